From an optimization exercise on the open Yosys and OpenROAD flow, aimed at small area, a short achievable clock period and few clock cycles; shortcuts taken in it are not production practice. The RTL was checked by simulation tests, not by an equivalence proof against the original design. Order is by start time. A run may have started before the one above it ended, and the first run may already hold edits. The series may have gaps, and a smaller design here may also do less where the tests do not look. Power and IR drop assume default switching activity.

[design/flow/run.sh]
#!/bin/bash
# synth_recipe.tcl (not shown) runs the flow's synth.tcl, then flattens the netlist and writes it again
# the make line also repeats each setting of config.mk as NAME=value (left out here)
make -C /OpenROAD-flow-scripts/flow DESIGN_CONFIG=/design/flow/config.mk WORK_HOME=/design/flow/orfs CLKGATE_MAP_FILE= SYNTH_SCRIPT=/design/flow/synth_recipe.tcl finish
[design/flow/config.mk]
export PLATFORM = sky130hd
export DESIGN_NAME = alu_multiciclo
export DESIGN_NICKNAME = alu_multiciclo
export VERILOG_FILES = /design/flow/design.v
export SDC_FILE = /design/flow/constraint.sdc
export NUM_CORES = 4
export LEC_CHECK = 0
export CAP_MARGIN = 20
export CORE_MARGIN = 2
export CORE_UTILIZATION = 40
export SLEW_MARGIN = 20
[design/flow/constraint.sdc]
create_clock -name core_clock -period 8.0 [get_ports {clock}]
set_input_delay 1.6000 -clock core_clock [delete_from_list [all_inputs] [get_ports {clock}]]
set_output_delay 1.6000 -clock core_clock [all_outputs]
set_load 0.01 [all_outputs]
[design/flow/design.v]
package alu_pkg;
    localparam logic [4:0] OP_ADD   = 5'b00000;
    localparam logic [4:0] OP_SUB   = 5'b00010;
    localparam logic [4:0] OP_AND   = 5'b00100;
    localparam logic [4:0] OP_OR    = 5'b00101;
    localparam logic [4:0] OP_NOR   = 5'b00110;
    localparam logic [4:0] OP_XOR   = 5'b00111;
    localparam logic [4:0] OP_SLT   = 5'b01000;
    localparam logic [4:0] OP_SLTU  = 5'b01001;
    localparam logic [4:0] OP_SLL   = 5'b01010;
    localparam logic [4:0] OP_SRL   = 5'b01011;
    localparam logic [4:0] OP_SRA   = 5'b01100;
    localparam logic [4:0] OP_MULT  = 5'b10000;
    localparam logic [4:0] OP_MULTU = 5'b10001;
    localparam logic [4:0] OP_DIV   = 5'b10010;
    localparam logic [4:0] OP_DIVU  = 5'b10011;
    localparam logic [4:0] OP_MFHI  = 5'b10100;
    localparam logic [4:0] OP_MFLO  = 5'b10101;
    typedef enum logic [1:0] {
        OCIOSO  = 2'd0,
        MULDIV  = 2'd1,
        CONCLUI = 2'd2
    } estado_t;
    function automatic logic eh_muldiv(input logic [4:0] op);
        eh_muldiv = (op[4:2] == 3'b100);
    endfunction
endpackage
module muldiv_seq
#(
    parameter int LARGURA = 32
) (
    input  logic               clock,
    input  logic               reset,
    input  logic               start,
    input  logic               com_sinal,
    input  logic               divisao,
    input  logic [LARGURA-1:0] a,
    input  logic [LARGURA-1:0] b,
    output logic               ultimo,
    output logic               done,
    output logic [LARGURA-1:0] hi,
    output logic [LARGURA-1:0] lo
);
    localparam int CW = $clog2(LARGURA) + 1;
    logic               busy_q;
    logic [CW-1:0]      cnt_q;
    logic               div_q;
    logic               neg_q;
    logic               neg_rem_q;
    logic               dz_q;
    logic [LARGURA-1:0] a_q;
    logic [LARGURA-1:0] opb_q;
    logic [LARGURA-1:0] acc_q;
    logic [LARGURA-1:0] low_q;
    logic [LARGURA-1:0] hi_q;
    logic [LARGURA-1:0] lo_q;
    logic               done_q;
    logic [LARGURA-1:0]   a_mag;
    logic [LARGURA-1:0]   b_mag;
    logic [LARGURA-1:0]   acc_d;
    logic [LARGURA-1:0]   low_d;
    logic [LARGURA-1:0]   hi_d;
    logic [LARGURA-1:0]   lo_d;
    logic [LARGURA:0]     soma;
    logic [LARGURA:0]     desl;
    logic [LARGURA:0]     dif;
    logic [2*LARGURA-1:0] prod;
    assign a_mag  = (com_sinal && a[LARGURA-1]) ? -a : a;
    assign b_mag  = (com_sinal && b[LARGURA-1]) ? -b : b;
    assign ultimo = busy_q && (cnt_q == CW'(1));
    assign done   = done_q;
    assign hi     = hi_q;
    assign lo     = lo_q;
    always_comb begin
        acc_d = acc_q;
        low_d = low_q;
        soma  = '0;
        desl  = '0;
        dif   = '0;
        prod  = '0;
        hi_d  = hi_q;
        lo_d  = lo_q;
        if (div_q) begin
            desl = {acc_q, low_q[LARGURA-1]};
            dif  = desl - {1'b0, opb_q};
            if (!dif[LARGURA]) begin
                acc_d = dif[LARGURA-1:0];
                low_d = {low_q[LARGURA-2:0], 1'b1};
            end else begin
                acc_d = desl[LARGURA-1:0];
                low_d = {low_q[LARGURA-2:0], 1'b0};
            end
            if (dz_q) begin
                lo_d = '1;
                hi_d = a_q;
            end else begin
                lo_d = neg_q     ? -low_d : low_d;
                hi_d = neg_rem_q ? -acc_d : acc_d;
            end
        end else begin
            soma  = {1'b0, acc_q} + (low_q[0] ? {1'b0, opb_q} : '0);
            acc_d = soma[LARGURA:1];
            low_d = {soma[0], low_q[LARGURA-1:1]};
            prod  = {acc_d, low_d};
            if (neg_q) begin
                prod = -prod;
            end
            hi_d = prod[2*LARGURA-1:LARGURA];
            lo_d = prod[LARGURA-1:0];
        end
    end
    always_ff @(posedge clock) begin
        if (reset) begin
            busy_q    <= 1'b0;
            cnt_q     <= '0;
            div_q     <= 1'b0;
            neg_q     <= 1'b0;
            neg_rem_q <= 1'b0;
            dz_q      <= 1'b0;
            a_q       <= '0;
            opb_q     <= '0;
            acc_q     <= '0;
            low_q     <= '0;
            hi_q      <= '0;
            lo_q      <= '0;
            done_q    <= 1'b0;
        end else begin
            done_q <= ultimo;
            if (start && !busy_q) begin
                busy_q    <= 1'b1;
                cnt_q     <= CW'(LARGURA);
                div_q     <= divisao;
                neg_q     <= com_sinal && (a[LARGURA-1] ^ b[LARGURA-1]);
                neg_rem_q <= com_sinal && a[LARGURA-1];
                dz_q      <= divisao && (b == '0);
                a_q       <= a;
                opb_q     <= b_mag;
                acc_q     <= '0;
                low_q     <= a_mag;
            end else if (busy_q) begin
                acc_q <= acc_d;
                low_q <= low_d;
                cnt_q <= cnt_q - CW'(1);
                if (ultimo) begin
                    busy_q <= 1'b0;
                    hi_q   <= hi_d;
                    lo_q   <= lo_d;
                end
            end
        end
    end
endmodule
module alu_multiciclo
#(
    parameter int LARGURA = 32
) (
    input  logic               clock,
    input  logic               reset,
    input  logic               inicio,
    input  logic [4:0]         controle,
    input  logic [LARGURA-1:0] a,
    input  logic [LARGURA-1:0] b,
    output logic [LARGURA-1:0] saida,
    output logic               zero,
    output logic               overflow,
    output logic [LARGURA-1:0] hi,
    output logic [LARGURA-1:0] lo,
    output logic               ocupado,
    output logic               pronto
);
    localparam int SH = $clog2(LARGURA);
    localparam int M  = LARGURA - 1;
    alu_pkg::estado_t estado_q;
    alu_pkg::estado_t estado_d;
    logic [LARGURA-1:0] saida_q;
    logic               zero_q;
    logic               ovf_q;
    logic               pronto_sc_q;
    logic               emite;
    logic               op_md;
    logic               seq_ultimo;
    logic               seq_done;
    logic [LARGURA-1:0] hi_w;
    logic [LARGURA-1:0] lo_w;
    logic [LARGURA-1:0] res_d;
    logic               ovf_d;
    logic [LARGURA-1:0] soma;
    logic [LARGURA-1:0] dif;
    logic [SH-1:0]      shamt;
    assign op_md = alu_pkg::eh_muldiv(controle);
    assign emite = inicio && (estado_q == alu_pkg::OCIOSO);
    assign soma  = a + b;
    assign dif   = a - b;
    assign shamt = b[SH-1:0];
    muldiv_seq #(
        .LARGURA (LARGURA)
    ) u_seq (
        .clock     (clock),
        .reset     (reset),
        .start     (emite && op_md),
        .com_sinal (!controle[0]),
        .divisao   (controle[1]),
        .a         (a),
        .b         (b),
        .ultimo    (seq_ultimo),
        .done      (seq_done),
        .hi        (hi_w),
        .lo        (lo_w)
    );
    always_comb begin
        res_d = '0;
        ovf_d = 1'b0;
        case (controle)
            alu_pkg::OP_ADD: begin
                res_d = soma;
                ovf_d = (a[M] == b[M]) && (soma[M] != a[M]);
            end
            alu_pkg::OP_SUB: begin
                res_d = dif;
                ovf_d = (a[M] != b[M]) && (dif[M] != a[M]);
            end
            alu_pkg::OP_AND:  res_d = a & b;
            alu_pkg::OP_OR:   res_d = a | b;
            alu_pkg::OP_NOR:  res_d = ~(a | b);
            alu_pkg::OP_XOR:  res_d = a ^ b;
            alu_pkg::OP_SLT:  res_d = {{(LARGURA-1){1'b0}}, ($signed(a) < $signed(b))};
            alu_pkg::OP_SLTU: res_d = {{(LARGURA-1){1'b0}}, (a < b)};
            alu_pkg::OP_SLL:  res_d = a << shamt;
            alu_pkg::OP_SRL:  res_d = a >> shamt;
            alu_pkg::OP_SRA:  res_d = $signed(a) >>> shamt;
            alu_pkg::OP_MFHI: res_d = hi_w;
            alu_pkg::OP_MFLO: res_d = lo_w;
            default: res_d = '0;
        endcase
    end
    always_comb begin
        estado_d = estado_q;
        case (estado_q)
            alu_pkg::OCIOSO:  if (emite && op_md) estado_d = alu_pkg::MULDIV;
            alu_pkg::MULDIV:  if (seq_ultimo) estado_d = alu_pkg::CONCLUI;
            alu_pkg::CONCLUI: estado_d = alu_pkg::OCIOSO;
            default: estado_d = alu_pkg::OCIOSO;
        endcase
    end
    always_ff @(posedge clock) begin
        if (reset) begin
            estado_q <= alu_pkg::OCIOSO;
        end else begin
            estado_q <= estado_d;
        end
    end
    always_ff @(posedge clock) begin
        if (reset) begin
            saida_q     <= '0;
            zero_q      <= 1'b1;
            ovf_q       <= 1'b0;
            pronto_sc_q <= 1'b0;
        end else begin
            pronto_sc_q <= emite && !op_md;
            if (emite && !op_md) begin
                saida_q <= res_d;
                zero_q  <= (res_d == '0);
                ovf_q   <= ovf_d;
            end
        end
    end
    assign saida    = saida_q;
    assign zero     = zero_q;
    assign overflow = ovf_q;
    assign hi       = hi_w;
    assign lo       = lo_w;
    assign ocupado  = (estado_q != alu_pkg::OCIOSO);
    assign pronto   = pronto_sc_q | seq_done;
endmodule
==> results.json, run 1 <==
{
  "status": "finished clean",
  "drt-total-wl_um": 138000,
  "synth_comb_area_leader": "compound AO/OA/AOI/OAI gates",
  "swShare": 0.407,
  "cts_buffer_depth": 3,
  "core_region_area_mm2": 0.0711,
  "setup_tns_ns": 0,
  "vias": 32500,
  "maxCapViolations": 0,
  "synthDistinctLibCells": 87,
  "routed_via_density": 6.62,
  "synth_top_area_frac": 0.169,
  "hold_viol_final": 0,
  "internal_power_mw": 2.75,
  "cp.arrival_ns": 6.96,
  "drive_above_1_share": 0.0751,
  "grt_util_all_layers": 0.358,
  "synthMuxAreaShare": 0.0961,
  "die_width_um": 271,
  "critPathCaptureType": "register",
  "ys.flop_type": "dfxtp_1",
  "first_pass_iters": 9,
  "rows": 98,
  "cts_buffers": 31,
  "startpoint": "a[3]",
  "die_h_um": 271,
  "irDropWorstVdd_mv": 0.178,
  "rsz0062_at_grt": "no",
  "synthAdderAreaFrac": 0.0824,
  "power_switching_mw": 1.88,
  "critPathCapture": "zero_q",
  "p_leak_nw": 11.7,
  "hold_class": "reg -> reg",
  "reg2reg_from": "u_seq.low_q[31]",
  "grt_max_degree": 95,
  "synth_cells": 3976,
  "cp.required_ns": 8.52,
  "nets": 4188,
  "synthesis.area_mm2": 0.0286,
  "period_needed_ns": 6.44,
  "setup_violations": 0,
  "cts_setup_buffers": 0,
  "worstMarginPinSlew_ns": 1.23,
  "ys_ff_latch": 241,
  "cp-start-kind": "primary input",
  "wl_per_cell_um": 28.1,
  "area_growth_pct": 12.0,
  "grt_pass1_wl_um": 201000,
  "reg2regPathDepth": 17,
  "slew_headroom": 0.174,
  "io_pins": 172,
  "seq_power_share": 0.279,
  "cts_sinks": 241,
  "grt_pass1_vias": 29500,
  "fmax_ghz": 0.155,
  "comb_power_share": 0.390,
  "synth-simple-area-share": 0.215,
  "r2r_slack_ns": 2.02,
  "cts.clk_slew.worst_paths_ns": 0.06,
  "drc": 0,
  "synth_top_cells_by_count": "nor2_1 (448), nand2_1 (398), a21oi_1 (336), clkbuf_1 (296), dfxtp_1 (241)",
  "cts_root_buf": "clkbuf_16",
  "timing.rr.end": "u_seq.hi_q[30]",
  "ys.warnings.count": 2,
  "power_density_mw_per_mm2": 144,
  "post-dp-hpwl_um": 106000,
  "yosys.area_share.xor_xnor": 0.0686,
  "synth_area_leaders": "dfxtp_1 (17%), ha_1 (8.0%), a21oi_1 (5.9%), nor2_1 (5.9%), xnor2_1 (5.8%)",
  "p_total_mw": 4.63,
  "ant_nets": 0,
  "place_congestion": 1.06,
  "synth_top_area_cell": "dfxtp_1",
  "fin_crit_sh": 0.805,
  "io_buffers": 171,
  "h-tree-depth": 1,
  "start_util": 0.402,
  "grt-ovfl-total": 0,
  "drt-initial-drc-count": 5101,
  "syn_avg_cell_area_um2": 7.20,
  "async_flop_share": 0,
  "clock_skew_ns": 0.0431,
  "insertion_delay_ns": 0.64,
  "synth-compound-area-share": 0.300,
  "synth-edff-count": 0,
  "dieArea_mm2": 0.0737,
  "syn-num-nets": 4234,
  "antenna_found_initial": 4,
  "pwr-share-clk": 0.331,
  "slew_violations": 0,
  "cts-hold-fix-buffers": 0,
  "cts_tree": "done",
  "cts_resized": 0,
  "crit_fanout": 14,
  "ys_seq_area_frac": 0.169,
  "worstSetupPathType": "in -> reg",
  "yosysMostFrequentCell": "nor2_1"
}
-- worst max-delay path, stage by stage --
cell	delay (ns)
clkdlybuf4s50_1	0.82
inv_1	0.21
ha_1	0.44
a21o_1	0.19
a21oi_1	0.20
a21oi_1	0.20
o21ai_0	0.92
o22ai_1	0.23
o21ai_0	0.60
o21ai_0	0.20
a21o_1	0.24
a2111oi_0	0.41
o41ai_1	0.17
and2_1	0.17
o41ai_1	0.35
-- layout make-up --
type	instances	area [µm²]
Antenna cell	2	5.00
Clock buffer	38	842
Clock inverter	19	233
Fill cell	7400	39100
Inverter	175	657
Multi-Input combinational cell	3215	21900
Sequential cell	241	4830
Tap cell	950	1190
Timing Repair Buffer	266	2420
-- sequential cells by signal, indices dropped and copies added (netlist names), 2 cells and up --
signal and count:
u_seq.a_q 32, u_seq.lo_q 32, saida_q 32, u_seq.hi_q 32, u_seq.opb_q 32, u_seq.cnt_q 6, u_seq.acc_q 32, estado_q 2
u_seq.low_q 32
-- how the worst min path moves through the flow --
stage               slack [ns]     startpoint             to  cells after the start
floorplan                 0.41    estado_q[1]    estado_q[1]                      1
global placement          0.43    estado_q[1]    estado_q[1]                      1
detailed placement        0.44    estado_q[1]    estado_q[1]                      1
CTS                       0.44    estado_q[1]    estado_q[1]                      1
global route              0.47  u_seq.a_q[18]  u_seq.a_q[18]                      2
finish                    0.45    estado_q[1]    estado_q[1]                      1
-- cells in the final DEF (no fill, tap or decap), drive strengths merged, types with 18 or more instances in the layout --
cell type	n
a21o	40
or3	39
nand2b	41
xnor2	190
a211oi	152
o31ai	49
and3	19
nand3	66
o21bai	20
a22oi	23
a221oi	25
mux4	63
o41ai	19
buf	101
o21ai	228
o221ai	51
a2111oi	19
nor4	30
o21a	31
inv	177
clkdlybuf4s50	165
a21oi	336
a31oi	39
nor2b	20
dfxtp	241
mux2i	114
xor2	34
nor3	123
nand4	41
and2	22
ha	182
nor2	448
a221o	18
clkbuf	38
o211ai	48
nand2	398
-- cell families after synthesis --
logic type / Yosys count
xor gates and xnor gates: 224
DFF: 241
AOI/OAI and AO/OA: 1279
adders and majority gates: 186
buffers and inverters: 520
muxes: 194
and+or+nand+nor: 1332
-- power groups by stage --
stage	clock [mW]	combinational, mW	sequential [mW]
after global placement	0	1.74	1.31
after global routing	1.58	1.92	1.29
after detailed placement	0	1.73	1.31
after CTS	1.53	1.74	1.29
after floorplan	0	1.15	1.29
final	1.53	1.81	1.29
-- through the flow --
stage	utilization	instance area (µm²)	worst slack [ns]	cells	hold WS, ns
final	0.451	32100	1.56	4906	0.447
after global placement	0.435	31000	1.24	4847	0.429
after CTS	0.451	32000	1.77	4904	0.445
after global routing	0.451	32000	1.21	4904	0.474
after floorplan	-	28600	2.03	3976	0.411
after detailed placement	0.436	31000	1.15	4847	0.437
-- metal layers --
layer,share of wire,track usage,up-vias
met3,0.11,0.0873,357
met2,0.41,0.512,2022
met5,0.00034,0,-
met4,0.053,0.159,6
met1,0.43,0.505,15600
li1,-,-,14500
Testbench counts, summed over its fixed seeds: cycles 41,575.
==> run 2: changes to the inputs <==
==> design/flow/design.v (replaced) <==
package alu_pkg;
    localparam logic [4:0] OP_ADD   = 5'b00000;
    localparam logic [4:0] OP_SUB   = 5'b00010;
    localparam logic [4:0] OP_AND   = 5'b00100;
    localparam logic [4:0] OP_OR    = 5'b00101;
    localparam logic [4:0] OP_NOR   = 5'b00110;
    localparam logic [4:0] OP_XOR   = 5'b00111;
    localparam logic [4:0] OP_SLT   = 5'b01000;
    localparam logic [4:0] OP_SLTU  = 5'b01001;
    localparam logic [4:0] OP_SLL   = 5'b01010;
    localparam logic [4:0] OP_SRL   = 5'b01011;
    localparam logic [4:0] OP_SRA   = 5'b01100;
    localparam logic [4:0] OP_MULT  = 5'b10000;
    localparam logic [4:0] OP_MULTU = 5'b10001;
    localparam logic [4:0] OP_DIV   = 5'b10010;
    localparam logic [4:0] OP_DIVU  = 5'b10011;
    localparam logic [4:0] OP_MFHI  = 5'b10100;
    localparam logic [4:0] OP_MFLO  = 5'b10101;
    localparam int S_IDLE = 0;   
    localparam int S_NEGA = 1;   
    localparam int S_NEGB = 2;   
    localparam int S_DSET = 3;   
    localparam int S_DIT  = 4;   
    localparam int S_FIXR = 5;   
    localparam int S_FIXQ = 6;   
    localparam int S_MSET = 7;   
    localparam int S_MIT  = 8;   
    localparam int NST    = 9;
    function automatic logic eh_muldiv(input logic [4:0] op);
        eh_muldiv = (op[4:2] == 3'b100);
    endfunction
endpackage
module add_sk #(
    parameter int W = 32
) (
    input  logic [W-1:0] a,
    input  logic [W-1:0] b,
    input  logic         cin,
    output logic [W:0]   s
);
    logic [W-1:0] g, p, gg, pp, c;
    always_comb begin
        g  = a & b;
        p  = a ^ b;
        gg = g;
        pp = p;
        for (int d = 1; d < W; d = d * 2) begin
            for (int i = 0; i < W; i++) begin
                if ((i / d) % 2 == 1) begin
                    gg[i] = gg[i] | (pp[i] & gg[(i / d) * d - 1]);
                    pp[i] = pp[i] & pp[(i / d) * d - 1];
                end
            end
        end
        c = gg | (pp & {W{cin}});
        s[0] = p[0] ^ cin;
        for (int i = 1; i < W; i++) s[i] = p[i] ^ c[i-1];
        s[W] = c[W-1];
    end
endmodule
module incdec #(
    parameter int W = 29
) (
    input  logic [W-1:0] x,
    input  logic         s,
    input  logic         c,
    output logic [W-1:0] y
);
    logic [W-1:0] an, ao;
    always_comb begin
        logic [W-1:0] aa, oo;
        aa = x;
        oo = x;
        for (int d = 1; d < W; d = d * 2) begin
            for (int i = 0; i < W; i++) begin
                if ((i / d) % 2 == 1) begin
                    aa[i] = aa[i] & aa[(i / d) * d - 1];
                    oo[i] = oo[i] | oo[(i / d) * d - 1];
                end
            end
        end
        an = aa;
        ao = oo;
        y[0] = x[0] ^ s ^ c;
        for (int i = 1; i < W; i++)
            y[i] = x[i] ^ s ^ (s ? (c | ao[i-1]) : (c & an[i-1]));
    end
endmodule
module sgnpos (
    input  logic [31:0] x,
    input  logic        sgn,
    output logic [5:0]  p,
    output logic        nz
);
    logic [32:0] v;
    assign v = {sgn ? 1'b0 : x[31], x[31:1] ^ x[30:0], x[0]};
    logic [63:0] vv;
    logic [31:0] ok1; logic [31:0]      ix1;
    logic [15:0] ok2; logic [15:0][1:0] ix2;
    logic [7:0]  ok3; logic [7:0][2:0]  ix3;
    logic [3:0]  ok4; logic [3:0][3:0]  ix4;
    logic [1:0]  ok5; logic [1:0][4:0]  ix5;
    assign vv = {31'b0, v};
    always_comb begin
        for (int i = 0; i < 32; i++) begin
            ok1[i] = vv[2*i+1] | vv[2*i];
            ix1[i] = vv[2*i+1];
        end
        for (int i = 0; i < 16; i++) begin
            ok2[i] = ok1[2*i+1] | ok1[2*i];
            ix2[i] = ok1[2*i+1] ? {1'b1, ix1[2*i+1]} : {1'b0, ix1[2*i]};
        end
        for (int i = 0; i < 8; i++) begin
            ok3[i] = ok2[2*i+1] | ok2[2*i];
            ix3[i] = ok2[2*i+1] ? {1'b1, ix2[2*i+1]} : {1'b0, ix2[2*i]};
        end
        for (int i = 0; i < 4; i++) begin
            ok4[i] = ok3[2*i+1] | ok3[2*i];
            ix4[i] = ok3[2*i+1] ? {1'b1, ix3[2*i+1]} : {1'b0, ix3[2*i]};
        end
        for (int i = 0; i < 2; i++) begin
            ok5[i] = ok4[2*i+1] | ok4[2*i];
            ix5[i] = ok4[2*i+1] ? {1'b1, ix4[2*i+1]} : {1'b0, ix4[2*i]};
        end
        p = ok5[1] ? {1'b1, ix5[1]} : {1'b0, ix5[0]};
    end
    assign nz = |x;
endmodule
module negpow2 (
    input  logic [31:0] x,
    output logic        y
);
    assign y = x[31] && !(|(x[29:0] & ~x[30:1]));
endmodule
module alu_multiciclo
#(
    parameter int LARGURA = 32
) (
    input  logic               clock,
    input  logic               reset,
    input  logic               inicio,
    input  logic [4:0]         controle,
    input  logic [LARGURA-1:0] a,
    input  logic [LARGURA-1:0] b,
    output logic [LARGURA-1:0] saida,
    output logic               zero,
    output logic               overflow,
    output logic [LARGURA-1:0] hi,
    output logic [LARGURA-1:0] lo,
    output logic               ocupado,
    output logic               pronto
);
    logic [alu_pkg::NST-1:0] st_q, st_d;   
    logic        sgn_q;       
    logic        negq_q;      
    logic        negr_q;      
    logic        negb_q;      
    logic        swap_q;      
    logic [31:0] hi_q, lo_q;
    logic [32:0] m_q;         
    logic [35:0] qr_q;        
    logic [4:0]  cnt_q;       
    logic [31:0] saida_q;
    logic        ovf_q;
    logic        pronto_q;
    logic idle, emite, op_md, e_md, e_sc;
    logic s_mit, s_dit, s_mset, s_dset, s_nega, s_negb, s_fixr, s_fixq;
    assign idle   = st_q[alu_pkg::S_IDLE];
    assign s_mit  = st_q[alu_pkg::S_MIT];
    assign s_dit  = st_q[alu_pkg::S_DIT];
    assign s_mset = st_q[alu_pkg::S_MSET];
    assign s_dset = st_q[alu_pkg::S_DSET];
    assign s_nega = st_q[alu_pkg::S_NEGA];
    assign s_negb = st_q[alu_pkg::S_NEGB];
    assign s_fixr = st_q[alu_pkg::S_FIXR];
    assign s_fixq = st_q[alu_pkg::S_FIXQ];
    assign emite  = inicio && idle;
    assign op_md  = alu_pkg::eh_muldiv(controle);
    assign e_md   = emite && op_md;
    assign e_sc   = emite && !op_md;
    logic        sub;
    logic        z1, t1, n1, z0, t0, n0;
    logic [34:0] m35, x1, x0;
    logic [36:0] u, x1w, x0w, cs, cc;
    logic [37:0] sum;
    assign sub = (controle == alu_pkg::OP_SUB) || (controle[4:1] == 4'b0100);
    function automatic logic [5:0] booth2(input logic [4:0] w);
        logic z1f, t1f, z0f, t0f;
        z1f = (w[4:2] == 3'b000) || (w[4:2] == 3'b111);
        t1f = (w[4:2] == 3'b011) || (w[4:2] == 3'b100);
        z0f = (w[2:0] == 3'b000) || (w[2:0] == 3'b111);
        t0f = (w[2:0] == 3'b011) || (w[2:0] == 3'b100);
        booth2 = {z1f, t1f, w[4] && !z1f, z0f, t0f, w[2] && !z0f};
    endfunction
    logic [5:0] dctl_q, dctl_d;
    assign {z1, t1, n1, z0, t0, n0} = dctl_q;
    assign m35 = {{2{m_q[32]}}, m_q};
    assign x1  = z1 ? '0 : ((t1 ? {m35[33:0], 1'b0} : m35) ^ {35{n1}});
    assign x0  = z0 ? '0 : ((t0 ? {m35[33:0], 1'b0} : m35) ^ {35{n0}});
    assign u   = ({37{s_mit}}           & {hi_q[0], lo_q, 1'b0, n1, 2'b00})
               | ({37{s_dit}}           & {5'b0, hi_q})
               | ({37{s_nega | s_fixr}} & {5'b0, ~hi_q})
               | ({37{s_fixq}}          & {5'b0, ~lo_q});
    assign x1w = {x1, 2'b00};
    assign x0w = {{2{x0[34]}}, x0};
    assign cs  = u ^ x1w ^ x0w;
    assign cc  = (u & x1w) | (u & x0w) | (x1w & x0w);
    add_sk #(.W(37)) u_add (.a(cs), .b({cc[35:0], 1'b0}), .cin(n0), .s(sum));
    logic [1:0]  up_pos, up_neg;
    logic        up_inc, up_dec;
    logic [26:0] p_up;
    assign up_pos = {1'b0, sum[37]} + {1'b0, cc[36]};
    assign up_neg = {1'b0, x1[34]} + {1'b0, x0[34]};
    assign up_inc = (up_pos == up_neg + 2'd1);
    assign up_dec = (up_neg == up_pos + 2'd1);
    incdec #(.W(27)) u_up (.x(hi_q[27:1]), .s(up_dec), .c(up_inc), .y(p_up));
    logic [31:0] bx;
    logic [32:0] asum;
    logic        ovf_raw, slt, sltu;
    assign bx      = b ^ {32{sub}};
    add_sk #(.W(32)) u_alu_add (.a(a), .b(bx), .cin(sub), .s(asum));
    assign ovf_raw = (a[31] == bx[31]) && (asum[31] != a[31]);
    assign slt     = asum[31] ^ ovf_raw;
    assign sltu    = !asum[32];
    logic [31:0] sh_in, sh_r, sh_out, sh_src;
    logic [4:0]  sh_amt;
    logic        sh_fill;
    logic [31:0] sv [6];
    logic [31:0] mp, mc;
    assign mp = swap_q ? hi_q : m_q[31:0];
    assign mc = swap_q ? m_q[31:0] : hi_q;
    always_comb begin
        sh_src  = s_dset ? m_q[31:0] : mp;
        sh_fill = (controle == alu_pkg::OP_SRA) && a[31] && idle;
        for (int i = 0; i < 32; i++) begin
            if (idle) sh_in[i] = (controle == alu_pkg::OP_SLL) ? a[31-i] : a[i];
            else      sh_in[i] = sh_src[31-i];
        end
        if (idle)        sh_amt = b[4:0];
        else if (s_dset) sh_amt = cnt_q;
        else             sh_amt = {~cnt_q[2:0], 2'b00};
        sv[0] = sh_in;
        for (int k = 0; k < 5; k++) begin
            for (int i = 0; i < 32; i++) begin
                if (i + (1 << k) < 32)
                    sv[k+1][i] = sh_amt[k] ? sv[k][i + (1 << k)] : sv[k][i];
                else
                    sv[k+1][i] = sh_amt[k] ? sh_fill : sv[k][i];
            end
        end
        sh_r = sv[5];
        for (int i = 0; i < 32; i++) sh_out[i] = sh_r[31-i];
    end
    logic [31:0] lg, lp, lop;
    assign lg = a & bx;
    assign lp = a ^ bx;
    always_comb begin
        case (controle[1:0])
            2'b00:   lop = lg;
            2'b01:   lop = lg | lp;
            2'b10:   lop = ~(lg | lp);
            default: lop = lp;
        endcase
    end
    logic [31:0] res_d;
    logic        ovf_d;
    always_comb begin
        res_d = '0;
        case (controle)
            alu_pkg::OP_ADD, alu_pkg::OP_SUB: res_d = asum[31:0];
            alu_pkg::OP_AND, alu_pkg::OP_OR,
            alu_pkg::OP_NOR, alu_pkg::OP_XOR: res_d = lop;
            alu_pkg::OP_SLT:  res_d = {31'b0, slt};
            alu_pkg::OP_SLTU: res_d = {31'b0, sltu};
            alu_pkg::OP_SLL:  res_d = sh_out;
            alu_pkg::OP_SRL, alu_pkg::OP_SRA: res_d = sh_r;
            alu_pkg::OP_MFHI: res_d = hi_q;
            alu_pkg::OP_MFLO: res_d = lo_q;
            default: res_d = '0;
        endcase
        ovf_d = ((controle == alu_pkg::OP_ADD) || (controle == alu_pkg::OP_SUB)) && ovf_raw;
    end
    logic       sg;
    logic [5:0] pa, pb, pa_d, pb_d, dshift;
    logic       a_nz, b_nz, a_p2, b_p2;
    logic       swap;
    assign sg = !controle[0];
    sgnpos  u_pa (.x(a), .sgn(sg), .p(pa), .nz(a_nz));
    sgnpos  u_pb (.x(b), .sgn(sg), .p(pb), .nz(b_nz));
    negpow2 u_a2 (.x(a), .y(a_p2));
    negpow2 u_b2 (.x(b), .y(b_p2));
    assign swap   = (pa < pb);
    assign pa_d   = pa + {5'b0, sg && a_p2};
    assign pb_d   = pb + {5'b0, sg && b_p2};
    assign dshift = pa_d - pb_d;
    logic e_q0, e_dz, e_mz, e_fast;
    assign e_q0   = (pa_d < pb_d);
    assign e_dz   = !b_nz;
    assign e_mz   = !(a_nz && b_nz);
    assign e_fast = controle[1] ? (e_q0 || e_dz) : e_mz;
    logic last;
    assign last = (cnt_q == 5'd0);
    logic done;
    always_comb begin
        st_d = '0;
        done = 1'b0;
        if (idle) begin
            if (e_md && !e_fast) begin
                if (!controle[1])                  st_d[alu_pkg::S_MSET] = 1'b1;
                else if (!controle[0] && a[31])    st_d[alu_pkg::S_NEGA] = 1'b1;
                else if (!controle[0] && b[31])    st_d[alu_pkg::S_NEGB] = 1'b1;
                else                               st_d[alu_pkg::S_DSET] = 1'b1;
            end else begin
                st_d[alu_pkg::S_IDLE] = 1'b1;
                done = emite;
            end
        end
        if (s_nega) begin
            if (negb_q) st_d[alu_pkg::S_NEGB] = 1'b1;
            else        st_d[alu_pkg::S_DSET] = 1'b1;
        end
        if (s_negb) st_d[alu_pkg::S_DSET] = 1'b1;
        if (s_dset) st_d[alu_pkg::S_DIT] = 1'b1;
        if (s_dit) begin
            if (!last)       st_d[alu_pkg::S_DIT]  = 1'b1;
            else if (negr_q) st_d[alu_pkg::S_FIXR] = 1'b1;
            else if (negq_q) st_d[alu_pkg::S_FIXQ] = 1'b1;
            else             done = 1'b1;
        end
        if (s_fixr) begin
            if (negq_q) st_d[alu_pkg::S_FIXQ] = 1'b1;
            else        done = 1'b1;
        end
        if (s_fixq) done = 1'b1;
        if (s_mset) st_d[alu_pkg::S_MIT] = 1'b1;
        if (s_mit) begin
            if (!last) st_d[alu_pkg::S_MIT] = 1'b1;
            else       done = 1'b1;
        end
        if (done && !idle) st_d[alu_pkg::S_IDLE] = 1'b1;
    end
    always_comb begin
        if (st_d[alu_pkg::S_MIT])
            dctl_d = booth2(s_mset ? ((cnt_q == 5'd8) ? {4'b0000, mp[31]} : sh_out[31:27])
                                   : qr_q[31:27]);
        else
            dctl_d = {3'b100, !(st_d[alu_pkg::S_DIT] || st_d[alu_pkg::S_NEGB]), 2'b01};
    end
    logic        qbit, hi_sum, hi_hold, lo_hold, m_hold;
    logic [31:0] hi_n, lo_n;
    logic [32:0] m_n;
    assign qbit    = !sum[32];
    assign hi_sum  = s_nega || s_fixr || (s_dit && qbit);
    assign hi_hold = !(e_md || hi_sum || s_mit || s_mset);
    assign hi_n    = ({32{e_md && !(e_mz && !controle[1])}} & a)
                   | ({32{hi_sum}}  & sum[31:0])
                   | ({32{s_mit}}   & {p_up, sum[36:32]})
                   | ({32{hi_hold}} & hi_q);
    assign lo_hold = !(s_fixq || s_mit || s_dit || s_dset || s_mset || e_md);
    assign lo_n    = ({32{s_fixq || s_mit}}    & sum[31:0])
                   | ({32{s_dit}}              & {lo_q[30:0], qbit})
                   | ({32{e_md && controle[1] && e_dz}})
                   | ({32{lo_hold}}            & lo_q);
    assign m_hold  = !(e_md || s_negb || s_dset || s_dit || s_mset);
    assign m_n     = ({33{e_md}}                       & {sg && b[31], b})
                   | ({33{s_negb}}                     & {1'b0, sum[31:0]})
                   | ({33{s_dset}}                     & {1'b0, sh_out})
                   | ({33{s_dit}}                      & {1'b0, m_q[32:1]})
                   | ({33{s_mset}}                     & {sgn_q && mc[31], mc})
                   | ({33{m_hold}}                     & m_q);
    always_ff @(posedge clock) begin
        if (reset) begin
            st_q     <= '0;
            st_q[alu_pkg::S_IDLE] <= 1'b1;
            saida_q  <= '0;
            ovf_q    <= 1'b0;
            hi_q     <= '0;
            lo_q     <= '0;
            pronto_q <= 1'b0;
        end else begin
            st_q     <= st_d;
            pronto_q <= done;
            hi_q     <= hi_n;
            lo_q     <= lo_n;
            if (e_sc) begin
                saida_q <= res_d;
                ovf_q   <= ovf_d;
            end
        end
    end
    always_ff @(posedge clock) begin
        m_q <= m_n;
        if (e_md) begin
            sgn_q  <= sg;
            negq_q <= sg && (a[31] ^ b[31]);
            negr_q <= sg && a[31];
            negb_q <= sg && b[31];
            swap_q <= swap;
            cnt_q  <= controle[1] ? dshift[4:0] : {1'b0, swap ? pa[5:2] : pb[5:2]};
        end
        if (s_dit || s_mit) cnt_q <= cnt_q - 5'd1;
        if (s_mset) qr_q <= (cnt_q == 5'd8) ? {4'b0000, mp} : {sh_out, 4'b0000};
        dctl_q <= dctl_d;
        if (s_mit)  qr_q <= {qr_q[31:0], 4'b0000};
    end
    assign saida    = saida_q;
    assign zero     = (saida_q == '0);
    assign overflow = ovf_q;
    assign hi       = hi_q;
    assign lo       = lo_q;
    assign ocupado  = !idle;
    assign pronto   = pronto_q;
endmodule
--- a/design/flow/config.mk
+++ b/design/flow/config.mk
@@ -5,7 +5,9 @@
 export SDC_FILE = /design/flow/constraint.sdc
 export NUM_CORES = 4
 export LEC_CHECK = 0
+export ABC_AREA = 1
 export CAP_MARGIN = 20
 export CORE_MARGIN = 2
 export CORE_UTILIZATION = 40
+export SETUP_SLACK_MARGIN = 2.5
 export SLEW_MARGIN = 20
==> run 2 against run 1 <==
Net effect: still clean on timing, DRC and antenna; register-to-register slack better by 0.44 ns; non-clock buffer count increased by 142; critical path depth grew 14; utilization is 5.8 points higher; power is 19% lower; via count grew 2.2%; synthesized cell count increased by 0.53%; count of clock-buffer cells in the layout fell by 21; combinational power decreased by about 10%; wire length rose by 17%; global-route usage grew 13 points; largest cell class unchanged.
==> results.json, run 2 <==
{
  "antenna_found_initial": 3,
  "top_register": "m_q",
  "drt-initial-drc-count": 5297,
  "final_cell_mix": "nand2_1 (876), nand3_1 (495), inv_1 (359)",
  "cts-hold-fix-buffers": 0,
  "routed_via_density": 6.63,
  "drc": 0,
  "cts_root_buf": "clkbuf_16",
  "timing.hold.ws_ns": 0.475,
  "io_pins": 172,
  "insertion_delay_ns": 0.55,
  "period_needed_ns": 5.54,
  "post-dp-hpwl_um": 121000,
  "fmax_ghz": 0.181,
  "cp.arrival_ns": 5.95,
  "nets": 4477,
  "first_pass_iters": 9,
  "cts_buffer_depth": 2,
  "synth_top_area_cell": "nand2_1",
  "ys_ff_latch": 188,
  "grt_pass1_vias": 29000,
  "ant_nets": 0,
  "fin_crit_sh": 0.692,
  "synth_top_area_frac": 0.139,
  "final_util": 0.509,
  "regArea_mm2": 0.00418,
  "dpl_cell_area_mm2": 0.0270,
  "power_density_mw_per_mm2": 122,
  "hold_viol_final": 0,
  "critPathMaxStageDelay_ns": 0.50,
  "rsz0062_at_grt": "yes",
  "p_leak_nw": 12.8,
  "largest_reg_flops": 33,
  "yosysMostFrequentCell": "nand2_1",
  "synth-edff-count": 38,
  "io_buffers": 171,
  "place_congestion": 1.10,
  "rows": 90,
  "slew_violations": 0,
  "worstMarginPinSlew_ns": 1.24,
  "area_growth_pct": 25.8,
  "syn-num-nets": 4261,
  "slew_headroom": 0.166,
  "cts.clk_slew.worst_paths_ns": 0.10,
  "irDropWorstVdd_mv": 0.199,
  "clock_skew_ns": 0.0306,
  "drive_above_1_share": 0.163,
  "grt_max_degree": 67,
  "cp-start-kind": "register",
  "synth_area_leaders": "nand2_1 (14%), dfxtp_1 (12%), nand3_1 (10%), ha_1 (8.0%), a21oi_1 (6.8%)",
  "grt-ovfl-total": 0,
  "vias": 33200,
  "die_h_um": 251,
  "drt-total-wl_um": 162000,
  "h-tree-depth": 4,
  "p_total_mw": 3.73,
  "synthesis.area_mm2": 0.0244,
  "synth_top_cells_by_count": "nand2_1 (904), nand3_1 (511), inv_1 (416), a21oi_1 (331), o21ai_0 (320)",
  "worstSetupPathType": "reg -> reg",
  "maxCapViolations": 0,
  "crit_fanout": 22,
  "syn_avg_cell_area_um2": 6.11,
  "layout_commonest_cell": "nand2_1",
  "critPathCaptureType": "register",
  "grt_util_all_layers": 0.487,
  "final_area_mm2": 0.0307,
  "fillers": 6360,
  "async_flop_share": 0,
  "cts_buffers": 17,
  "die_width_um": 251,
  "dieArea_mm2": 0.0630,
  "cp.required_ns": 8.41,
  "start_util": 0.404,
  "synthDistinctLibCells": 70,
  "ys.warnings.count": 6,
  "status": "finished clean",
  "cts_sinks": 188,
  "setup_violations": 0,
  "hold_class": "reg -> reg",
  "core_region_area_mm2": 0.0604,
  "cts_tree": "done",
  "grt_pass1_wl_um": 218000,
  "setup_tns_ns": 0,
  "synth_cells": 3997,
  "multi_input_area_mm2": 0.0192,
  "ys.flop_type": "dfxtp_1",
  "wl_per_cell_um": 32.3,
  "ys_seq_area_frac": 0.170,
  "cp_slowest_cell": "fa_1"
}
run 2: changes by cell type in the layout (fill, tap and decap cells not counted), sizes merged, moves of 103 or more:
cell,delta
nand2,+513
nand3,+448
inv,+242
nor2,-192
xnor2,-168
a211oi,-148
buf,+138
mux2i,-114
o21ai,+103
run 2: area by class of cell:
type / instances / share of cell area
Timing Repair Buffer: 408 / 0.126
Timing Repair inverter: 2 / 0.000489
Sequential cell: 188 / 0.136
Antenna cell: 3 / 0.000245
Multi-Input combinational cell: 3148 / 0.627
Inverter: 448 / 0.0591
Clock inverter: 15 / 0.00591
Clock buffer: 17 / 0.0139
Tap cell: 782 / 0.0319
run 2: cells by family (layout without fill, tap and decap cells):
group           Yosys count  count (layout)  share of synthesized area
other cells               0               3                          0
flops                   188             188                      0.170
xor+xnor                 84              84                     0.0301
buf+inv                 662             890                      0.107
fa+ha+maj               192             192                      0.109
simple gates           1849            1850                      0.333
compound gates         1022            1022                      0.250
run 2: worst max-delay path, delay by kind of cell, from the launching register on:
family / cells / cell delay [ns]
adder cells (fa/ha/maj): 3 / 1.07
AO/OA/AOI/OAI: 8 / 1.71
buffers and inverters: 6 / 0.81
AND/OR/NAND/NOR: 11 / 1.22
flip-flops: 1 / 0.39
XOR/XNOR: 1 / 0.19
run 2: path summary, 6_finish.rpt:
check	startpoint	to	slack [ns]	cells past startpoint
hold reg to reg	ovf_q	ovf_q	0.47	2
setup reg to reg	dctl_q[4]	hi_q[31]	2.46	29
hold / removal	ovf_q	ovf_q	0.47	2
setup / recovery	dctl_q[4]	hi_q[31]	2.46	29
run 2: what timing repair did:
item / in CTS / in global routing
setup buffers: 64 / 68
gates cloned: 6 / 5
endpoints found under the setup margin: 57 / 71
resized for setup: 241 / 422
pin swaps: 30 / 94
run 2: stage by stage:
step	setup WS (ns)	cells
4_1_cts	2.46	4935
3_5_place_dp	0.902	4833
6_report	2.46	5011
3_3_place_gp	0.901	4833
5_1_grt	2.31	5008
2_1_floorplan	2.62	3997
run 2: metal layers:
| layer | share of wire | track usage | vias up |
|---|---|---|---|
| met2 | 0.37 | 0.636 | 2725 |
| met1 | 0.39 | 0.646 | 15600 |
| li1 | - | - | 14300 |
| met3 | 0.16 | 0.214 | 582 |
| met4 | 0.075 | 0.303 | 10 |
| met5 | 0.00095 | 0 | - |
run 2: where the power goes:
group | internal [mW] | switching [mW] | leakage, nW
Clock | 0.428 | 0.548 | 0.299
Sequential | 1.03 | 0.110 | 1.58
Combinational | 0.492 | 1.12 | 10.9
Total | 1.95 | 1.78 | 12.8
Testbench counts for the RTL of run 2, summed over its fixed seeds: cycles 9,971.
==> run 3: changes to the inputs <==
--- a/design/flow/config.mk
+++ b/design/flow/config.mk
@@ -9,5 +9,5 @@
 export CAP_MARGIN = 20
 export CORE_MARGIN = 2
 export CORE_UTILIZATION = 40
-export SETUP_SLACK_MARGIN = 2.5
+export SETUP_SLACK_MARGIN = 3.0
 export SLEW_MARGIN = 20
==> run 3 against run 2 <==
Net effect: die area unchanged; critical path type unchanged; synthesized cell count unchanged; critical path depth increased by 4; worst setup slack improved by 0.15 ns; still clean on timing, DRC and antenna; largest cell class unchanged; area after synthesis unchanged; sequential share of layout area decreased by 0.74 points; clock power decreased by 2.4%; highest routed layer unchanged; count of clock-buffer cells in the layout increased by 4.
==> results.json, run 3 <==
{
  "ant_nets": 0,
  "rows": 90,
  "cp-start-kind": "register",
  "hold_path_end": "ovf_q",
  "power_switching_mw": 1.75,
  "drive_above_1_share": 0.229,
  "dieArea_mm2": 0.0630,
  "synth_cells": 3997,
  "largest_reg_flops": 33,
  "reg2regPathDepth": 33,
  "maxCapViolations": 0,
  "ys.warnings.count": 6,
  "rsz0062_at_grt": "yes",
  "power_density_mw_per_mm2": 116,
  "cts.clk_slew.worst_paths_ns": 0.08,
  "period_needed_ns": 5.39,
  "critPathMaxStageDelay_ns": 0.49,
  "insertion_delay_ns": 0.52,
  "start_util": 0.404,
  "hold_depth": 2,
  "p_leak_nw": 13.3,
  "status": "finished clean",
  "setup_tns_ns": 0,
  "crit_fanout": 8,
  "worstMarginPinSlew_ns": 1.23,
  "slew_violations": 0,
  "cts_sinks": 188,
  "swShare": 0.459,
  "final_cell_mix": "nand2_1 (852), nand3_1 (488), inv_1 (322)",
  "setup_violations": 0,
  "nets": 4563,
  "wl_per_cell_um": 30.4,
  "cp.arrival_ns": 5.79,
  "internal_power_mw": 2.05,
  "synth_top_area_cell": "nand2_1",
  "fin_crit_sh": 0.674,
  "place_congestion": 1.10,
  "cts_tree": "done",
  "async_flop_share": 0,
  "post-dp-hpwl_um": 113000,
  "grt-ovfl-total": 0,
  "fillers": 6017,
  "grt_max_degree": 80,
  "grt_pass1_wl_um": 211000,
  "cts-hold-fix-buffers": 0,
  "ys_ff_latch": 188,
  "hp-start": "ovf_q",
  "top_register": "m_q",
  "hold_viol_final": 0,
  "first_pass_iters": 12,
  "worstSetupPathType": "reg -> reg",
  "drt-initial-drc-count": 5723,
  "synth_area_leaders": "nand2_1 (14%), dfxtp_1 (12%), nand3_1 (10%), ha_1 (8.0%), a21oi_1 (6.8%)",
  "timing.rr.end": "hi_q[20]",
  "seq_power_share": 0.302,
  "cts_buffer_depth": 2,
  "area_growth_pct": 33.9,
  "timing.hold.ws_ns": 0.471,
  "r2r_slack_ns": 2.61,
  "synthesis.area_mm2": 0.0244,
  "slew_headroom": 0.172,
  "grt_util_all_layers": 0.467,
  "pwr-share-clk": 0.251,
  "syn_avg_cell_area_um2": 6.11,
  "h-tree-depth": 4,
  "irDropWorstVdd_mv": 0.189,
  "cts_root_buf": "clkbuf_16",
  "clock_skew_ns": 0.0174,
  "drt-total-wl_um": 155000,
  "antenna_found_initial": 6,
  "ys_seq_area_frac": 0.170,
  "vias": 33500,
  "io_pins": 172,
  "die_h_um": 251,
  "comb_power_share": 0.448,
  "final_area_mm2": 0.0327,
  "crit_top_cell": "inv_2",
  "yosysMostFrequentCell": "nand2_1",
  "synthDistinctLibCells": 70,
  "synth_top_area_frac": 0.139,
  "hold_class": "reg -> reg",
  "core_region_area_mm2": 0.0604,
  "synth_top_cells_by_count": "nand2_1 (904), nand3_1 (511), inv_1 (416), a21oi_1 (331), o21ai_0 (320)",
  "critPathCaptureType": "register",
  "grt_pass1_vias": 29400,
  "reg2reg_from": "dctl_q[4]",
  "io_buffers": 171,
  "ys.flop_type": "dfxtp_1",
  "routed_via_density": 6.57,
  "synth-edff-count": 38,
  "dpl_cell_area_mm2": 0.0268,
  "cp_slowest_cell": "fa_1",
  "die_width_um": 251,
  "cp.required_ns": 8.40,
  "fmax_ghz": 0.185,
  "syn-num-nets": 4261,
  "layout_commonest_cell": "nand2_1",
  "drc": 0,
  "cts_buffers": 17
}
run 3: cell types whose count changed in the layout (fill, tap and decap cells not counted), moves of 17 or more:
cell,delta
nand2_2,+18
nand2_1,-24
buf_6,+29
ha_4,+22
inv_1,-37
clkbuf_2,-18
inv_2,+24
buf_4,+52
o21ai_2,+30
a21oi_1,-17
o21ai_0,-50
ha_1,-20
nor2_1,-20
run 3: layout make-up:
type / instances / area, µm² / area share
inverters: 448 / 1920 / 0.0588
multi-input cells: 3155 / 20300 / 0.621
diodes: 4 / 10.0 / 0.000306
well taps: 782 / 978 / 0.0299
repair inverters: 11 / 82.6 / 0.00253
repair buffers: 478 / 4610 / 0.141
flip-flops and latches: 188 / 4200 / 0.129
clock inverters: 11 / 123 / 0.00375
clock buffers: 21 / 470 / 0.0144
run 3: worst max path at each step:
stage,startpoint,slack (ns),endpoint
6_report,dctl_q[4],2.61,hi_q[20]
5_1_grt,dctl_q[4],2.38,hi_q[21]
4_1_cts,st_q[5],2.82,hi_q[21]
3_5_place_dp,dctl_q[0],1.03,hi_q[19]
3_3_place_gp,dctl_q[0],1.11,hi_q[19]
2_1_floorplan,dctl_q[4],3.00,hi_q[21]
run 3: repair_timing:
item	in CTS	in global routing
setup buffers	148	79
resized for setup	697	516
gates cloned	22	9
setup endpoints to repair	81	68
pin swaps	92	152
run 3: kinds of logic (layout without fill, tap and decap cells):
family	Yosys count	after routing	share of synthesized area
XOR/XNOR	84	84	0.0301
flip-flops	188	188	0.170
AO/OA/AOI/OAI	1022	1023	0.250
adder cells (fa/ha/maj)	192	192	0.109
other	0	4	0
AND/OR/NAND/NOR	1849	1856	0.333
buffers and inverters	662	969	0.107
run 3: through the flow:
step                      instances  worst slack, ns  power [mW]  utilization
after detailed placement       4804             1.03        2.48        0.444
after floorplan                3997             3.00        1.92            -
final                          5098             2.61        3.80        0.542
after global routing           5095             2.38        3.89        0.541
after CTS                      5006             2.82        3.54        0.505
after global placement         4804             1.11        2.49        0.444
run 3: critical path, delay by kind of cell (launching register included):
family	cells	cell delay (ns)
and+or+nand+nor	14	1.64
buffers and inverters	10	1.15
adders and majority gates	3	1.00
AOI/OAI and AO/OA	4	0.68
DFF	1	0.40
xor gates and xnor gates	2	0.39
run 3: metal layers:
layer | wire length [µm] | GRT usage | share of wire
met1 | 57400 | 0.598 | 0.37
met2 | 60000 | 0.635 | 0.39
met3 | 24700 | 0.199 | 0.16
met4 | 12400 | 0.295 | 0.080
met5 | 462 | 0.0162 | 0.0030
run 3: power by group through the flow:
stage / Clock, mW / Sequential [mW] / Combinational, mW
2_1_floorplan: 0 / 1.11 / 0.817
3_3_place_gp: 0 / 1.14 / 1.34
3_5_place_dp: 0 / 1.14 / 1.34
4_1_cts: 0.938 / 1.13 / 1.47
5_1_grt: 0.970 / 1.15 / 1.77
6_report: 0.953 / 1.15 / 1.70
==> run 4: changes to the inputs <==
--- a/design/flow/config.mk
+++ b/design/flow/config.mk
@@ -9,5 +9,5 @@
 export CAP_MARGIN = 20
 export CORE_MARGIN = 2
 export CORE_UTILIZATION = 40
-export SETUP_SLACK_MARGIN = 3.0
+export SETUP_SLACK_MARGIN = 2.0
 export SLEW_MARGIN = 20
==> run 4 against run 3 <==
Net effect: still clean on timing, DRC and antenna; synthesized cell count did not move; global-route usage up 0.74 points; maximum frequency down 9.1%.
==> results.json, run 4 <==
{
  "start_util": 0.404,
  "hold_class": "reg -> reg",
  "comb_power_share": 0.412,
  "synth_top_area_cell": "nand2_1",
  "die_h_um": 251,
  "fin_crit_sh": 0.742,
  "dp_slack_ns": 0.902,
  "irDropWorstVdd_mv": 0.202,
  "antenna_found_initial": 4,
  "synthesis.area_mm2": 0.0244,
  "final_area_mm2": 0.0286,
  "grt_pass1_vias": 28300,
  "drive_above_1_share": 0.0839,
  "cts_buffers": 17,
  "cts_buffer_depth": 2,
  "swShare": 0.478,
  "synthDistinctLibCells": 70,
  "largest_reg_flops": 33,
  "synth_area_leaders": "nand2_1 (14%), dfxtp_1 (12%), nand3_1 (10%), ha_1 (8.0%), a21oi_1 (6.8%)",
  "cts_tree": "done",
  "setup_violations": 0,
  "cts-hold-fix-buffers": 0,
  "ys_seq_area_frac": 0.170,
  "slew_headroom": 0.185,
  "io_buffers": 171,
  "nets": 4377,
  "rows": 90,
  "post-dp-hpwl_um": 121000,
  "rsz0062_at_grt": "yes",
  "slew_violations": 0,
  "maxCapViolations": 0,
  "dieArea_mm2": 0.0630,
  "pwr-share-clk": 0.273,
  "core_region_area_mm2": 0.0604,
  "fin_ws_ns": 2.07,
  "cts.clk_slew.worst_paths_ns": 0.08,
  "layout_commonest_cell": "nand2_1",
  "first_pass_iters": 8,
  "die_width_um": 251,
  "startpoint": "a[3]",
  "routed_via_density": 6.60,
  "internal_power_mw": 1.88,
  "syn_avg_cell_area_um2": 6.11,
  "cts_root_buf": "clkbuf_16",
  "grt-ovfl-total": 0,
  "synth_top_cells_by_count": "nand2_1 (904), nand3_1 (511), inv_1 (416), a21oi_1 (331), o21ai_0 (320)",
  "synth_cells": 3997,
  "syn-num-nets": 4261,
  "seq_power_share": 0.315,
  "hold_viol_final": 0,
  "dpl_cell_area_mm2": 0.0270,
  "drt-initial-drc-count": 5585,
  "status": "finished clean",
  "top_register": "m_q",
  "ys.warnings.count": 6,
  "period_needed_ns": 5.93,
  "crit_fanout": 7,
  "drt-total-wl_um": 158000,
  "h-tree-depth": 4,
  "wl_per_cell_um": 32.1,
  "clock_skew_ns": 0.0353,
  "io_pins": 172,
  "fillers": 6555,
  "power_switching_mw": 1.72,
  "async_flop_share": 0,
  "drc": 0,
  "cts_sinks": 188,
  "fin_cells": 4909,
  "grt_max_degree": 72,
  "setup_tns_ns": 0,
  "cp.arrival_ns": 6.34,
  "reg2reg_from": "st_q[8]",
  "area_growth_pct": 17.1,
  "p_leak_nw": 12.2,
  "place_congestion": 1.10,
  "dp.cells": 4833,
  "grt_util_all_layers": 0.474,
  "critPathCaptureType": "register",
  "ant_nets": 0,
  "ys.flop_type": "dfxtp_1",
  "synth-edff-count": 38,
  "yosysMostFrequentCell": "nand2_1",
  "ys_ff_latch": 188,
  "fmax_ghz": 0.168,
  "insertion_delay_ns": 0.56,
  "hp-start": "ovf_q",
  "power_density_mw_per_mm2": 126,
  "vias": 32400,
  "worstMarginPinSlew_ns": 1.21,
  "final_cell_mix": "nand2_1 (898), nand3_1 (505), inv_1 (400)",
  "synth_top_area_frac": 0.139,
  "grt_pass1_wl_um": 212000,
  "cp.required_ns": 8.41,
  "worstSetupPathType": "in -> reg",
  "cp-start-kind": "primary input",
  "timing.hold.ws_ns": 0.475
}
==> run 4: cell type report <==
| type | instances | area (µm²) | share of cell area |
|---|---|---|---|
| Multi-Input combinational cell | 3147 | 18100 | 0.633 |
| Sequential cell | 188 | 4160 | 0.146 |
| Timing Repair Buffer | 309 | 3000 | 0.105 |
| Inverter | 448 | 1730 | 0.0604 |
| Tap cell | 782 | 978 | 0.0342 |
| Clock buffer | 17 | 425 | 0.0149 |
| Clock inverter | 15 | 181 | 0.00635 |
| Timing Repair inverter | 2 | 15.0 | 0.000525 |
| Antenna cell | 1 | 2.50 | 0.0000875 |
==> run 4: power by group through the flow <==
stage          clock, mW  combinational (mW)  sequential (mW)
6_report           0.982                1.48             1.13
5_1_grt             1.00                1.55             1.14
2_1_floorplan          0               0.810             1.11
4_1_cts            0.967                1.37             1.12
3_5_place_dp           0                1.36             1.14
3_3_place_gp           0                1.37             1.15
==> run 4: logic make-up (layout without fill, tap and decap cells) <==
| kind of cell | count (synthesis) | in the layout | synth area share |
|---|---|---|---|
| compound gates | 1022 | 1022 | 0.250 |
| xor+xnor | 84 | 84 | 0.0301 |
| fa+ha+maj | 192 | 192 | 0.109 |
| buf+inv | 662 | 791 | 0.107 |
| flops | 188 | 188 | 0.170 |
| other cells | 0 | 1 | 0 |
| simple gates | 1849 | 1849 | 0.333 |
==> run 4: worst paths after layout <==
check,to,slack (ns),cells after the start
worst max-delay path,st_q[1],2.07,23
worst min-delay path,ovf_q,0.47,2
worst max register to register,hi_q[31],2.11,29
worst min register to register,ovf_q,0.47,2
==> run 4: stage by stage <==
step	power (mW)	utilization
6_report	3.59	0.474
5_1_grt	3.68	0.474
4_1_cts	3.46	0.458
3_5_place_dp	2.51	0.447
3_3_place_gp	2.52	0.447
2_1_floorplan	1.92	-
==> run 4: timing repair <==
| item | 4_1_cts | 5_1_grt |
|---|---|---|
| gates resized for setup | 32 | 176 |
| pin swaps | 0 | 19 |
| setup buffers | 6 | 31 |
| cloned | 1 | 5 |
| endpoints found under the setup margin | 27 | 46 |
==> run 4: per-layer routing <==
metal,track usage,share of wire,vias up
li1,-,-,14100
met1,0.638,0.39,15100
met2,0.629,0.37,2646
met3,0.186,0.16,560
met4,0.283,0.075,6
met5,0,0.00029,-
==> run 4: critical path: stages <==
cell	delay, ns
clkdlybuf4s50_1	0.83
nand2_1	0.31
nand4_1	0.31
nor4_1	0.56
and3_1	0.41
ha_1	0.30
inv_1	0.06
ha_1	0.15
inv_1	0.06
fa_1	0.45
a21oi_1	0.15
nor2_1	0.06
nor2_1	0.08
inv_1	0.05
nand2_1	0.05
inv_1	0.05
o21a_1	0.17
nor2_2	0.12
nor2_1	0.07
o21ai_2	0.19
nor2_1	0.08
inv_1	0.16
nor3_2	0.08
==> run 5: changes to the inputs <==
--- a/design/flow/config.mk
+++ b/design/flow/config.mk
@@ -9,5 +9,5 @@
 export CAP_MARGIN = 20
 export CORE_MARGIN = 2
 export CORE_UTILIZATION = 40
-export SETUP_SLACK_MARGIN = 2.0
+export SETUP_SLACK_MARGIN = 1.5
 export SLEW_MARGIN = 20
==> run 5 against run 4 <==
Net effect: synthesized cell count unchanged; via count decreased by 0.75%; worst setup slack got worse by 0.35 ns; clock power about the same; hold slack about the same; sequential share of layout area increased by 0.39 points; die area unchanged; non-clock buffer count decreased by 34; cell count decreased by 0.69%; clock skew decreased by 0.0024 ns; cell area decreased by 2.8%; sequential power about the same.
==> results.json, run 5 <==
{
  "status": "finished clean",
  "h-tree-depth": 4,
  "drc": 0,
  "cts.clk_slew.worst_paths_ns": 0.09,
  "hp-start": "ovf_q",
  "synth_comb_area_leader": "simple AND/OR/NAND/NOR gates",
  "die_width_um": 251,
  "final_cell_mix": "nand2_1 (903), nand3_1 (508), inv_1 (407)",
  "startpoint": "controle[1]",
  "pwr-share-clk": 0.275,
  "worstMarginPinSlew_ns": 1.20,
  "vias": 32200,
  "synth_top_cells_by_count": "nand2_1 (904), nand3_1 (511), inv_1 (416), a21oi_1 (331), o21ai_0 (320)",
  "cp.required_ns": 8.45,
  "fmax_ghz": 0.159,
  "place_congestion": 1.10,
  "synth_top_area_cell": "nand2_1",
  "first_pass_iters": 7,
  "grt_max_degree": 72,
  "hold_viol_final": 0,
  "io_pins": 172,
  "cp.arrival_ns": 6.74,
  "synth-simple-area-share": 0.333,
  "slew_headroom": 0.198,
  "synth_area_leaders": "nand2_1 (14%), dfxtp_1 (12%), nand3_1 (10%), ha_1 (8.0%), a21oi_1 (6.8%)",
  "ys.flop_type": "dfxtp_1",
  "cts_buffers": 17,
  "async_flop_share": 0,
  "reg2reg_from": "dctl_q[2]",
  "swShare": 0.477,
  "comb_power_share": 0.408,
  "synthDistinctLibCells": 70,
  "die_h_um": 251,
  "synthAdderAreaFrac": 0.109,
  "final_util": 0.460,
  "syn-num-nets": 4261,
  "core_region_area_mm2": 0.0604,
  "synthesis.area_mm2": 0.0244,
  "cp_slowest_cell": "xor2_1",
  "syn_avg_cell_area_um2": 6.11,
  "ant_nets": 0,
  "ys.warnings.count": 6,
  "yosys.area_share.xor_xnor": 0.0301,
  "setup_violations": 0,
  "rsz0062_at_grt": "no",
  "grt-ovfl-total": 0,
  "synth-edff-count": 38,
  "grt_pass1_vias": 28200,
  "power_switching_mw": 1.70,
  "clock_skew_ns": 0.0328,
  "irDropWorstVdd_mv": 0.195,
  "insertion_delay_ns": 0.55,
  "ys_seq_area_frac": 0.170,
  "crit_family": "buffers and inverters",
  "yosysMostFrequentCell": "nand2_1",
  "crit_fanout": 15,
  "drive_above_1_share": 0.0584,
  "synth_top_area_frac": 0.139,
  "nets": 4342,
  "setup_tns_ns": 0,
  "cp_num_buf_inv": 8,
  "layout_commonest_cell": "nand2_1",
  "period_needed_ns": 6.28,
  "dp_slack_ns": 0.902,
  "ys_ff_latch": 188,
  "synth-compound-area-share": 0.250,
  "synth_cells": 3997,
  "synthMuxAreaShare": 0,
  "grt_pass1_wl_um": 212000,
  "rows": 90,
  "seq_power_share": 0.317,
  "hold_class": "reg -> reg",
  "drt-total-wl_um": 155000,
  "cts-hold-fix-buffers": 0,
  "area_growth_pct": 13.8,
  "critPathMaxStageDelay_ns": 0.77,
  "cts_tree": "done",
  "grt_util_all_layers": 0.472,
  "wl_per_cell_um": 31.7,
  "internal_power_mw": 1.87,
  "worstSetupPathType": "in -> reg",
  "start_util": 0.404,
  "dieArea_mm2": 0.0630,
  "crit_top_cell": "nand2_1",
  "fin_ws_ns": 1.72,
  "timing.hold.ws_ns": 0.475,
  "cts_root_buf": "clkbuf_16",
  "drt-initial-drc-count": 5335,
  "routed_via_density": 6.60,
  "power_density_mw_per_mm2": 128,
  "maxCapViolations": 0,
  "critPathCaptureType": "register",
  "cts_sinks": 188,
  "top_register": "m_q",
  "cts_buffer_depth": 2,
  "fin_crit_sh": 0.786,
  "slew_violations": 0,
  "cp-start-kind": "primary input",
  "io_buffers": 171,
  "p_leak_nw": 11.9,
  "post-dp-hpwl_um": 121000,
  "largest_reg_flops": 33,
  "antenna_found_initial": 6
}
==> run 5: final timing paths <==
kind	slack, ns	end	cells after the start
worst min register to register	0.48	ovf_q	2
worst max-delay path	1.72	saida_q[0]	26
worst min-delay path	0.48	ovf_q	2
worst max register to register	1.83	hi_q[31]	27
==> run 5: repair_timing <==
action | CTS | global route
setup buffers | 0 | 7
resized for setup | 1 | 39
gates cloned | 0 | 1
endpoints found under the setup margin | 3 | 34
pin swaps | 0 | 0
==> run 5: kinds of logic after synthesis <==
family	count (synthesis)
AOI/OAI and AO/OA	1022
xor gates and xnor gates	84
adders and majority gates	192
buffers and inverters	662
DFF	188
and+or+nand+nor	1849
==> run 5: worst reg2reg max path, cell delays in order (launching register included) <==
cell        delay (ns)
dfxtp_1           0.62
clkinvlp_4        0.50
o21ai_0           0.18
a21oi_1           0.08
fa_1              0.51
ha_1              0.33
a21oi_1           0.23
o21a_1            0.20
o211ai_1          0.09
buf_4             0.18
a21oi_2           0.25
nand2_1           0.09
nand2_1           0.06
nand3_1           0.08
nand2_1           0.10
inv_1             0.04
nor2_1            0.14
inv_1             0.06
ha_1              0.28
xor2_1            0.17
nand2_1           0.43
buf_4             0.45
xor2_1            0.24
nand3_1           0.10
nand3_1           0.35
nand3_1           0.13
nor2_1            0.11
nor2_1            0.04
==> run 5: final cells by class <==
type,count,area [µm²]
Fill cell,6604,32600
Multi-Input combinational cell,3147,17700
Sequential cell,188,4160
Timing Repair Buffer,275,2610
Inverter,448,1700
Tap cell,782,978
Clock buffer,17,425
Clock inverter,15,181
Timing Repair inverter,1,7.51
Antenna cell,2,5.00
==> run 5: per-stage QoR <==
step                power (mW)  area [µm²]  cells
floorplan                 1.92       24400   3997
global placement          2.52       27000   4833
detailed placement        2.51       27000   4833
CTS                       3.46       27600   4865
global route              3.65       27800   4873
finish                    3.57       27800   4875
==> run 5: per-layer routing <==
metal  share of wire  global-route usage  up-vias
met4           0.073               0.285       10
met1            0.39               0.634    15000
met2            0.38               0.626     2627
met5         0.00047                   0        -
met3            0.16               0.185      487
li1                -                   -    14000
==> run 5: power by group through the flow <==
| stage | Combinational (mW) | Sequential, mW | Clock, mW |
|---|---|---|---|
| 3_5_place_dp | 1.36 | 1.14 | 0 |
| 2_1_floorplan | 0.810 | 1.11 | 0 |
| 4_1_cts | 1.37 | 1.12 | 0.967 |
| 3_3_place_gp | 1.37 | 1.15 | 0 |
| 5_1_grt | 1.52 | 1.13 | 0.997 |
| 6_report | 1.45 | 1.13 | 0.979 |
==> run 6: changes to the inputs <==
--- a/design/flow/config.mk
+++ b/design/flow/config.mk
@@ -9,5 +9,5 @@
 export CAP_MARGIN = 20
 export CORE_MARGIN = 2
 export CORE_UTILIZATION = 40
-export SETUP_SLACK_MARGIN = 1.5
+export SETUP_SLACK_MARGIN = 1.0
 export SLEW_MARGIN = 20
==> run 6 against run 5 <==
Net effect: worst setup slack got worse by 0.29 ns; cell count down 0.14%; clock skew is 0.0019 ns lower; via count is 0.85% lower; first-iteration DRC count is 3.9% lower; critical path type unchanged; count of clock-buffer cells in the layout unchanged.
==> results.json, run 6 <==
{
  "p_leak_nw": 11.7,
  "cp.required_ns": 8.39,
  "drt-initial-drc-count": 5128,
  "die_width_um": 251,
  "cts_buffer_depth": 2,
  "yosys.area_share.xor_xnor": 0.0301,
  "setup_violations": 0,
  "synth-compound-area-share": 0.250,
  "io_buffers": 171,
  "final_cell_mix": "nand2_1 (904), nand3_1 (510), inv_1 (413)",
  "layout_commonest_cell": "nand2_1",
  "grt-ovfl-total": 0,
  "worstSetupPathType": "in -> reg",
  "irDropWorstVdd_mv": 0.197,
  "place_congestion": 1.10,
  "routed_via_density": 6.55,
  "ys.warnings.count": 6,
  "p_total_mw": 3.55,
  "cts-hold-fix-buffers": 0,
  "yosysMostFrequentCell": "nand2_1",
  "critPathMaxStageDelay_ns": 0.81,
  "syn_avg_cell_area_um2": 6.11,
  "syn-num-nets": 4261,
  "crit_fanout": 6,
  "final_util": 0.457,
  "cts_root_buf": "clkbuf_16",
  "io_pins": 172,
  "critPathCaptureType": "register",
  "rows": 90,
  "hold_viol_final": 0,
  "synth_top_area_frac": 0.139,
  "cp_num_buf_inv": 9,
  "synth_cells": 3997,
  "synth_top_area_cell": "nand2_1",
  "synth_comb_area_leader": "simple AND/OR/NAND/NOR gates",
  "slew_violations": 0,
  "cp.arrival_ns": 6.97,
  "grt_max_degree": 72,
  "largest_reg_flops": 33,
  "fmax_ghz": 0.152,
  "wl_met3_um": 23300,
  "h-tree-depth": 4,
  "die_h_um": 251,
  "cts_tree": "done",
  "drive_above_1_share": 0.0527,
  "synthMuxAreaShare": 0,
  "synth-simple-area-share": 0.333,
  "cts_buffers": 17,
  "cp_slowest_cell": "clkdlybuf4s50_1",
  "first_pass_iters": 10,
  "area_growth_pct": 13.0,
  "wl_met1_um": 61200,
  "synthesis.area_mm2": 0.0244,
  "vias": 31900,
  "crit_top_cell": "inv_1",
  "wl_per_cell_um": 31.5,
  "nets": 4334,
  "post-dp-hpwl_um": 121000,
  "cts.clk_slew.worst_paths_ns": 0.08,
  "ys.flop_type": "dfxtp_1",
  "grt_pass1_wl_um": 212000,
  "slew_headroom": 0.184,
  "hold_class": "reg -> reg",
  "status": "finished clean",
  "cts_sinks": 188,
  "drc": 0,
  "cp-start-kind": "primary input",
  "period_needed_ns": 6.58,
  "dieArea_mm2": 0.0630,
  "ys_seq_area_frac": 0.170,
  "synthDistinctLibCells": 70,
  "top_layer": "met5",
  "grt_util_all_layers": 0.472,
  "ys_ff_latch": 188,
  "top_register": "m_q",
  "grt_pass1_vias": 28200,
  "rsz0062_at_grt": "no",
  "maxCapViolations": 0,
  "insertion_delay_ns": 0.55,
  "synthAdderAreaFrac": 0.109,
  "core_region_area_mm2": 0.0604,
  "clock_skew_ns": 0.0309,
  "wl_met2_um": 58400,
  "fin_crit_sh": 0.822,
  "setup_tns_ns": 0,
  "synth-edff-count": 38,
  "ant_nets": 0,
  "worstMarginPinSlew_ns": 1.22,
  "power_density_mw_per_mm2": 129,
  "drt-total-wl_um": 154000,
  "crit_family": "buffers and inverters",
  "synth_area_leaders": "nand2_1 (14%), dfxtp_1 (12%), nand3_1 (10%), ha_1 (8.0%), a21oi_1 (6.8%)",
  "antenna_found_initial": 5,
  "synth_top_cells_by_count": "nand2_1 (904), nand3_1 (511), inv_1 (416), a21oi_1 (331), o21ai_0 (320)",
  "start_util": 0.404,
  "async_flop_share": 0
}
==> run 6: path summary, 6_finish.rpt <==
check           from       end  slack (ns)  depth (start not counted)
max            a[19]   st_q[1]        1.42                         30
min            ovf_q     ovf_q        0.47                          2
max reg2reg  st_q[6]  hi_q[18]        1.43                         36
min reg2reg    ovf_q     ovf_q        0.47                          2
==> run 6: cells by family (layout without fill, tap and decap cells) <==
kind of cell               after synthesis  after routing
DFF                                    188            188
xor gates and xnor gates                84             84
buffers and inverters                  662            748
and+or+nand+nor                       1849           1849
adders and majority gates              192            192
other                                    0              3
AOI/OAI and AO/OA                     1022           1022
==> run 6: metal layers <==
layer,vias to the layer above,global-route usage
met4,6,0.285
met1,15000,0.634
li1,14000,-
met5,-,0
met2,2477,0.626
met3,460,0.185
==> run 6: repair_timing <==
action,CTS,global route
resized for setup,0,3
setup buffers,0,0
endpoints found under the setup margin,0,3
==> run 6: metrics by stage <==
step	worst slack, ns	cells	hold WS [ns]	instance area, µm²
global placement	0.901	4833	0.459	27000
finish	1.42	4868	0.475	27600
CTS	1.44	4865	0.481	27600
floorplan	2.62	3997	0.441	24400
global route	1.01	4865	0.508	27600
detailed placement	0.902	4833	0.467	27000
==> run 6: cell type report <==
class / instances / area, µm²
diodes: 3 / 7.51
clock buffers: 17 / 425
clock inverters: 15 / 181
fillers: 6636 / 32800
inverters: 448 / 1680
multi-input cells: 3147 / 17700
flip-flops and latches: 188 / 4150
well taps: 782 / 978
repair buffers: 268 / 2470
==> run 6: report_power, final <==
group	switching [mW]	leakage (nW)	internal [mW]
Sequential	0.0994	1.58	1.03
Clock	0.550	0.299	0.428
Combinational	1.04	9.84	0.405
Total	1.69	11.7	1.86
==> run 6: tightest hold or removal path, delay by kind of cell (launching register included) <==
kind | cells | cell delay, ns
AND/OR/NAND/NOR | 1 | 0.06
AO/OA/AOI/OAI | 1 | 0.05
flip-flops | 1 | 0.32
==> run 7: changes to the inputs <==
--- a/design/flow/design.v
+++ b/design/flow/design.v
@@ -155,10 +155,9 @@
     logic        negq_q;      
     logic        negr_q;      
     logic        negb_q;      
-    logic        swap_q;      
     logic [31:0] hi_q, lo_q;
     logic [32:0] m_q;         
-    logic [35:0] qr_q;        
+    logic [36:0] qr_q;        
     logic [4:0]  cnt_q;       
     logic [31:0] saida_q;
     logic        ovf_q;
@@ -226,19 +225,15 @@
     logic [4:0]  sh_amt;
     logic        sh_fill;
     logic [31:0] sv [6];
-    logic [31:0] mp, mc;
-    assign mp = swap_q ? hi_q : m_q[31:0];
-    assign mc = swap_q ? m_q[31:0] : hi_q;
     always_comb begin
-        sh_src  = s_dset ? m_q[31:0] : mp;
+        sh_src  = m_q[31:0];
         sh_fill = (controle == alu_pkg::OP_SRA) && a[31] && idle;
         for (int i = 0; i < 32; i++) begin
             if (idle) sh_in[i] = (controle == alu_pkg::OP_SLL) ? a[31-i] : a[i];
             else      sh_in[i] = sh_src[31-i];
         end
-        if (idle)        sh_amt = b[4:0];
-        else if (s_dset) sh_amt = cnt_q;
-        else             sh_amt = {~cnt_q[2:0], 2'b00};
+        if (idle) sh_amt = b[4:0];
+        else      sh_amt = cnt_q;
         sv[0] = sh_in;
         for (int k = 0; k < 5; k++) begin
             for (int i = 0; i < 32; i++) begin
@@ -306,7 +301,7 @@
         done = 1'b0;
         if (idle) begin
             if (e_md && !e_fast) begin
-                if (!controle[1])                  st_d[alu_pkg::S_MSET] = 1'b1;
+                if (!controle[1])                  st_d[alu_pkg::S_MIT]  = 1'b1;
                 else if (!controle[0] && a[31])    st_d[alu_pkg::S_NEGA] = 1'b1;
                 else if (!controle[0] && b[31])    st_d[alu_pkg::S_NEGB] = 1'b1;
                 else                               st_d[alu_pkg::S_DSET] = 1'b1;
@@ -332,7 +327,6 @@
             else        done = 1'b1;
         end
         if (s_fixq) done = 1'b1;
-        if (s_mset) st_d[alu_pkg::S_MIT] = 1'b1;
         if (s_mit) begin
             if (!last) st_d[alu_pkg::S_MIT] = 1'b1;
             else       done = 1'b1;
@@ -341,32 +335,40 @@
     end
     always_comb begin
         if (st_d[alu_pkg::S_MIT])
-            dctl_d = booth2(s_mset ? ((cnt_q == 5'd8) ? {4'b0000, mp[31]} : sh_out[31:27])
-                                   : qr_q[31:27]);
+            dctl_d = booth2(s_mit ? pairsel(qr_q, cnt_q[3:0] - 4'd1) : (swap ? wa : wb));
         else
             dctl_d = {3'b100, !(st_d[alu_pkg::S_DIT] || st_d[alu_pkg::S_NEGB]), 2'b01};
     end
+    function automatic logic [4:0] pairsel(input logic [36:0] w, input logic [3:0] k);
+        pairsel = w[4*k +: 5];
+    endfunction
+    logic [36:0] ya, yb;
+    logic [4:0]  wa, wb;
+    assign ya = {{4{sg && a[31]}}, a, 1'b0};
+    assign yb = {{4{sg && b[31]}}, b, 1'b0};
+    assign wa = pairsel(ya, pa[5:2]);
+    assign wb = pairsel(yb, pb[5:2]);
     logic        qbit, hi_sum, hi_hold, lo_hold, m_hold;
     logic [31:0] hi_n, lo_n;
     logic [32:0] m_n;
     assign qbit    = !sum[32];
     assign hi_sum  = s_nega || s_fixr || (s_dit && qbit);
-    assign hi_hold = !(e_md || hi_sum || s_mit || s_mset);
-    assign hi_n    = ({32{e_md && !(e_mz && !controle[1])}} & a)
+    assign hi_hold = !(e_md || hi_sum || s_mit);
+    assign hi_n    = ({32{e_md && controle[1]}} & a)
                    | ({32{hi_sum}}  & sum[31:0])
                    | ({32{s_mit}}   & {p_up, sum[36:32]})
                    | ({32{hi_hold}} & hi_q);
-    assign lo_hold = !(s_fixq || s_mit || s_dit || s_dset || s_mset || e_md);
+    assign lo_hold = !(s_fixq || s_mit || s_dit || s_dset || e_md);
     assign lo_n    = ({32{s_fixq || s_mit}}    & sum[31:0])
                    | ({32{s_dit}}              & {lo_q[30:0], qbit})
                    | ({32{e_md && controle[1] && e_dz}})
                    | ({32{lo_hold}}            & lo_q);
-    assign m_hold  = !(e_md || s_negb || s_dset || s_dit || s_mset);
-    assign m_n     = ({33{e_md}}                       & {sg && b[31], b})
+    assign m_hold  = !(e_md || s_negb || s_dset || s_dit);
+    assign m_n     = ({33{e_md && (controle[1] || swap)}} & {sg && b[31], b})
+                   | ({33{e_md && !controle[1] && !swap}} & {sg && a[31], a})
                    | ({33{s_negb}}                     & {1'b0, sum[31:0]})
                    | ({33{s_dset}}                     & {1'b0, sh_out})
                    | ({33{s_dit}}                      & {1'b0, m_q[32:1]})
-                   | ({33{s_mset}}                     & {sgn_q && mc[31], mc})
                    | ({33{m_hold}}                     & m_q);
     always_ff @(posedge clock) begin
         if (reset) begin
@@ -395,13 +397,11 @@
             negq_q <= sg && (a[31] ^ b[31]);
             negr_q <= sg && a[31];
             negb_q <= sg && b[31];
-            swap_q <= swap;
             cnt_q  <= controle[1] ? dshift[4:0] : {1'b0, swap ? pa[5:2] : pb[5:2]};
         end
         if (s_dit || s_mit) cnt_q <= cnt_q - 5'd1;
-        if (s_mset) qr_q <= (cnt_q == 5'd8) ? {4'b0000, mp} : {sh_out, 4'b0000};
+        if (e_md) qr_q <= swap ? ya : yb;
         dctl_q <= dctl_d;
-        if (s_mit)  qr_q <= {qr_q[31:0], 4'b0000};
     end
     assign saida    = saida_q;
     assign zero     = (saida_q == '0);
--- a/design/flow/config.mk
+++ b/design/flow/config.mk
@@ -9,5 +9,5 @@
 export CAP_MARGIN = 20
 export CORE_MARGIN = 2
 export CORE_UTILIZATION = 40
-export SETUP_SLACK_MARGIN = 1.0
+export SETUP_SLACK_MARGIN = 2.0
 export SLEW_MARGIN = 20
==> run 7 against run 6 <==
Net effect: global-route usage is 2.3 points lower; clock skew is 0.0096 ns lower; synthesized cell count is 2.8% higher; via count is 1.2% higher; critical endpoint is now saida_q[10]; register-to-register slack better by 0.75 ns; largest power group unchanged; largest cell class unchanged; sequential power is 4% higher; worst setup slack better by 0.68 ns; die area is 1.1% higher; clock power is 6.0% lower.
==> results.json, run 7 <==
{
  "synth_top_area_frac": 0.156,
  "drive_above_1_share": 0.0836,
  "syn_avg_cell_area_um2": 6.01,
  "die_h_um": 252,
  "synth_area_leaders": "nand2_1 (16%), dfxtp_1 (12%), nand3_1 (9.4%), ha_1 (7.9%), o21ai_0 (6.5%)",
  "power_density_mw_per_mm2": 135,
  "drc": 0,
  "cp_slowest_cell": "nor2_4",
  "worstMarginPinSlew_ns": 1.31,
  "cp-start-kind": "primary input",
  "rows": 91,
  "reg2regPathDepth": 33,
  "regArea_mm2": 0.00416,
  "post-dp-hpwl_um": 114000,
  "vias": 32300,
  "cp.required_ns": 8.45,
  "ys_ff_latch": 186,
  "routed_via_density": 6.42,
  "fillers": 6633,
  "async_flop_share": 0,
  "ys_seq_area_frac": 0.167,
  "crit_fanout": 40,
  "h-tree-depth": 4,
  "critPathCaptureType": "register",
  "antenna_found_initial": 4,
  "first_pass_iters": 6,
  "yosysMostFrequentCell": "nand2_1",
  "cts_buffers": 17,
  "cp_num_buf_inv": 2,
  "grt-ovfl-total": 0,
  "grt_util_all_layers": 0.449,
  "nets": 4482,
  "rsz0062_at_grt": "yes",
  "multi_input_area_mm2": 0.0181,
  "fmax_ghz": 0.170,
  "cts_root_buf": "clkbuf_16",
  "ys.flop_type": "dfxtp_1",
  "insertion_delay_ns": 0.53,
  "hold_class": "reg -> reg",
  "crit_family": "simple AND/OR/NAND/NOR gates",
  "period_needed_ns": 5.89,
  "io_buffers": 171,
  "reg2reg_from": "st_q[8]",
  "worstSetupPathType": "in -> reg",
  "final_util": 0.466,
  "slew_violations": 0,
  "r2r_slack_ns": 2.18,
  "hold_depth": 2,
  "cts_tree": "done",
  "place_congestion": 1.09,
  "cp.arrival_ns": 6.34,
  "synth_cells": 4108,
  "maxCapViolations": 0,
  "clock_skew_ns": 0.0213,
  "start_util": 0.402,
  "hold_path_end": "ovf_q",
  "cts_buffer_depth": 2,
  "wl_per_cell_um": 29.6,
  "hold_viol_final": 0,
  "setup_tns_ns": 0,
  "status": "finished clean",
  "crit_top_cell": "nand3_1",
  "grt_max_degree": 64,
  "grt_pass1_vias": 28400,
  "startpoint": "controle[0]",
  "final_cell_mix": "nand2_1 (1020), nand3_1 (461), inv_1 (417)",
  "drt-total-wl_um": 149000,
  "ant_nets": 0,
  "die_width_um": 252,
  "synth_top_cells_by_count": "nand2_1 (1026), nand3_1 (464), inv_1 (427), o21ai_0 (323), a21oi_1 (301)",
  "timing.rr.end": "hi_q[22]",
  "critPathMaxStageDelay_ns": 0.85,
  "synthesis.area_mm2": 0.0247,
  "synthDistinctLibCells": 69,
  "crit_chain": "clkdlybuf4s50_1 -> nor2_2 -> inv_1 -> nor2_4 -> nand2_1 -> nand3_1 -> o21ai_0 -> nand2_1 -> nand3_1 -> nand3_1 -> nand3_1 -> nand3_1 -> nand3_1 -> nand4_1 -> nand2_1 -> a21oi_1",
  "grt_pass1_wl_um": 205000,
  "synth-edff-count": 41,
  "irDropWorstVdd_mv": 0.131,
  "cts_sinks": 186,
  "drt-initial-drc-count": 5187,
  "hp-start": "ovf_q",
  "p_total_mw": 3.87,
  "setup_violations": 0,
  "cts.clk_slew.worst_paths_ns": 0.08,
  "syn-num-nets": 4371,
  "top_regs": "m_q x33, qr_q x33",
  "fin_cells": 5026,
  "dieArea_mm2": 0.0637,
  "slew_headroom": 0.121,
  "synth_top_area_cell": "nand2_1",
  "area_growth_pct": 15.8,
  "fin_crit_sh": 0.737,
  "p_leak_nw": 13.0,
  "io_pins": 172,
  "core_region_area_mm2": 0.0614,
  "dp.cells": 4945,
  "ys.warnings.count": 6,
  "layout_commonest_cell": "nand2_1"
}
[run 7: cell types whose count changed after synthesis, moves of 21 or more]
cell      change
a21oi_1      -30
nand2_1     +122
o22ai_1      -23
o211ai_1     -31
nand3_1      -47
a22oi_1      -21
nor2_1       +31
xor2_1       +40
[run 7: power breakdown]
group	switching [mW]	leakage, nW	total, mW	internal (mW)
logic	1.28	11.2	1.78	0.504
clock network	0.501	0.281	0.918	0.417
registers	0.128	1.56	1.17	1.04
total	1.91	13.0	3.87	1.96
[run 7: worst max path at each step]
stage / cells past startpoint / slack, ns / end
2_1_floorplan: 35 / 2.50 / hi_q[22]
3_3_place_gp: 25 / 0.78 / dctl_q[3]
3_5_place_dp: 25 / 0.82 / dctl_q[3]
4_1_cts: 35 / 1.97 / hi_q[22]
5_1_grt: 35 / 1.88 / hi_q[18]
6_report: 16 / 2.11 / saida_q[10]
[run 7: what timing repair did]
item	4_1_cts	5_1_grt
endpoints found under the setup margin	83	68
setup buffers	15	26
resized for setup	52	94
hold buffers	0	0
pin swaps	0	8
gates cloned	0	4
[run 7: worst reg2reg max path, delay by kind of cell, from the launching register on]
kind,cells,cell delay (ns)
DFF,1,0.49
AOI/OAI and AO/OA,7,0.87
and+or+nand+nor,16,2.33
adders and majority gates,3,1.06
xor gates and xnor gates,1,0.26
buffers and inverters,6,0.73
[run 7: cell families after synthesis]
logic type / count (synthesis) / share of synthesized area
muxes: 2 / 0.000811
and+or+nand+nor: 1985 / 0.352
adders and majority gates: 191 / 0.108
DFF: 186 / 0.167
buffers and inverters: 697 / 0.111
AOI/OAI and AO/OA: 937 / 0.222
xor gates and xnor gates: 110 / 0.0390
[run 7: routing by layer]
metal  vias to the layer above  share of wire  global-route usage
li1                      14200              -                   -
met1                     14800           0.37               0.575
met4                        10          0.087               0.314
met2                      2610           0.40               0.638
met3                       565           0.14               0.141
met5                         -        0.00045                   0
[run 7: area by class of cell]
type / count / area share
clock inverters: 14 / 0.00512
inverters: 473 / 0.0635
repair buffers: 314 / 0.103
well taps: 790 / 0.0346
multi-input cells: 3226 / 0.632
diodes: 4 / 0.000350
repair inverters: 1 / 0.000262
clock buffers: 18 / 0.0150
flip-flops and latches: 186 / 0.145
[run 7: per-stage QoR]
step / setup WS (ns) / instance area [µm²] / hold slack, ns
CTS: 1.97 / 28100 / 0.479
global placement: 0.785 / 27300 / 0.470
detailed placement: 0.820 / 27300 / 0.466
global route: 1.88 / 28600 / 0.504
floorplan: 2.50 / 24700 / 0.449
finish: 2.11 / 28600 / 0.480
Testbench counts for the RTL of run 7, summed over its fixed seeds: cycles 9,391.
==> run 8: changes to the inputs <==
--- a/design/flow/config.mk
+++ b/design/flow/config.mk
@@ -9,5 +9,5 @@
 export CAP_MARGIN = 20
 export CORE_MARGIN = 2
 export CORE_UTILIZATION = 40
-export SETUP_SLACK_MARGIN = 2.0
+export SETUP_SLACK_MARGIN = 2.25
 export SLEW_MARGIN = 20
==> run 8 against run 7 <==
Net effect: via count is 0.92% higher; sequential share of layout area is 0.15 points lower; die area stayed put; worst setup slack better by 0.19 ns; area after synthesis stayed put; largest cell class unchanged; highest routed layer unchanged.
==> results.json, run 8 <==
{
  "post-dp-hpwl_um": 114000,
  "synth_top_area_cell": "nand2_1",
  "reg2regPathDepth": 35,
  "syn-num-nets": 4371,
  "regArea_mm2": 0.00418,
  "grt-ovfl-total": 0,
  "cts_root_buf": "clkbuf_16",
  "h-tree-depth": 4,
  "drt-initial-drc-count": 5129,
  "hp-start": "ovf_q",
  "status": "finished clean",
  "synth_area_leaders": "nand2_1 (16%), dfxtp_1 (12%), nand3_1 (9.4%), ha_1 (7.9%), o21ai_0 (6.5%)",
  "cts_sinks": 186,
  "timing.hold.ws_ns": 0.480,
  "place_congestion": 1.09,
  "hold_viol_final": 0,
  "r2r_slack_ns": 2.38,
  "layout_commonest_cell": "nand2_1",
  "power_density_mw_per_mm2": 134,
  "ys.warnings.count": 6,
  "cts_buffers": 17,
  "synthDistinctLibCells": 69,
  "ys_ff_latch": 186,
  "period_needed_ns": 5.70,
  "setup_violations": 0,
  "drt-total-wl_um": 150000,
  "final_util": 0.473,
  "clock_skew_ns": 0.0238,
  "worstSetupPathType": "in -> reg",
  "io_buffers": 171,
  "grt_pass1_vias": 28400,
  "fmax_ghz": 0.175,
  "irDropWorstVdd_mv": 0.132,
  "core_region_area_mm2": 0.0614,
  "fin_crit_sh": 0.713,
  "fin_cells": 5050,
  "top_layer": "met5",
  "first_pass_iters": 8,
  "reg2reg_from": "m_q[14]",
  "cts_buffer_depth": 2,
  "slew_violations": 0,
  "p_total_mw": 3.90,
  "worstMarginPinSlew_ns": 1.25,
  "rows": 91,
  "dieArea_mm2": 0.0637,
  "wl_met2_um": 59800,
  "async_flop_share": 0,
  "hold_path_end": "ovf_q",
  "synthesis.area_mm2": 0.0247,
  "p_leak_nw": 13.1,
  "cts.clk_slew.worst_paths_ns": 0.08,
  "dp.cells": 4945,
  "synth-edff-count": 41,
  "crit_fanout": 5,
  "syn_avg_cell_area_um2": 6.01,
  "slew_headroom": 0.156,
  "top_regs": "m_q x33, qr_q x33",
  "maxCapViolations": 0,
  "drc": 0,
  "cp.required_ns": 8.46,
  "yosysMostFrequentCell": "nand2_1",
  "ys_seq_area_frac": 0.167,
  "nets": 4503,
  "cts_tree": "done",
  "area_growth_pct": 17.6,
  "wl_met3_um": 21200,
  "ys.flop_type": "dfxtp_1",
  "final_cell_mix": "nand2_1 (1017), nand3_1 (458), inv_1 (409)",
  "insertion_delay_ns": 0.53,
  "grt_pass1_wl_um": 206000,
  "multi_input_area_mm2": 0.0183,
  "synth_cells": 4108,
  "die_width_um": 252,
  "drive_above_1_share": 0.0999,
  "cp.arrival_ns": 6.17,
  "routed_via_density": 6.45,
  "start_util": 0.402,
  "hold_class": "reg -> reg",
  "grt_max_degree": 64,
  "vias": 32600,
  "antenna_found_initial": 6,
  "hold_depth": 2,
  "cp-start-kind": "primary input",
  "ant_nets": 0,
  "cts-hold-fix-buffers": 0,
  "rsz0062_at_grt": "yes",
  "critPathCaptureType": "register",
  "fillers": 6592,
  "wl_per_cell_um": 29.8,
  "die_h_um": 252,
  "wl_met1_um": 55600,
  "io_pins": 172,
  "synth_top_area_frac": 0.156,
  "synth_top_cells_by_count": "nand2_1 (1026), nand3_1 (464), inv_1 (427), o21ai_0 (323), a21oi_1 (301)",
  "setup_tns_ns": 0,
  "grt_util_all_layers": 0.451,
  "timing.rr.end": "hi_q[22]"
}
==> run 8: area by class of cell <==
class                           instances  share of cell area
Tap cell                              790              0.0340
Timing Repair Buffer                  334               0.108
Clock buffer                           18              0.0148
Inverter                              473              0.0633
Clock inverter                         14             0.00504
Timing Repair inverter                  1            0.000258
Sequential cell                       186               0.144
Multi-Input combinational cell       3227               0.631
Antenna cell                            7            0.000603
==> run 8: metal layers <==
layer	global-route usage	up-vias
met5	0	-
met4	0.317	8
met3	0.148	618
met2	0.639	2658
met1	0.573	15000
li1	-	14300
==> run 8: repair_timing <==
item                                    4_1_cts  5_1_grt
endpoints found under the setup margin      104       81
setup buffers                                20       40
pin swaps                                     2       26
gates cloned                                  0        6
resized for setup                            95      176
==> run 8: where the power goes <==
part / internal (mW) / switching, mW
Sequential: 1.04 / 0.132
Combinational: 0.517 / 1.29
Clock: 0.417 / 0.500
==> run 8: critical path, stage by stage <==
cell           delay, ns
dlygate4sd2_1       0.52
inv_1               0.31
ha_1                0.38
nand3b_1            0.21
nor2_2              0.17
nand2_2             0.12
nor2_8              0.15
nand2_1             0.14
and2_1              0.19
ha_1                0.21
ha_1                0.29
inv_1               0.07
fa_1                0.43
a21oi_1             0.15
nor2_1              0.06
nor2_1              0.09
nor2_1              0.07
o21ai_0             0.16
nand2_1             0.11
nand2_4             0.14
inv_1               0.08
nand2_1             0.12
o21ai_4             0.11
inv_2               0.12
nand3_1             0.08
nand2_1             0.07
==> run 8: worst max path at each step <==
stage	startpoint	endpoint	slack, ns	cells past startpoint
final	b[21]	dctl_q[2]	2.30	26
after global routing	m_q[14]	hi_q[22]	2.17	35
after CTS	dctl_q[0]	hi_q[22]	2.16	35
after detailed placement	a[20]	dctl_q[3]	0.82	25
after global placement	a[20]	dctl_q[3]	0.78	25
after floorplan	st_q[4]	hi_q[22]	2.50	35
==> run 8: kinds of logic after synthesis <==
logic type,count (synthesis),synth area share
adders and majority gates,191,0.108
xor gates and xnor gates,110,0.0390
muxes,2,0.000811
and+or+nand+nor,1985,0.352
DFF,186,0.167
AOI/OAI and AO/OA,937,0.222
buffers and inverters,697,0.111
==> run 8: through the flow <==
stage | cell area (µm²) | setup slack (ns)
finish | 29000 | 2.30
global route | 29000 | 2.17
CTS | 28100 | 2.16
detailed placement | 27300 | 0.820
global placement | 27300 | 0.785
floorplan | 24700 | 2.50
==> run 9: changes to the inputs <==
--- a/design/flow/config.mk
+++ b/design/flow/config.mk
@@ -8,6 +8,6 @@
 export ABC_AREA = 1
 export CAP_MARGIN = 20
 export CORE_MARGIN = 2
-export CORE_UTILIZATION = 40
-export SETUP_SLACK_MARGIN = 2.25
+export CORE_UTILIZATION = 35
+export SETUP_SLACK_MARGIN = 2.0
 export SLEW_MARGIN = 20
==> run 9 against run 8 <==
Net effect: cell count is 3.0% higher; utilization shrank 5.5 points; die area rose by 14%; combinational power about the same; power rose by 1.7%; wire length up 2.2%; highest routed layer unchanged; largest power group unchanged; first-iteration DRC count up 0.72%; area after synthesis did not move; still clean on timing, DRC and antenna.
==> results.json, run 9 <==
{
  "vias": 32400,
  "synth-simple-area-share": 0.352,
  "synth_top_area_frac": 0.156,
  "drc": 0,
  "ant_nets": 0,
  "crit_family": "simple AND/OR/NAND/NOR gates",
  "fillers": 7659,
  "synth_cells": 4108,
  "dieArea_mm2": 0.0727,
  "synthDistinctLibCells": 69,
  "cp.depth": 17,
  "synth_top_cells_by_count": "nand2_1 (1026), nand3_1 (464), inv_1 (427), o21ai_0 (323), a21oi_1 (301)",
  "r2r_slack_ns": 2.18,
  "critPathCaptureType": "register",
  "hold_viol_final": 0,
  "clock_skew_ns": 0.0213,
  "setup_tns_ns": 0,
  "reg2reg_from": "dctl_q[1]",
  "start_util": 0.353,
  "cts_buffers": 17,
  "crit_chain": "clkdlybuf4s50_1 -> inv_2 -> nor2_2 -> inv_1 -> nor2_4 -> buf_4 -> nor2_1 -> o22ai_1 -> nand2_1 -> nand3_1 -> nand3_1 -> nand3_1 -> nand3_1 -> nand3_1 -> o221ai_1 -> a21oi_1 -> nand3_1",
  "fin_cells": 5200,
  "dp.cells": 5104,
  "crit_fanout": 20,
  "rows": 97,
  "grt_pass1_wl_um": 212000,
  "ys.flop_type": "dfxtp_1",
  "wl_per_cell_um": 29.5,
  "cp-start-kind": "primary input",
  "grt-ovfl-total": 0,
  "grt_pass1_vias": 29100,
  "async_flop_share": 0,
  "comb_power_share": 0.457,
  "cts_buffer_depth": 2,
  "first_pass_iters": 8,
  "cts.clk_slew.worst_paths_ns": 0.10,
  "p_leak_nw": 13.1,
  "synth_comb_area_leader": "simple AND/OR/NAND/NOR gates",
  "ys.warnings.count": 6,
  "fin_ws_ns": 2.01,
  "post-dp-hpwl_um": 118000,
  "io_pins": 172,
  "area_growth_pct": 18.4,
  "yosys.area_share.xor_xnor": 0.0390,
  "internal_power_mw": 2.00,
  "worstSetupPathType": "in -> reg",
  "syn-num-nets": 4371,
  "power_density_mw_per_mm2": 136,
  "final_cell_mix": "nand2_1 (1022), nand3_1 (459), inv_1 (406)",
  "synth_top_area_cell": "nand2_1",
  "drive_above_1_share": 0.0998,
  "synth_area_leaders": "nand2_1 (16%), dfxtp_1 (12%), nand3_1 (9.4%), ha_1 (7.9%), o21ai_0 (6.5%)",
  "synthesis.area_mm2": 0.0247,
  "cp.arrival_ns": 6.40,
  "routed_via_density": 6.22,
  "cp_slowest_cell": "o22ai_1",
  "syn_avg_cell_area_um2": 6.01,
  "critPathMaxStageDelay_ns": 0.71,
  "dp_slack_ns": 0.773,
  "yosysMostFrequentCell": "nand2_1",
  "die_h_um": 270,
  "period_needed_ns": 5.99,
  "dpl_cell_area_mm2": 0.0275,
  "crit_top_cell": "nand3_1",
  "core_region_area_mm2": 0.0699,
  "cp.required_ns": 8.41,
  "synthAdderAreaFrac": 0.108,
  "maxCapViolations": 0,
  "ys_seq_area_frac": 0.167,
  "slew_violations": 0,
  "insertion_delay_ns": 0.54,
  "final_area_mm2": 0.0292,
  "h-tree-depth": 4,
  "pwr-share-clk": 0.249,
  "grt_max_degree": 78,
  "worstMarginPinSlew_ns": 1.24,
  "cp_num_buf_inv": 4,
  "synth-compound-area-share": 0.222,
  "rsz0062_at_grt": "yes",
  "place_congestion": 1.13,
  "grt_util_all_layers": 0.400,
  "ys_ff_latch": 186,
  "fmax_ghz": 0.167,
  "swShare": 0.495,
  "synth-edff-count": 41,
  "nets": 4508,
  "reg2regPathDepth": 34,
  "top_regs": "m_q x33, qr_q x33",
  "cts_sinks": 186,
  "setup_violations": 0,
  "drt-initial-drc-count": 5166,
  "fin_crit_sh": 0.749,
  "seq_power_share": 0.294,
  "p_total_mw": 3.97,
  "cts_tree": "done",
  "critPathCapture": "m_q[12]",
  "drt-total-wl_um": 154000,
  "die_width_um": 270,
  "slew_headroom": 0.164,
  "layout_commonest_cell": "nand2_1",
  "irDropWorstVdd_mv": 0.166,
  "timing.rr.end": "hi_q[28]",
  "cts_root_buf": "clkbuf_16",
  "antenna_found_initial": 10,
  "hold_class": "reg -> reg",
  "startpoint": "controle[1]",
  "io_buffers": 171,
  "power_switching_mw": 1.97,
  "status": "finished clean",
  "synthMuxAreaShare": 0.000811
}
run 9: cell counts after synthesis:
Identical to the previous run, type by type.
run 9: cell families (layout without fill, tap and decap cells):
| kind of cell | Yosys count | in the layout |
|---|---|---|
| buf+inv | 697 | 846 |
| mux | 2 | 2 |
| simple gates | 1985 | 1986 |
| compound gates | 937 | 937 |
| xor+xnor | 110 | 110 |
| flops | 186 | 186 |
| fa+ha+maj | 191 | 191 |
| other cells | 0 | 2 |
run 9: repair_timing:
action                     CTS  global route
hold buffers                 0             0
pin swaps                    1            16
setup endpoints to repair   67            65
gates resized for setup     60           156
setup buffers               24            32
gates cloned                 1             4
run 9: stage by stage:
step	hold slack, ns	util
final	0.483	0.418
after global routing	0.509	0.418
after CTS	0.487	0.407
after detailed placement	0.474	0.394
after global placement	0.460	0.394
after floorplan	0.449	-
run 9: tightest hold or removal path, stage by stage, from the launching register on:
cell	delay [ns]
dfxtp_1	0.32
nand2_1	0.07
a21oi_1	0.06
run 9: layout make-up:
type | count | area, µm² | share of cell area
Timing Repair Buffer | 340 | 3190 | 0.109
Timing Repair inverter | 1 | 7.51 | 0.000257
Clock buffer | 17 | 425 | 0.0146
Antenna cell | 2 | 5.00 | 0.000171
Multi-Input combinational cell | 3226 | 18200 | 0.622
Sequential cell | 186 | 4180 | 0.143
Inverter | 473 | 1850 | 0.0633
Tap cell | 940 | 1180 | 0.0402
Clock inverter | 15 | 203 | 0.00693
run 9: routing by layer:
metal	global-route usage	up-vias	wire [µm]	share of wire
li1	-	14300	-	-
met1	0.496	15000	57200	0.37
met2	0.574	2464	60900	0.40
met3	0.131	626	20500	0.13
met4	0.299	8	14900	0.097
met5	0.00592	-	84	0.00055
run 9: power by group through the flow:
| stage | clock network, mW | logic (mW) | registers, mW |
|---|---|---|---|
| floorplan | 0 | 1.01 | 1.11 |
| global placement | 0 | 1.67 | 1.17 |
| detailed placement | 0 | 1.66 | 1.17 |
| CTS | 0.980 | 1.67 | 1.15 |
| global route | 1.02 | 1.91 | 1.17 |
| finish | 0.989 | 1.81 | 1.17 |
run 9: how the worst min path moves through the flow:
stage / startpoint / to / depth (start not counted)
3_3_place_gp: ovf_q / ovf_q / 2
2_1_floorplan: st_q[5] / st_q[6] / 2
3_5_place_dp: ovf_q / ovf_q / 2
5_1_grt: saida_q[11] / saida_q[11] / 2
4_1_cts: ovf_q / ovf_q / 2
6_report: ovf_q / ovf_q / 2
==> run 10: changes to the inputs <==
--- a/design/flow/config.mk
+++ b/design/flow/config.mk
@@ -8,6 +8,6 @@
 export ABC_AREA = 1
 export CAP_MARGIN = 20
 export CORE_MARGIN = 2
-export CORE_UTILIZATION = 35
-export SETUP_SLACK_MARGIN = 2.0
+export CORE_UTILIZATION = 40
+export SETUP_SLACK_MARGIN = 2.5
 export SLEW_MARGIN = 20
==> run 10 against run 9 <==
Net effect: still clean on timing, DRC and antenna; area after synthesis unchanged; hold slack got worse by 0.0054 ns; die area decreased by 12%; clock skew increased by 0.0019 ns; cell area increased by 2.5%; clock power decreased by 7.1%; cell count decreased by 2.0%; critical path type unchanged; critical endpoint is now pronto_q; highest routed layer unchanged.
==> results.json, run 10 <==
{
  "place_congestion": 1.09,
  "antenna_found_initial": 7,
  "fin_ws_ns": 2.44,
  "crit_chain": "dlygate4sd2_1 -> inv_4 -> ha_1 -> nand3b_1 -> nor2_4 -> nand2_2 -> nor2_8 -> nor2_1 -> a311oi_2 -> ha_2 -> xor2_1 -> inv_1 -> ha_1 -> a21oi_1 -> nor2_1 -> nor2_1 -> nor2_1 -> o21ai_1 -> nand2_1 -> nand2_4 -> a21oi_1 -> nor2_1",
  "timing.hold.ws_ns": 0.477,
  "final_cell_mix": "nand2_1 (1009), nand3_1 (456), inv_1 (389)",
  "worstSetupPathType": "in -> reg",
  "crit_fanout": 9,
  "synth_top_area_frac": 0.156,
  "power_switching_mw": 1.95,
  "status": "finished clean",
  "ys.warnings.count": 6,
  "top_layer": "met5",
  "maxCapViolations": 0,
  "p_total_mw": 3.95,
  "synth_top_cells_by_count": "nand2_1 (1026), nand3_1 (464), inv_1 (427), o21ai_0 (323), a21oi_1 (301)",
  "layout_commonest_cell": "nand2_1",
  "period_needed_ns": 5.56,
  "pwr-share-clk": 0.233,
  "internal_power_mw": 2.00,
  "cts.clk_slew.worst_paths_ns": 0.09,
  "power_density_mw_per_mm2": 132,
  "dieArea_mm2": 0.0637,
  "cts_sinks": 186,
  "synth-edff-count": 41,
  "core_region_area_mm2": 0.0614,
  "comb_power_share": 0.470,
  "syn_avg_cell_area_um2": 6.01,
  "synth_cells": 4108,
  "cts-hold-fix-buffers": 0,
  "clock_skew_ns": 0.0232,
  "cts_buffers": 17,
  "synth_top_area_cell": "nand2_1",
  "routed_via_density": 6.49,
  "syn-num-nets": 4371,
  "ys_seq_area_frac": 0.167,
  "setup_tns_ns": 0,
  "irDropWorstVdd_mv": 0.131,
  "cp_num_buf_inv": 3,
  "rsz0062_at_grt": "yes",
  "cp_slowest_cell": "a21oi_1",
  "insertion_delay_ns": 0.53,
  "start_util": 0.402,
  "grt_pass1_vias": 28700,
  "worstMarginPinSlew_ns": 1.28,
  "drive_above_1_share": 0.135,
  "fillers": 6508,
  "cts_tree": "done",
  "p_leak_nw": 13.4,
  "top_regs": "m_q x33, qr_q x33",
  "fmax_ghz": 0.180,
  "h-tree-depth": 4,
  "ant_nets": 0,
  "ys.flop_type": "dfxtp_1",
  "fin_crit_sh": 0.695,
  "critPathMaxStageDelay_ns": 0.55,
  "drt-initial-drc-count": 5326,
  "hold_viol_final": 0,
  "cp-start-kind": "primary input",
  "nets": 4553,
  "rows": 91,
  "seq_power_share": 0.297,
  "wl_per_cell_um": 29.9,
  "io_pins": 172,
  "ys_ff_latch": 186,
  "yosysMostFrequentCell": "nand2_1",
  "io_buffers": 171,
  "wl_met1_um": 55700,
  "swShare": 0.493,
  "final_area_mm2": 0.0300,
  "dp_slack_ns": 0.820,
  "vias": 33100,
  "grt_max_degree": 57,
  "grt_util_all_layers": 0.456,
  "crit_top_cell": "nor2_1",
  "cp.arrival_ns": 5.96,
  "synthDistinctLibCells": 69,
  "post-dp-hpwl_um": 114000,
  "die_h_um": 252,
  "grt_pass1_wl_um": 208000,
  "setup_violations": 0,
  "drt-total-wl_um": 152000,
  "wl_met3_um": 21500,
  "synthesis.area_mm2": 0.0247,
  "crit_family": "simple AND/OR/NAND/NOR gates",
  "hold_class": "reg -> reg",
  "slew_violations": 0,
  "grt-ovfl-total": 0,
  "dpl_cell_area_mm2": 0.0273,
  "cp.required_ns": 8.39,
  "area_growth_pct": 21.4,
  "drc": 0,
  "synth_area_leaders": "nand2_1 (16%), dfxtp_1 (12%), nand3_1 (9.4%), ha_1 (7.9%), o21ai_0 (6.5%)",
  "die_width_um": 252,
  "slew_headroom": 0.140,
  "first_pass_iters": 7,
  "wl_met2_um": 61300,
  "critPathCaptureType": "register",
  "cts_buffer_depth": 2,
  "cts_root_buf": "clkbuf_16",
  "async_flop_share": 0
}
-- run 10: cell type report --
type / count / area, µm² / share of cell area
sequential: 186 / 4200 / 0.140
antenna: 3 / 7.51 / 0.000251
clock buffer: 18 / 429 / 0.0143
timing repair buffer: 384 / 3630 / 0.121
tap: 790 / 988 / 0.0330
inverter: 473 / 1880 / 0.0627
multi-input combinational: 3227 / 18700 / 0.623
clock inverter: 14 / 146 / 0.00488
timing repair inverter: 1 / 7.51 / 0.000251
-- run 10: cells by family (layout without fill, tap and decap cells) --
family          after synthesis  in the layout  synth area share
compound gates              937            937             0.222
xor+xnor                    110            110            0.0390
fa+ha+maj                   191            191             0.108
buf+inv                     697            890             0.111
flops                       186            186             0.167
mux                           2              2          0.000811
other cells                   0              3                 0
simple gates               1985           1987             0.352
-- run 10: stage by stage --
step / utilization / std cells
global route: 0.488 / 5093
detailed placement: 0.444 / 4945
global placement: 0.444 / 4945
CTS: 0.466 / 5018
finish: 0.488 / 5096
floorplan: - / 4108
-- run 10: path summary, 6_finish.rpt --
kind,cells past startpoint,to,from,slack (ns)
worst min register to register,2,ovf_q,ovf_q,0.48
worst max-delay path,22,pronto_q,a[22],2.44
worst max register to register,35,hi_q[22],st_q[1],2.58
worst min-delay path,2,ovf_q,ovf_q,0.48
-- run 10: tightest hold or removal path, delay by kind of cell, from the launching register on --
family             cells  cell delay (ns)
and+or+nand+nor        1             0.06
AOI/OAI and AO/OA      1             0.06
DFF                    1             0.32
-- run 10: power groups by stage --
| stage | Combinational, mW | Clock, mW | Sequential (mW) |
|---|---|---|---|
| 3_5_place_dp | 1.65 | 0 | 1.18 |
| 3_3_place_gp | 1.66 | 0 | 1.18 |
| 5_1_grt | 1.94 | 0.947 | 1.17 |
| 6_report | 1.86 | 0.919 | 1.18 |
| 2_1_floorplan | 1.01 | 0 | 1.11 |
| 4_1_cts | 1.68 | 0.916 | 1.15 |
-- run 10: repair_timing --
action / in CTS / in global routing
cloned: 4 / 4
setup buffers: 37 / 71
setup endpoints to repair: 120 / 133
resized for setup: 185 / 256
pin swaps: 12 / 55
-- run 10: metal layers --
metal / GRT usage / vias to the layer above
met4: 0.331 / 14
met1: 0.577 / 15300
li1: - / 14400
met5: 0.0162 / -
met2: 0.644 / 2788
met3: 0.149 / 636
==> run 11: changes to the inputs <==
--- a/design/flow/config.mk
+++ b/design/flow/config.mk
@@ -8,6 +8,6 @@
 export ABC_AREA = 1
 export CAP_MARGIN = 20
 export CORE_MARGIN = 2
-export CORE_UTILIZATION = 40
-export SETUP_SLACK_MARGIN = 2.5
+export CORE_UTILIZATION = 45
+export SETUP_SLACK_MARGIN = 2.25
 export SLEW_MARGIN = 20
==> run 11 against run 10 <==
Net effect: still clean on timing, DRC and antenna; global-route usage up 6.6 points; non-clock buffer count down 29; utilization up 5.6 points; clock power up 3.0%; critical path type is now reg -> reg; largest power group unchanged.
==> results.json, run 11 <==
{
  "clock_skew_ns": 0.0211,
  "rows": 85,
  "fmax_ghz": 0.169,
  "synth_top_area_cell": "nand2_1",
  "post-dp-hpwl_um": 116000,
  "top_regs": "m_q x33, qr_q x33",
  "timing.hold.ws_ns": 0.481,
  "ys_ff_latch": 186,
  "hold_viol_final": 0,
  "cp.arrival_ns": 6.31,
  "core_region_area_mm2": 0.0540,
  "p_leak_nw": 13.3,
  "cts.clk_slew.worst_paths_ns": 0.08,
  "antenna_found_initial": 18,
  "worstSetupPathType": "reg -> reg",
  "crit_top_cell": "inv_1",
  "yosysMostFrequentCell": "nand2_1",
  "grt-ovfl-total": 0,
  "synth_top_cells_by_count": "nand2_1 (1026), nand3_1 (464), inv_1 (427), o21ai_0 (323), a21oi_1 (301)",
  "ys.flop_type": "dfxtp_1",
  "r2r_slack_ns": 2.09,
  "ant_nets": 0,
  "fillers": 5657,
  "power_density_mw_per_mm2": 135,
  "setup_tns_ns": 0,
  "fin_crit_sh": 0.739,
  "cts_buffer_depth": 2,
  "slew_headroom": 0.206,
  "ys_seq_area_frac": 0.167,
  "grt_util_all_layers": 0.522,
  "synth_area_leaders": "nand2_1 (16%), dfxtp_1 (12%), nand3_1 (9.4%), ha_1 (7.9%), o21ai_0 (6.5%)",
  "cp.required_ns": 8.39,
  "async_flop_share": 0,
  "synth_top_area_frac": 0.156,
  "io_buffers": 171,
  "synth_cells": 4108,
  "routed_via_density": 6.69,
  "period_needed_ns": 5.91,
  "die_h_um": 238,
  "setup_violations": 0,
  "io_pins": 172,
  "cts_buffers": 17,
  "critPathCapture": "hi_q[28]",
  "critPathCaptureType": "register",
  "hold_class": "reg -> reg",
  "crit_fanout": 7,
  "drive_above_1_share": 0.115,
  "syn_avg_cell_area_um2": 6.01,
  "cts_tree": "done",
  "p_total_mw": 3.98,
  "nets": 4526,
  "final_util": 0.544,
  "final_cell_mix": "nand2_1 (1014), nand3_1 (457), inv_1 (401)",
  "grt_pass1_wl_um": 213000,
  "worstMarginPinSlew_ns": 1.18,
  "layout_commonest_cell": "nand2_1",
  "h-tree-depth": 4,
  "drc": 0,
  "synthDistinctLibCells": 69,
  "vias": 33300,
  "maxCapViolations": 0,
  "cp-start-kind": "register",
  "synth-edff-count": 41,
  "drt-initial-drc-count": 5806,
  "place_congestion": 1.14,
  "synthesis.area_mm2": 0.0247,
  "cts-hold-fix-buffers": 0,
  "reg2reg_from": "st_q[6]",
  "insertion_delay_ns": 0.53,
  "cts_sinks": 186,
  "status": "finished clean",
  "wl_per_cell_um": 30.8,
  "die_width_um": 238,
  "reg2regPathDepth": 36,
  "syn-num-nets": 4371,
  "drt-total-wl_um": 154000,
  "timing.rr.end": "hi_q[28]",
  "ys.warnings.count": 6,
  "rsz0062_at_grt": "yes",
  "grt_pass1_vias": 29400,
  "start_util": 0.457,
  "slew_violations": 0,
  "area_growth_pct": 19.1,
  "critPathMaxStageDelay_ns": 0.51,
  "cp_slowest_cell": "fa_1",
  "startpoint": "st_q[6]",
  "first_pass_iters": 17,
  "grt_max_degree": 71,
  "dieArea_mm2": 0.0568,
  "irDropWorstVdd_mv": 0.191,
  "cts_root_buf": "clkbuf_16"
}
## run 11: cell counts after synthesis
Identical to the previous run, type by type.
## run 11: what timing repair did
action                                  in CTS  in global routing
pin swaps                                    6                 42
endpoints found under the setup margin     112                 70
setup buffers                               32                 36
cloned                                       4                  5
gates resized for setup                    132                195
## run 11: worst min path at each step
stage | start | end | slack (ns) | cells past startpoint
6_report | ovf_q | ovf_q | 0.48 | 2
5_1_grt | saida_q[4] | saida_q[4] | 0.50 | 2
4_1_cts | ovf_q | ovf_q | 0.48 | 2
3_5_place_dp | ovf_q | ovf_q | 0.47 | 2
3_3_place_gp | ovf_q | ovf_q | 0.47 | 2
2_1_floorplan | st_q[5] | st_q[6] | 0.45 | 2
## run 11: layout make-up
class                           count  area [µm²]  area share
Clock inverter                     14         179     0.00608
Inverter                          473        1870      0.0634
Sequential cell                   186        4180       0.142
Tap cell                          696         871      0.0296
Multi-Input combinational cell   3229       18600       0.632
Antenna cell                        8        20.0    0.000681
Timing Repair inverter              1        7.51    0.000255
Timing Repair Buffer              355        3290       0.112
Clock buffer                       17         425      0.0145
## run 11: worst max-delay path: cells and delay by family, from the launching register on
family                   cells  cell delay, ns
AO/OA/AOI/OAI                3            0.63
XOR/XNOR                     1            0.19
adder cells (fa/ha/maj)      3            1.07
buffers and inverters       10            1.21
flip-flops                   1            0.36
AND/OR/NAND/NOR             19            2.29
## run 11: logic make-up (layout without fill, tap and decap cells)
| family | after synthesis | in the layout | synth area share |
|---|---|---|---|
| AO/OA/AOI/OAI | 937 | 937 | 0.222 |
| XOR/XNOR | 110 | 110 | 0.0390 |
| adder cells (fa/ha/maj) | 191 | 191 | 0.108 |
| buffers and inverters | 697 | 860 | 0.111 |
| flip-flops | 186 | 186 | 0.167 |
| multiplexers | 2 | 2 | 0.000811 |
| other | 0 | 8 | 0 |
| AND/OR/NAND/NOR | 1985 | 1989 | 0.352 |
## run 11: power by group
part / internal, mW / switching (mW)
clock network: 0.446 / 0.501
logic: 0.526 / 1.32
registers: 1.04 / 0.148
## run 11: metrics by stage
step / setup slack [ns] / cells / cell area [µm²]
6_report: 2.09 / 4979 / 29400
3_3_place_gp: 0.705 / 4863 / 27200
5_1_grt: 2.00 / 4971 / 29400
4_1_cts: 2.25 / 4930 / 28500
3_5_place_dp: 0.745 / 4863 / 27200
2_1_floorplan: 2.50 / 4108 / 24700
## run 11: routing by layer
metal	GRT usage	wire length (µm)
met1	0.690	58000
met2	0.678	55900
met3	0.243	27000
met4	0.317	12500
met5	0	184

[separate check: timing with driven ports]
How much do the figures lean on ideal ports? The routed layouts below were timed once more, with nothing changed but the port constraints.
Step 1 assumes that a clkbuf_16 drives the clock port and a buf_2 every other input.
Step 2 also shifts input and output timing later by t, the mid clock arrival at the registers, as if the neighbouring blocks saw the same clock.
a / b / c = no drivers / after step 1 / after step 2; a / b = the first two.
run	shift t [ns]	slack for setup (ns)	worst setup path at the end	worst slew at a driven data input, ns
run 1	0.676	1.562 / 1.583 / 0.907	input to register	0.08
run 2	0.595	2.461 / 2.461 / 2.001	input to register	0.13
run 3	0.569	2.608 / 2.608 / 2.505	input to register	0.10
run 4	0.601	2.065 / 2.102 / 1.501	input to register	0.13
run 5	0.595	1.716 / 1.756 / 1.161	input to register	0.13
run 6	0.595	1.421 / 1.430 / 0.866	input to register	0.13
run 7	0.584	2.105 / 2.151 / 1.567	input to register	0.06
run 8	0.587	2.297 / 2.343 / 1.756	input to register	0.06
run 9	0.589	2.007 / 2.037 / 1.447	input to register	0.08
run 10	0.585	2.436 / 2.476 / 1.891	input to register	0.05
run 11	0.583	2.086 / 2.086 / 1.643	input to register	0.08
After both steps every run listed still meets setup and hold. For run 1, which loses most, drivers alone change the setup slack by +0.021 ns; drivers and shift together by -0.655 ns.
